What follows belongs to an exercise in optimizing a design on an open flow for a short achievable clock period and few clock cycles; a production flow would make more cautious choices.
Function was checked by simulation only, so behaviour that the tests miss may differ from the original.
The runs stand in the order in which they began. Some may have run side by side, so a run need not build on the results above it, and the first need not be the original design.
Not every run is shown, and edits may drop behaviour that the tests do not exercise.
Power figures rest on the tool's default switching activity, not on a simulated workload.

## design.v

```verilog
`timescale 1ns/1ps
package hart_pkg;
  typedef logic [31:0] word_t;
  typedef logic [4:0] reg_addr_t;
  typedef enum logic [3:0] {
    ALU_ADD,
    ALU_SUB,
    ALU_SLL,
    ALU_SLT,
    ALU_SLTU,
    ALU_XOR,
    ALU_SRL,
    ALU_SRA,
    ALU_OR,
    ALU_AND,
    ALU_PASS_B
  } alu_op_e;
  typedef enum logic [1:0] {
    REQUEST,
    DISCARD,
    HALTED
  } fetch_state_e;
  localparam word_t RESET_ADDR = 32'h0000_0000;
  localparam logic [6:0] OPC_OP     = 7'b0110011;
  localparam logic [6:0] OPC_OP_IMM = 7'b0010011;
  localparam logic [6:0] OPC_LUI    = 7'b0110111;
  localparam logic [6:0] OPC_BRANCH = 7'b1100011;
  localparam logic [6:0] OPC_SYSTEM = 7'b1110011;
  localparam word_t EBREAK_INST = 32'h0010_0073;
  localparam word_t NOP_INST = 32'h0000_0013;
endpackage
`timescale 1ns/1ps
module fetch_unit (
  input  logic  i_clk,
  input  logic  i_rst,
  input  hart_pkg::word_t i_imem_dat,
  input  logic  i_imem_ack,
  input  logic  i_redirect,
  input  hart_pkg::word_t i_redirect_pc,
  input  logic  i_halt_seen,
  output logic  o_imem_cyc,
  output logic  o_imem_stb,
  output hart_pkg::word_t o_imem_adr,
  output logic  o_valid,
  output hart_pkg::word_t o_pc,
  output hart_pkg::word_t o_inst
);
  hart_pkg::fetch_state_e state_q;
  logic         req_q;
  hart_pkg::word_t        pc_q;
  hart_pkg::word_t        adr_q;
  logic         fd_valid_q;
  hart_pkg::word_t        fd_pc_q;
  hart_pkg::word_t        fd_inst_q;
  assign o_imem_cyc = req_q;
  assign o_imem_stb = req_q;
  assign o_imem_adr = adr_q;
  assign o_valid = fd_valid_q;
  assign o_pc    = fd_pc_q;
  assign o_inst  = fd_inst_q;
  always_ff @(posedge i_clk) begin
    if (i_rst) begin
      state_q    <= hart_pkg::REQUEST;
      req_q      <= 1'b0;
      pc_q       <= hart_pkg::RESET_ADDR;
      fd_valid_q <= 1'b0;
    end else begin
      fd_valid_q <= 1'b0;
      case (state_q)
        hart_pkg::REQUEST: begin
          if (i_redirect) begin
            pc_q <= i_redirect_pc;
            if (req_q && !i_imem_ack) begin
              state_q <= hart_pkg::DISCARD;
            end else begin
              req_q <= 1'b0;
            end
          end else if (req_q) begin
            if (i_imem_ack) begin
              req_q      <= 1'b0;
              pc_q       <= pc_q + 32'd4;
              fd_valid_q <= 1'b1;
              fd_pc_q    <= adr_q;
              fd_inst_q  <= i_imem_dat;
            end
          end else if (i_halt_seen) begin
            state_q <= hart_pkg::HALTED;
          end else begin
            req_q <= 1'b1;
            adr_q <= pc_q;
          end
        end
        hart_pkg::DISCARD: begin
          if (i_redirect) begin
            pc_q <= i_redirect_pc;
          end
          if (i_imem_ack) begin
            req_q   <= 1'b0;
            state_q <= hart_pkg::REQUEST;
          end
        end
        hart_pkg::HALTED: begin
          req_q <= 1'b0;
        end
        default: begin
          state_q <= hart_pkg::REQUEST;
          req_q   <= 1'b0;
        end
      endcase
    end
  end
endmodule
`timescale 1ns/1ps
module reg_file (
  input  logic      i_clk,
  input  logic      i_rst,
  input  hart_pkg::reg_addr_t i_rs1_addr,
  input  hart_pkg::reg_addr_t i_rs2_addr,
  input  logic      i_wb_we,
  input  hart_pkg::reg_addr_t i_wb_addr,
  input  hart_pkg::word_t     i_wb_data,
  output hart_pkg::word_t     o_rs1_data,
  output hart_pkg::word_t     o_rs2_data
);
  hart_pkg::word_t regs [1:31];
  always_ff @(posedge i_clk) begin
    if (i_rst) begin
      for (int i = 1; i < 32; i++) begin
        regs[i] <= '0;
      end
    end else if (i_wb_we && (i_wb_addr != '0)) begin
      regs[i_wb_addr] <= i_wb_data;
    end
  end
  always_comb begin
    if (i_rs1_addr == '0) begin
      o_rs1_data = '0;
    end else if (i_wb_we && (i_wb_addr == i_rs1_addr)) begin
      o_rs1_data = i_wb_data;
    end else begin
      o_rs1_data = regs[i_rs1_addr];
    end
    if (i_rs2_addr == '0) begin
      o_rs2_data = '0;
    end else if (i_wb_we && (i_wb_addr == i_rs2_addr)) begin
      o_rs2_data = i_wb_data;
    end else begin
      o_rs2_data = regs[i_rs2_addr];
    end
  end
endmodule
`timescale 1ns/1ps
module decode_unit (
  input  logic      i_clk,
  input  logic      i_rst,
  input  logic      i_valid,
  input  hart_pkg::word_t     i_pc,
  input  hart_pkg::word_t     i_inst,
  input  logic      i_redirect,
  input  logic      i_wb_we,
  input  hart_pkg::reg_addr_t i_wb_addr,
  input  hart_pkg::word_t     i_wb_data,
  output logic      o_halt_seen,
  output logic      o_x_valid,
  output hart_pkg::word_t     o_x_pc,
  output hart_pkg::word_t     o_x_inst,
  output hart_pkg::alu_op_e   o_x_alu_op,
  output logic      o_x_operand_b_is_imm,
  output hart_pkg::word_t     o_x_imm,
  output hart_pkg::reg_addr_t o_x_rs1_addr,
  output hart_pkg::reg_addr_t o_x_rs2_addr,
  output hart_pkg::word_t     o_x_rs1_data,
  output hart_pkg::word_t     o_x_rs2_data,
  output hart_pkg::reg_addr_t o_x_rd_addr,
  output logic      o_x_rd_we,
  output logic      o_x_is_branch,
  output logic      o_x_branch_ne
);
  logic      supported;
  hart_pkg::word_t     dec_inst;
  logic [6:0] opcode;
  logic [2:0] funct3;
  logic [6:0] funct7;
  hart_pkg::reg_addr_t rd_field;
  hart_pkg::word_t     imm_i;
  hart_pkg::word_t     imm_u;
  hart_pkg::word_t     imm_b;
  hart_pkg::alu_op_e   dec_alu_op;
  logic      dec_b_imm;
  hart_pkg::word_t     dec_imm;
  hart_pkg::reg_addr_t dec_rs1;
  hart_pkg::reg_addr_t dec_rs2;
  logic      dec_rd_we;
  logic      dec_branch;
  logic      dec_ne;
  hart_pkg::word_t     rs1_data;
  hart_pkg::word_t     rs2_data;
  function automatic hart_pkg::alu_op_e alu_from_funct(input logic [2:0] f3, input logic alt);
    hart_pkg::alu_op_e op;
    case (f3)
      3'b000: op = alt ? hart_pkg::ALU_SUB : hart_pkg::ALU_ADD;
      3'b001: op = hart_pkg::ALU_SLL;
      3'b010: op = hart_pkg::ALU_SLT;
      3'b011: op = hart_pkg::ALU_SLTU;
      3'b100: op = hart_pkg::ALU_XOR;
      3'b101: op = alt ? hart_pkg::ALU_SRA : hart_pkg::ALU_SRL;
      3'b110: op = hart_pkg::ALU_OR;
      default: op = hart_pkg::ALU_AND;
    endcase
    alu_from_funct = op;
  endfunction
  assign o_halt_seen = i_valid && (i_inst == hart_pkg::EBREAK_INST);
  always_comb begin
    case (i_inst[6:0])
      hart_pkg::OPC_OP: begin
        supported = (i_inst[31:25] == 7'b0000000) ||
                    ((i_inst[31:25] == 7'b0100000) &&
                     ((i_inst[14:12] == 3'b000) || (i_inst[14:12] == 3'b101)));
      end
      hart_pkg::OPC_OP_IMM: begin
        if (i_inst[14:12] == 3'b001) begin
          supported = (i_inst[31:25] == 7'b0000000);
        end else if (i_inst[14:12] == 3'b101) begin
          supported = ({i_inst[31], i_inst[29:25]} == 6'b000000);
        end else begin
          supported = 1'b1;
        end
      end
      hart_pkg::OPC_LUI:    supported = 1'b1;
      hart_pkg::OPC_BRANCH: supported = (i_inst[14:13] == 2'b00);
      default:    supported = 1'b0;
    endcase
  end
  assign dec_inst = (i_valid && supported) ? i_inst : hart_pkg::NOP_INST;
  assign opcode   = dec_inst[6:0];
  assign funct3   = dec_inst[14:12];
  assign funct7   = dec_inst[31:25];
  assign rd_field = dec_inst[11:7];
  assign imm_i = {{20{dec_inst[31]}}, dec_inst[31:20]};
  assign imm_u = {dec_inst[31:12], 12'b0};
  assign imm_b = {{19{dec_inst[31]}}, dec_inst[31], dec_inst[7], dec_inst[30:25],
                  dec_inst[11:8], 1'b0};
  always_comb begin
    dec_alu_op = hart_pkg::ALU_ADD;
    dec_b_imm  = 1'b0;
    dec_imm    = imm_i;
    dec_rs1    = dec_inst[19:15];
    dec_rs2    = '0;
    dec_rd_we  = 1'b0;
    dec_branch = 1'b0;
    dec_ne     = 1'b0;
    case (opcode)
      hart_pkg::OPC_OP: begin
        dec_alu_op = alu_from_funct(funct3, funct7[5]);
        dec_rs2    = dec_inst[24:20];
        dec_rd_we  = (rd_field != '0);
      end
      hart_pkg::OPC_OP_IMM: begin
        dec_alu_op = alu_from_funct(funct3, funct7[5] && (funct3 == 3'b101));
        dec_b_imm  = 1'b1;
        dec_rd_we  = (rd_field != '0);
      end
      hart_pkg::OPC_LUI: begin
        dec_alu_op = hart_pkg::ALU_PASS_B;
        dec_b_imm  = 1'b1;
        dec_imm    = imm_u;
        dec_rs1    = '0;
        dec_rd_we  = (rd_field != '0);
      end
      hart_pkg::OPC_BRANCH: begin
        dec_imm    = imm_b;
        dec_rs2    = dec_inst[24:20];
        dec_branch = 1'b1;
        dec_ne     = funct3[0];
      end
      default: begin
        dec_rs1 = '0;
      end
    endcase
  end
  reg_file u_reg_file (
    .i_clk      (i_clk),
    .i_rst      (i_rst),
    .i_rs1_addr (dec_rs1),
    .i_rs2_addr (dec_rs2),
    .i_wb_we    (i_wb_we),
    .i_wb_addr  (i_wb_addr),
    .i_wb_data  (i_wb_data),
    .o_rs1_data (rs1_data),
    .o_rs2_data (rs2_data)
  );
  always_ff @(posedge i_clk) begin
    if (i_rst || i_redirect) begin
      o_x_valid     <= 1'b0;
      o_x_rd_we     <= 1'b0;
      o_x_is_branch <= 1'b0;
    end else begin
      o_x_valid     <= i_valid;
      o_x_rd_we     <= dec_rd_we;
      o_x_is_branch <= dec_branch;
    end
  end
  always_ff @(posedge i_clk) begin
    o_x_pc               <= i_pc;
    o_x_inst             <= i_inst;
    o_x_alu_op           <= dec_alu_op;
    o_x_operand_b_is_imm <= dec_b_imm;
    o_x_imm              <= dec_imm;
    o_x_rs1_addr         <= dec_rs1;
    o_x_rs2_addr         <= dec_rs2;
    o_x_rs1_data         <= rs1_data;
    o_x_rs2_data         <= rs2_data;
    o_x_rd_addr          <= rd_field;
    o_x_branch_ne        <= dec_ne;
  end
endmodule
`timescale 1ns/1ps
module execute_unit (
  input  logic      i_clk,
  input  logic      i_rst,
  input  logic      i_x_valid,
  input  hart_pkg::word_t     i_x_pc,
  input  hart_pkg::word_t     i_x_inst,
  input  hart_pkg::alu_op_e   i_x_alu_op,
  input  logic      i_x_operand_b_is_imm,
  input  hart_pkg::word_t     i_x_imm,
  input  hart_pkg::reg_addr_t i_x_rs1_addr,
  input  hart_pkg::reg_addr_t i_x_rs2_addr,
  input  hart_pkg::word_t     i_x_rs1_data,
  input  hart_pkg::word_t     i_x_rs2_data,
  input  hart_pkg::reg_addr_t i_x_rd_addr,
  input  logic      i_x_rd_we,
  input  logic      i_x_is_branch,
  input  logic      i_x_branch_ne,
  output logic      o_redirect,
  output hart_pkg::word_t     o_redirect_pc,
  output logic      o_wb_we,
  output hart_pkg::reg_addr_t o_wb_addr,
  output hart_pkg::word_t     o_wb_data,
  output logic      o_retire_valid,
  output hart_pkg::word_t     o_retire_inst,
  output hart_pkg::word_t     o_retire_pc,
  output hart_pkg::word_t     o_retire_next_pc,
  output hart_pkg::reg_addr_t o_retire_rs1_raddr,
  output hart_pkg::reg_addr_t o_retire_rs2_raddr,
  output hart_pkg::word_t     o_retire_rs1_rdata,
  output hart_pkg::word_t     o_retire_rs2_rdata,
  output hart_pkg::reg_addr_t o_retire_rd_waddr,
  output hart_pkg::word_t     o_retire_rd_wdata,
  output logic      o_retire_halt
);
  hart_pkg::word_t     op_a;
  hart_pkg::word_t     op_b_reg;
  hart_pkg::word_t     op_b;
  hart_pkg::word_t     alu_result;
  logic      taken;
  hart_pkg::word_t     target;
  hart_pkg::word_t     next_pc;
  logic      xw_valid_q;
  logic      xw_we_q;
  logic      xw_halt_q;
  hart_pkg::reg_addr_t xw_addr_q;
  hart_pkg::word_t     xw_data_q;
  hart_pkg::word_t     xw_inst_q;
  hart_pkg::word_t     xw_pc_q;
  hart_pkg::word_t     xw_next_pc_q;
  hart_pkg::reg_addr_t xw_rs1_addr_q;
  hart_pkg::reg_addr_t xw_rs2_addr_q;
  hart_pkg::word_t     xw_rs1_data_q;
  hart_pkg::word_t     xw_rs2_data_q;
  assign op_a = (xw_we_q && (xw_addr_q != '0) && (xw_addr_q == i_x_rs1_addr)) ?
                xw_data_q : i_x_rs1_data;
  assign op_b_reg = (xw_we_q && (xw_addr_q != '0) && (xw_addr_q == i_x_rs2_addr)) ?
                    xw_data_q : i_x_rs2_data;
  assign op_b = i_x_operand_b_is_imm ? i_x_imm : op_b_reg;
  always_comb begin
    case (i_x_alu_op)
      hart_pkg::ALU_ADD:    alu_result = op_a + op_b;
      hart_pkg::ALU_SUB:    alu_result = op_a - op_b;
      hart_pkg::ALU_SLL:    alu_result = op_a << op_b[4:0];
      hart_pkg::ALU_SLT:    alu_result = {31'b0, $signed(op_a) < $signed(op_b)};
      hart_pkg::ALU_SLTU:   alu_result = {31'b0, op_a < op_b};
      hart_pkg::ALU_XOR:    alu_result = op_a ^ op_b;
      hart_pkg::ALU_SRL:    alu_result = op_a >> op_b[4:0];
      hart_pkg::ALU_SRA:    alu_result = $signed(op_a) >>> op_b[4:0];
      hart_pkg::ALU_OR:     alu_result = op_a | op_b;
      hart_pkg::ALU_AND:    alu_result = op_a & op_b;
      hart_pkg::ALU_PASS_B: alu_result = op_b;
      default:    alu_result = '0;
    endcase
  end
  assign taken   = i_x_is_branch && ((op_a == op_b_reg) != i_x_branch_ne);
  assign target  = i_x_pc + i_x_imm;
  assign next_pc = taken ? target : i_x_pc + 32'd4;
  assign o_redirect    = taken;
  assign o_redirect_pc = target;
  always_ff @(posedge i_clk) begin
    if (i_rst) begin
      xw_valid_q <= 1'b0;
      xw_we_q    <= 1'b0;
      xw_halt_q  <= 1'b0;
    end else begin
      xw_valid_q <= i_x_valid;
      xw_we_q    <= i_x_rd_we;
      xw_halt_q  <= i_x_valid && (i_x_inst == hart_pkg::EBREAK_INST);
    end
  end
  always_ff @(posedge i_clk) begin
    xw_addr_q     <= i_x_rd_we ? i_x_rd_addr : '0;
    xw_data_q     <= alu_result;
    xw_inst_q     <= i_x_inst;
    xw_pc_q       <= i_x_pc;
    xw_next_pc_q  <= next_pc;
    xw_rs1_addr_q <= i_x_rs1_addr;
    xw_rs2_addr_q <= i_x_rs2_addr;
    xw_rs1_data_q <= op_a;
    xw_rs2_data_q <= op_b_reg;
  end
  assign o_wb_we   = xw_we_q;
  assign o_wb_addr = xw_addr_q;
  assign o_wb_data = xw_data_q;
  assign o_retire_valid     = xw_valid_q;
  assign o_retire_inst      = xw_inst_q;
  assign o_retire_pc        = xw_pc_q;
  assign o_retire_next_pc   = xw_next_pc_q;
  assign o_retire_rs1_raddr = xw_rs1_addr_q;
  assign o_retire_rs2_raddr = xw_rs2_addr_q;
  assign o_retire_rs1_rdata = xw_rs1_data_q;
  assign o_retire_rs2_rdata = xw_rs2_data_q;
  assign o_retire_rd_waddr  = xw_addr_q;
  assign o_retire_rd_wdata  = xw_data_q;
  assign o_retire_halt      = xw_halt_q;
endmodule
`timescale 1ns/1ps
module hart (
  input  logic      i_clk,
  input  logic      i_rst,
  output logic      o_imem_cyc,
  output logic      o_imem_stb,
  output hart_pkg::word_t     o_imem_adr,
  input  hart_pkg::word_t     i_imem_dat,
  input  logic      i_imem_ack,
  output logic      o_retire_valid,
  output hart_pkg::word_t     o_retire_inst,
  output hart_pkg::word_t     o_retire_pc,
  output hart_pkg::word_t     o_retire_next_pc,
  output hart_pkg::reg_addr_t o_retire_rs1_raddr,
  output hart_pkg::reg_addr_t o_retire_rs2_raddr,
  output hart_pkg::word_t     o_retire_rs1_rdata,
  output hart_pkg::word_t     o_retire_rs2_rdata,
  output hart_pkg::reg_addr_t o_retire_rd_waddr,
  output hart_pkg::word_t     o_retire_rd_wdata,
  output logic      o_retire_halt
);
  logic      fd_valid;
  hart_pkg::word_t     fd_pc;
  hart_pkg::word_t     fd_inst;
  logic      redirect;
  hart_pkg::word_t     redirect_pc;
  logic      halt_seen;
  logic      wb_we;
  hart_pkg::reg_addr_t wb_addr;
  hart_pkg::word_t     wb_data;
  logic      x_valid;
  hart_pkg::word_t     x_pc;
  hart_pkg::word_t     x_inst;
  hart_pkg::alu_op_e   x_alu_op;
  logic      x_operand_b_is_imm;
  hart_pkg::word_t     x_imm;
  hart_pkg::reg_addr_t x_rs1_addr;
  hart_pkg::reg_addr_t x_rs2_addr;
  hart_pkg::word_t     x_rs1_data;
  hart_pkg::word_t     x_rs2_data;
  hart_pkg::reg_addr_t x_rd_addr;
  logic      x_rd_we;
  logic      x_is_branch;
  logic      x_branch_ne;
  fetch_unit u_fetch (
    .i_clk         (i_clk),
    .i_rst         (i_rst),
    .i_imem_dat    (i_imem_dat),
    .i_imem_ack    (i_imem_ack),
    .i_redirect    (redirect),
    .i_redirect_pc (redirect_pc),
    .i_halt_seen   (halt_seen),
    .o_imem_cyc    (o_imem_cyc),
    .o_imem_stb    (o_imem_stb),
    .o_imem_adr    (o_imem_adr),
    .o_valid       (fd_valid),
    .o_pc          (fd_pc),
    .o_inst        (fd_inst)
  );
  decode_unit u_decode (
    .i_clk       (i_clk),
    .i_rst       (i_rst),
    .i_valid     (fd_valid),
    .i_pc        (fd_pc),
    .i_inst      (fd_inst),
    .i_redirect  (redirect),
    .i_wb_we     (wb_we),
    .i_wb_addr   (wb_addr),
    .i_wb_data   (wb_data),
    .o_halt_seen (halt_seen),
    .o_x_valid (x_valid),
    .o_x_pc (x_pc),
    .o_x_inst (x_inst),
    .o_x_alu_op (x_alu_op),
    .o_x_operand_b_is_imm (x_operand_b_is_imm),
    .o_x_imm (x_imm),
    .o_x_rs1_addr (x_rs1_addr),
    .o_x_rs2_addr (x_rs2_addr),
    .o_x_rs1_data (x_rs1_data),
    .o_x_rs2_data (x_rs2_data),
    .o_x_rd_addr (x_rd_addr),
    .o_x_rd_we (x_rd_we),
    .o_x_is_branch (x_is_branch),
    .o_x_branch_ne (x_branch_ne)
  );
  execute_unit u_execute (
    .i_clk              (i_clk),
    .i_rst              (i_rst),
    .i_x_valid (x_valid),
    .i_x_pc (x_pc),
    .i_x_inst (x_inst),
    .i_x_alu_op (x_alu_op),
    .i_x_operand_b_is_imm (x_operand_b_is_imm),
    .i_x_imm (x_imm),
    .i_x_rs1_addr (x_rs1_addr),
    .i_x_rs2_addr (x_rs2_addr),
    .i_x_rs1_data (x_rs1_data),
    .i_x_rs2_data (x_rs2_data),
    .i_x_rd_addr (x_rd_addr),
    .i_x_rd_we (x_rd_we),
    .i_x_is_branch (x_is_branch),
    .i_x_branch_ne (x_branch_ne),
    .o_redirect         (redirect),
    .o_redirect_pc      (redirect_pc),
    .o_wb_we            (wb_we),
    .o_wb_addr          (wb_addr),
    .o_wb_data          (wb_data),
    .o_retire_valid     (o_retire_valid),
    .o_retire_inst      (o_retire_inst),
    .o_retire_pc        (o_retire_pc),
    .o_retire_next_pc   (o_retire_next_pc),
    .o_retire_rs1_raddr (o_retire_rs1_raddr),
    .o_retire_rs2_raddr (o_retire_rs2_raddr),
    .o_retire_rs1_rdata (o_retire_rs1_rdata),
    .o_retire_rs2_rdata (o_retire_rs2_rdata),
    .o_retire_rd_waddr  (o_retire_rd_waddr),
    .o_retire_rd_wdata  (o_retire_rd_wdata),
    .o_retire_halt      (o_retire_halt)
  );
endmodule
```

## run.sh

```bash
#!/bin/bash
# synth_recipe.tcl (not shown) runs the flow's synth.tcl, then flattens the netlist and writes it again
# the make line also repeats each setting of config.mk as NAME=value (left out here)
make -C /OpenROAD-flow-scripts/flow DESIGN_CONFIG=/design/flow/config.mk WORK_HOME=/design/flow/orfs CLKGATE_MAP_FILE= SYNTH_SCRIPT=/design/flow/synth_recipe.tcl finish
```

## config.mk

```make
export PLATFORM = sky130hd
export DESIGN_NAME = hart
export DESIGN_NICKNAME = hart
export VERILOG_FILES = /design/flow/design.v
export SDC_FILE = /design/flow/constraint.sdc
export NUM_CORES = 4
export LEC_CHECK = 0
export CAP_MARGIN = 20
export CORE_MARGIN = 2
export CORE_UTILIZATION = 40
export PLACE_DENSITY = 0.6
export SLEW_MARGIN = 20
```

## constraint.sdc

```tcl
create_clock -name core_clock -period 8.0 [get_ports {i_clk}]
set_input_delay 1.6000 -clock core_clock [delete_from_list [all_inputs] [get_ports {i_clk}]]
set_output_delay 1.6000 -clock core_clock [all_outputs]
set_load 0.01 [all_outputs]
```

==> run_results.csv, run 1 <==
group,metric,value,unit
die,die_h,456,um
clocking,holdBufCountCts,0,
timing,slew_viol_final,0,
cells_and_area,fill_cells,18700,
power,p_leak,33.6,nW
synthesis,synth_edf_count,1120,
synthesis,seq_area_frac_synth,51.8,%
worst_setup_path,slowest_delay,890,ps
drt,wl_per_cell,35.0,um
clocking,cts-htree-levels,4,
global_routing,grt_max_degree,118,
timing,fin_skew,65.2,ps
min_path,hold_class,"flop to flop",
clocking,cts_resized,0,
worst_setup_path,cp.arrival,7730,ps
cells_and_area,utilization,46.5,%
worst_setup_path,critPathKind,"flop to flop",
cells_and_area,largest_register_ffs,1024,
die,initial_utilization,40.3,%
timing,period_minus_slack,6990,ps
clocking,numCtsBuffers,173,
timing,finalHoldViolCount,0,
worst_setup_path,reg2reg_depth,20,
power,fin_total_pwr,17.9,mW
drt,viasPerCell,6.62,
power,powerDensity,190,nW/um^2
worst_setup_path,cp.required,8740,ps
synthesis,synth_area_per_cell,10.1,um^2
power,pwr-share-clk,45.9,%
drt,initialDrtViolationCount,12500,
timing,max_slew_margin,7.42,%
die,coreArea,203000,um^2
drt,ant_nets,0,
timing,period_share,87.3,%
worst_setup_path,cpMaxStageDelayCell,"o2111a_2",
place,gp_congestion,1.01,
power,share_comb_of_total_power,3.4,%
cells_and_area,syn_to_final_growth,15.5,%
clocking,clk_path_buf_depth,3,
cells_and_area,top_register,"u_decode.u_reg_file.regs",
timing,setup_viol,0,
synthesis,synth_top_flop_cell,"edfxtp_1",
die,die_width,456,um
die,num_rows,165,
cells_and_area,num-nets-final,8258,
worst_setup_path,start_kind,"flop",
clocking,postCtsSetupBuffers,0,
clocking,clk_latency,870,ps
die,io_pins,278,
worst_setup_path,cp_max_fo,49,
place,dp_hpwl,245,mm
place,io_buffers,277,
global_routing,grt_util_all_layers,35.4,%
global_routing,grt_pass1_wl,529,mm
global_routing,grt_pass1_vias,67600,
outcome,outcome,"no timing/DRC/antenna violations",
drt,drc_errors,0,
synthesis,synth_cells,8046,
synthesis,async_flop_share,0,%
drt,routed_wl,382,mm
worst_setup_path,crit_chain,"or3_1 > o2111a_2 > buf_4 > a21boi_1 > or2_2 > mux2i_1 > inv_1 > ha_1 > inv_1 > nor2_1 > a31oi_1 > o21a_1 > o21ai_0 > a21oi_1 > a21oi_1 > a211oi_1 > nor3_1 > nor2_1 > a41o_1 > a311o_1",
synthesis,yosysWarnings,4,
synthesis,ys_ff_latch,1550,
clocking,clockRootBuffer,"clkbuf_16",
min_path,holdPathStages,0,
clocking,cts_tree,"done",
job,cap_violations,0,
drt,firstDrtPassIters,8,
power,ir_worst_vdd,235,uV
synthesis,synth_cell_types,96,
global_routing,grt_remaining_overflow,0,
power,switching_share,23.1,%
timing,fin_setup_tns,0,ps
synthesis,synth.cell_area,81600,um^2
power,p_switching,4.13,mW
timing,worst_pin_slew,1370,ps
cells_and_area,drive_above_1_share,10.2,%
global_routing,antenna_found_initial,33,
worst_setup_path,cp-end-kind,"flop",
power,seq_power_share,50.8,%
power,p_int,13.7,mW
timing,max_freq,143,MHz
timing,rsz0062_at_grt,"no",
clocking,clock-sinks,1550,
clocking,clk_pin_slew,70,ps
drt,vias,72200,
die,dieArea,208000,um^2
-- Yosys cell counts, types with 13 or more instances --
cell type / number / area share [%]
a211oi_1: 158 / 1.5
o22ai_1: 267 / 2.0
xor2_1: 23 / 0.25
or2_2: 39 / 0.30
a31oi_1: 173 / 1.3
mux2i_1: 345 / 4.2
nand4_1: 25 / 0.19
o21ai_0: 270 / 1.7
o31ai_1: 16 / 0.15
a21o_1: 34 / 0.31
nor4_1: 59 / 0.45
xnor2_1: 68 / 0.73
mux2_2: 23 / 0.32
dfxtp_1: 430 / 11
nand2b_1: 24 / 0.18
o311ai_0: 59 / 0.63
and2_1: 1000 / 7.7
nor4b_1: 18 / 0.19
o32ai_1: 28 / 0.30
nor2b_1: 28 / 0.21
mux4_2: 44 / 1.2
a21oi_1: 447 / 2.7
o211a_1: 17 / 0.21
a311oi_1: 43 / 0.46
nand2_1: 864 / 4.0
nand3_1: 138 / 0.85
nor2_1: 445 / 2.0
a221oi_1: 68 / 0.73
and3_1: 89 / 0.68
buf_1: 62 / 0.29
clkbuf_1: 611 / 2.8
o221ai_1: 206 / 2.2
o21a_1: 16 / 0.15
o211ai_1: 66 / 0.61
ha_1: 136 / 2.1
edfxtp_1: 1120 / 41
or3_1: 13 / 0.10
a22oi_1: 20 / 0.18
inv_1: 130 / 0.60
a21boi_0: 39 / 0.36
o21bai_1: 26 / 0.24
nor3_1: 132 / 0.81
buf_2: 47 / 0.29
-- through the flow --
step	cell area [um^2]	hold WS (ps)	cells	setup slack, ps
2_1_floorplan	81700	323	8077	826
3_3_place_gp	88300	323	10600	1380
3_5_place_dp	88300	327	10600	1290
4_1_cts	94000	333	10900	1240
5_1_grt	94200	339	10900	667
6_report	94200	324	10900	1010
-- critical path, delay by kind of cell, from the launching register on --
kind,cells,cell delay (ps)
multiplexers,1,430
AO/OA/AOI/OAI,10,3020
buffers and inverters,3,560
flip-flops,1,590
adder cells (fa/ha/maj),1,540
AND/OR/NAND/NOR,5,1660
-- worst paths after layout --
kind,startpoint,endpoint,slack [ps]
worst max-delay path,u_execute.xw_addr_q[2]$_SDFF_PN0_,u_execute.xw_data_q[30]$_DFF_P_,1010
worst min-delay path,u_fetch.fd_pc_q[1]$_DFFE_PP_,u_decode.o_x_pc[1]$_DFF_P_,320
worst max register to register,u_execute.xw_addr_q[2]$_SDFF_PN0_,u_execute.xw_data_q[30]$_DFF_P_,1010
worst min register to register,u_fetch.fd_pc_q[1]$_DFFE_PP_,u_decode.o_x_pc[1]$_DFF_P_,320
-- routing by layer --
metal  GRT usage, %  share of wire [%]
met1           45.2                 37
met2           52.3                 43
met3           9.27                 12
met4           24.8                8.3
met5              0             0.0084
-- cell families after synthesis --
kind of cell / share of synthesized area (%)
mux: 5.77
xor+xnor: 0.977
fa+ha+maj: 2.16
compound gates: 17.1
buf+inv: 4.13
simple gates: 18.1
other cells: 0.00460
flops: 51.8
-- power by group through the flow --
stage / combinational [mW] / sequential [mW] / clock (mW)
after floorplan: 0.287 / 9.19 / 0
after CTS: 0.581 / 9.06 / 8.21
after global routing: 0.622 / 9.09 / 8.52
after global placement: 0.573 / 9.22 / 0
after detailed placement: 0.578 / 9.23 / 0
final: 0.603 / 9.07 / 8.20
-- layout by cell type (no fill, tap or decap), types with 259 or more instances in the layout --
| cell | instances |
|---|---|
| o22ai_1 | 267 |
| dfxtp_1 | 405 |
| a21oi_1 | 447 |
| nor2_1 | 404 |
| edfxtp_1 | 1120 |
| nand2_1 | 856 |
| buf_4 | 259 |
| clkdlybuf4s50_1 | 277 |
| and2_1 | 1000 |
| mux2i_1 | 344 |
-- layout make-up --
| cell class | count | area [um^2] | share of cell area (%) |
|---|---|---|---|
| Clock buffer | 231 | 4890 | 5.19 |
| Timing Repair Buffer | 562 | 5260 | 5.58 |
| Clock inverter | 87 | 822 | 0.873 |
| Multi-Input combinational cell | 5657 | 37000 | 39.3 |
| Sequential cell | 1550 | 42300 | 44.9 |
| Tap cell | 2672 | 3340 | 3.55 |
| Inverter | 140 | 557 | 0.591 |
| Antenna cell | 8 | 20.0 | 0.0213 |
Testbench counts, summed over its fixed seeds: cycles 149,616.
==> run 2: changes to the inputs <==
==> design.v (replaced) <==
`timescale 1ns/1ps
package hart_pkg;
  typedef logic [31:0] word_t;
  typedef logic [4:0]  reg_addr_t;
  localparam word_t RESET_ADDR = 32'h0000_0000;
  localparam logic [6:0] OPC_OP     = 7'b0110011;
  localparam logic [6:0] OPC_OP_IMM = 7'b0010011;
  localparam logic [6:0] OPC_LUI    = 7'b0110111;
  localparam logic [6:0] OPC_BRANCH = 7'b1100011;
  localparam word_t EBREAK_INST = 32'h0010_0073;
  localparam int IC_IDX_W = 6;
  localparam int IC_LINES = 1 << IC_IDX_W;
  localparam int IC_TAG_W = 32 - IC_IDX_W - 2;
  localparam int PREFETCH_AHEAD = 40;
endpackage
`timescale 1ns/1ps
module fetch_unit (
  input  logic  i_clk,
  input  logic  i_rst,
  input  hart_pkg::word_t i_imem_dat,
  input  logic  i_imem_ack,
  input  logic  i_redirect,
  input  hart_pkg::word_t i_redirect_pc,
  input  logic  i_halt,
  output logic  o_imem_cyc,
  output logic  o_imem_stb,
  output hart_pkg::word_t o_imem_adr,
  output logic  o_valid,
  output hart_pkg::word_t o_pc,
  output hart_pkg::word_t o_inst,
  output logic  o_pred
);
  localparam int IW = hart_pkg::IC_IDX_W;
  localparam int TW = hart_pkg::IC_TAG_W;
  localparam int NL = hart_pkg::IC_LINES;
  logic            busy_q;
  hart_pkg::word_t adr_q;
  hart_pkg::word_t fptr_q;
  logic            halted_q;
  logic            f_valid_q;
  hart_pkg::word_t f_adr_q;
  hart_pkg::word_t f_data_q;
  logic            c_val [NL];
  logic [TW-1:0]   c_tag [NL];
  hart_pkg::word_t c_data [NL];
  logic            c_pred [NL];
  hart_pkg::word_t c_tgt [NL];
  hart_pkg::word_t pc_q;
  logic            d_valid_q;
  hart_pkg::word_t d_pc_q;
  hart_pkg::word_t d_inst_q;
  logic            d_pred_q;
  assign o_imem_cyc = busy_q;
  assign o_imem_stb = busy_q;
  assign o_imem_adr = adr_q;
  assign o_valid = d_valid_q;
  assign o_pc    = d_pc_q;
  assign o_inst  = d_inst_q;
  assign o_pred  = d_pred_q;
  function automatic logic back_branch(input hart_pkg::word_t w);
    back_branch = (w[6:0] == hart_pkg::OPC_BRANCH) && (w[14:13] == 2'b00) && w[31];
  endfunction
  function automatic hart_pkg::word_t imm_b(input hart_pkg::word_t w);
    imm_b = {{19{w[31]}}, w[31], w[7], w[30:25], w[11:8], 1'b0};
  endfunction
  hart_pkg::word_t f_tgt;
  logic            f_pred;
  assign f_tgt  = f_adr_q + imm_b(f_data_q);
  assign f_pred = back_branch(f_data_q);
  logic [IW-1:0]   pc_idx;
  logic            bus_hit;
  logic            f_hit;
  logic            c_hit;
  logic            hit;
  hart_pkg::word_t word;
  logic            pred;
  hart_pkg::word_t tgt;
  assign pc_idx  = pc_q[IW+1:2];
  assign bus_hit = busy_q && i_imem_ack && (adr_q == pc_q);
  assign f_hit   = f_valid_q && (f_adr_q == pc_q);
  assign c_hit   = c_val[pc_idx] && (c_tag[pc_idx] == pc_q[31:IW+2]);
  assign hit     = bus_hit || f_hit || c_hit;
  always_comb begin
    if (bus_hit) begin
      word = i_imem_dat;
      pred = 1'b0;
      tgt  = f_tgt;
    end else if (f_hit) begin
      word = f_data_q;
      pred = f_pred;
      tgt  = f_tgt;
    end else begin
      word = c_data[pc_idx];
      pred = c_pred[pc_idx];
      tgt  = c_tgt[pc_idx];
    end
  end
  logic issue;
  assign issue = hit && !halted_q && !i_halt;
  always_ff @(posedge i_clk) begin
    if (i_rst) begin
      pc_q      <= hart_pkg::RESET_ADDR;
      d_valid_q <= 1'b0;
    end else if (i_redirect) begin
      pc_q      <= i_redirect_pc;
      d_valid_q <= 1'b0;
    end else begin
      d_valid_q <= issue;
      if (issue) begin
        pc_q <= pred ? tgt : (pc_q + 32'd4);
      end
    end
  end
  always_ff @(posedge i_clk) begin
    d_pc_q   <= pc_q;
    d_inst_q <= word;
    d_pred_q <= pred;
  end
  logic            bus_free;
  logic            need_pc;
  logic [IW-1:0]   ahead;
  logic            may_prefetch;
  assign bus_free     = !busy_q || i_imem_ack;
  assign need_pc      = !hit;
  assign ahead        = fptr_q[IW+1:2] - pc_q[IW+1:2];
  assign may_prefetch = (ahead < IW'(hart_pkg::PREFETCH_AHEAD));
  always_ff @(posedge i_clk) begin
    if (i_rst) begin
      busy_q   <= 1'b0;
      fptr_q   <= hart_pkg::RESET_ADDR;
      halted_q <= 1'b0;
    end else begin
      if (i_halt) halted_q <= 1'b1;
      if (bus_free) begin
        if (halted_q || i_halt || i_redirect) begin
          busy_q <= 1'b0;
        end else if (need_pc) begin
          busy_q <= 1'b1;
          adr_q  <= pc_q;
          fptr_q <= pc_q + 32'd4;
        end else if (may_prefetch) begin
          busy_q <= 1'b1;
          adr_q  <= fptr_q;
          fptr_q <= fptr_q + 32'd4;
        end else begin
          busy_q <= 1'b0;
        end
      end
    end
  end
  always_ff @(posedge i_clk) begin
    if (i_rst) begin
      f_valid_q <= 1'b0;
    end else begin
      f_valid_q <= busy_q && i_imem_ack;
    end
  end
  always_ff @(posedge i_clk) begin
    f_adr_q  <= adr_q;
    f_data_q <= i_imem_dat;
  end
  always_ff @(posedge i_clk) begin
    if (i_rst) begin
      for (int i = 0; i < NL; i++) c_val[i] <= 1'b0;
    end else if (f_valid_q) begin
      c_val[f_adr_q[IW+1:2]] <= 1'b1;
    end
  end
  always_ff @(posedge i_clk) begin
    if (f_valid_q) begin
      c_tag[f_adr_q[IW+1:2]]  <= f_adr_q[31:IW+2];
      c_data[f_adr_q[IW+1:2]] <= f_data_q;
      c_pred[f_adr_q[IW+1:2]] <= f_pred;
      c_tgt[f_adr_q[IW+1:2]]  <= f_tgt;
    end
  end
endmodule
`timescale 1ns/1ps
module reg_file (
  input  logic      i_clk,
  input  logic      i_rst,
  input  hart_pkg::reg_addr_t i_rs1_addr,
  input  hart_pkg::reg_addr_t i_rs2_addr,
  input  logic      i_we,
  input  hart_pkg::reg_addr_t i_waddr,
  input  hart_pkg::word_t     i_wdata,
  output hart_pkg::word_t     o_rs1_data,
  output hart_pkg::word_t     o_rs2_data
);
  hart_pkg::word_t regs [1:31];
  always_ff @(posedge i_clk) begin
    if (i_rst) begin
      for (int i = 1; i < 32; i++) regs[i] <= '0;
    end else if (i_we && (i_waddr != '0)) begin
      regs[i_waddr] <= i_wdata;
    end
  end
  assign o_rs1_data = (i_rs1_addr == '0) ? '0 : regs[i_rs1_addr];
  assign o_rs2_data = (i_rs2_addr == '0) ? '0 : regs[i_rs2_addr];
endmodule
`timescale 1ns/1ps
module decode_unit (
  input  logic      i_clk,
  input  logic      i_rst,
  input  logic      i_valid,
  input  hart_pkg::word_t     i_pc,
  input  hart_pkg::word_t     i_inst,
  input  logic      i_pred,
  input  logic      i_flush,
  input  logic      i_wb_we,
  input  hart_pkg::reg_addr_t i_wb_addr,
  input  hart_pkg::word_t     i_wb_data,
  output logic      o_x_valid,
  output hart_pkg::word_t     o_x_pc,
  output hart_pkg::word_t     o_x_pc4,
  output hart_pkg::word_t     o_x_target,
  output hart_pkg::word_t     o_x_inst,
  output logic      o_x_pred,
  output logic [2:0] o_x_funct3,
  output logic      o_x_alt,
  output logic      o_x_lui,
  output logic      o_x_use_imm,
  output hart_pkg::word_t     o_x_imm,
  output hart_pkg::reg_addr_t o_x_rs1_addr,
  output hart_pkg::reg_addr_t o_x_rs2_addr,
  output hart_pkg::word_t     o_x_rs1_data,
  output hart_pkg::word_t     o_x_rs2_data,
  output logic      o_x_fwd1,
  output logic      o_x_fwd2,
  output hart_pkg::reg_addr_t o_x_rd_addr,
  output logic      o_x_rd_we,
  output logic      o_x_is_branch,
  output logic      o_x_branch_ne,
  output logic      o_x_ebreak
);
  hart_pkg::word_t w;
  logic is_op, is_opimm, is_lui, is_br;
  logic ok_op, ok_opimm;
  hart_pkg::reg_addr_t rs1, rs2, rd;
  logic rd_we;
  hart_pkg::word_t rs1_data, rs2_data;
  assign w = i_inst;
  assign ok_op = (w[31:25] == 7'b0000000) ||
                 ((w[31:25] == 7'b0100000) && ((w[14:12] == 3'b000) || (w[14:12] == 3'b101)));
  assign ok_opimm = (w[14:12] == 3'b001) ? (w[31:25] == 7'b0000000) :
                    (w[14:12] == 3'b101) ? ({w[31], w[29:25]} == 6'b000000) : 1'b1;
  assign is_op    = (w[6:0] == hart_pkg::OPC_OP) && ok_op;
  assign is_opimm = (w[6:0] == hart_pkg::OPC_OP_IMM) && ok_opimm;
  assign is_lui   = (w[6:0] == hart_pkg::OPC_LUI);
  assign is_br    = (w[6:0] == hart_pkg::OPC_BRANCH) && (w[14:13] == 2'b00);
  assign rs1   = (is_op || is_opimm || is_br) ? w[19:15] : 5'd0;
  assign rs2   = (is_op || is_br) ? w[24:20] : 5'd0;
  assign rd    = w[11:7];
  assign rd_we = (is_op || is_opimm || is_lui) && (rd != 5'd0);
  reg_file u_reg_file (
    .i_clk      (i_clk),
    .i_rst      (i_rst),
    .i_rs1_addr (rs1),
    .i_rs2_addr (rs2),
    .i_we       (i_wb_we),
    .i_waddr    (i_wb_addr),
    .i_wdata    (i_wb_data),
    .o_rs1_data (rs1_data),
    .o_rs2_data (rs2_data)
  );
  always_ff @(posedge i_clk) begin
    if (i_rst || i_flush) begin
      o_x_valid     <= 1'b0;
      o_x_rd_we     <= 1'b0;
      o_x_is_branch <= 1'b0;
      o_x_pred      <= 1'b0;
      o_x_ebreak    <= 1'b0;
    end else begin
      o_x_valid     <= i_valid;
      o_x_rd_we     <= i_valid && rd_we;
      o_x_is_branch <= i_valid && is_br;
      o_x_pred      <= i_valid && i_pred;
      o_x_ebreak    <= i_valid && (w == hart_pkg::EBREAK_INST);
    end
  end
  always_ff @(posedge i_clk) begin
    o_x_pc       <= i_pc;
    o_x_pc4      <= i_pc + 32'd4;
    o_x_target   <= i_pc + {{19{w[31]}}, w[31], w[7], w[30:25], w[11:8], 1'b0};
    o_x_inst     <= w;
    o_x_funct3   <= is_lui ? 3'b000 : w[14:12];
    o_x_alt      <= (is_op && w[30]) || (is_opimm && w[30] && (w[14:12] == 3'b101));
    o_x_lui      <= is_lui;
    o_x_use_imm  <= is_opimm || is_lui;
    o_x_imm      <= is_lui ? {w[31:12], 12'b0} : {{20{w[31]}}, w[31:20]};
    o_x_rs1_addr <= rs1;
    o_x_rs2_addr <= rs2;
    o_x_rs1_data <= rs1_data;
    o_x_rs2_data <= rs2_data;
    o_x_fwd1     <= o_x_rd_we && (o_x_rd_addr == rs1);
    o_x_fwd2     <= o_x_rd_we && (o_x_rd_addr == rs2);
    o_x_rd_addr  <= rd;
    o_x_branch_ne <= w[12];
  end
endmodule
`timescale 1ns/1ps
module execute_unit (
  input  logic      i_clk,
  input  logic      i_rst,
  input  logic      i_x_valid,
  input  hart_pkg::word_t     i_x_pc,
  input  hart_pkg::word_t     i_x_pc4,
  input  hart_pkg::word_t     i_x_target,
  input  hart_pkg::word_t     i_x_inst,
  input  logic      i_x_pred,
  input  logic [2:0] i_x_funct3,
  input  logic      i_x_alt,
  input  logic      i_x_lui,
  input  logic      i_x_use_imm,
  input  hart_pkg::word_t     i_x_imm,
  input  hart_pkg::reg_addr_t i_x_rs1_addr,
  input  hart_pkg::reg_addr_t i_x_rs2_addr,
  input  hart_pkg::word_t     i_x_rs1_data,
  input  hart_pkg::word_t     i_x_rs2_data,
  input  logic      i_x_fwd1,
  input  logic      i_x_fwd2,
  input  hart_pkg::reg_addr_t i_x_rd_addr,
  input  logic      i_x_rd_we,
  input  logic      i_x_is_branch,
  input  logic      i_x_branch_ne,
  input  logic      i_x_ebreak,
  output logic      o_redirect,
  output hart_pkg::word_t     o_redirect_pc,
  output logic      o_halt,
  output logic      o_wb_we,
  output hart_pkg::reg_addr_t o_wb_addr,
  output hart_pkg::word_t     o_wb_data,
  output logic      o_retire_valid,
  output hart_pkg::word_t     o_retire_inst,
  output hart_pkg::word_t     o_retire_pc,
  output hart_pkg::word_t     o_retire_next_pc,
  output hart_pkg::reg_addr_t o_retire_rs1_raddr,
  output hart_pkg::reg_addr_t o_retire_rs2_raddr,
  output hart_pkg::word_t     o_retire_rs1_rdata,
  output hart_pkg::word_t     o_retire_rs2_rdata,
  output hart_pkg::reg_addr_t o_retire_rd_waddr,
  output hart_pkg::word_t     o_retire_rd_wdata,
  output logic      o_retire_halt
);
  hart_pkg::word_t op_a, op_b_reg, op_b, alu;
  logic taken;
  logic [4:0] sh;
  logic            w_valid_q;
  logic            w_halt_q;
  hart_pkg::word_t w_inst_q;
  hart_pkg::word_t w_pc_q;
  hart_pkg::word_t w_next_pc_q;
  hart_pkg::reg_addr_t w_rs1_addr_q;
  hart_pkg::reg_addr_t w_rs2_addr_q;
  hart_pkg::word_t w_rs1_data_q;
  hart_pkg::word_t w_rs2_data_q;
  hart_pkg::reg_addr_t w_rd_q;
  hart_pkg::word_t w_data_q;
  assign op_a     = i_x_fwd1 ? w_data_q : i_x_rs1_data;
  assign op_b_reg = i_x_fwd2 ? w_data_q : i_x_rs2_data;
  assign op_b     = i_x_use_imm ? i_x_imm : op_b_reg;
  assign sh       = op_b[4:0];
  always_comb begin
    if (i_x_lui) begin
      alu = op_b;
    end else begin
      case (i_x_funct3)
        3'd0: alu = i_x_alt ? (op_a - op_b) : (op_a + op_b);
        3'd1: alu = op_a << sh;
        3'd2: alu = {31'b0, $signed(op_a) < $signed(op_b)};
        3'd3: alu = {31'b0, op_a < op_b};
        3'd4: alu = op_a ^ op_b;
        3'd5: alu = i_x_alt ? 32'($signed(op_a) >>> sh) : (op_a >> sh);
        3'd6: alu = op_a | op_b;
        default: alu = op_a & op_b;
      endcase
    end
  end
  assign taken = i_x_is_branch && ((op_a == op_b_reg) != i_x_branch_ne);
  assign o_redirect    = i_x_valid && (taken != i_x_pred);
  assign o_redirect_pc = taken ? i_x_target : i_x_pc4;
  assign o_halt        = i_x_valid && i_x_ebreak;
  always_ff @(posedge i_clk) begin
    if (i_rst) begin
      w_valid_q <= 1'b0;
      w_halt_q  <= 1'b0;
      w_rd_q    <= '0;
    end else begin
      w_valid_q <= i_x_valid;
      w_halt_q  <= i_x_valid && i_x_ebreak;
      w_rd_q    <= (i_x_valid && i_x_rd_we) ? i_x_rd_addr : 5'd0;
    end
  end
  always_ff @(posedge i_clk) begin
    w_data_q     <= alu;
    w_inst_q     <= i_x_inst;
    w_pc_q       <= i_x_pc;
    w_next_pc_q  <= taken ? i_x_target : i_x_pc4;
    w_rs1_addr_q <= i_x_rs1_addr;
    w_rs2_addr_q <= i_x_rs2_addr;
    w_rs1_data_q <= op_a;
    w_rs2_data_q <= op_b_reg;
  end
  assign o_wb_we   = i_x_valid && i_x_rd_we;
  assign o_wb_addr = i_x_rd_addr;
  assign o_wb_data = alu;
  assign o_retire_valid     = w_valid_q;
  assign o_retire_inst      = w_inst_q;
  assign o_retire_pc        = w_pc_q;
  assign o_retire_next_pc   = w_next_pc_q;
  assign o_retire_rs1_raddr = w_rs1_addr_q;
  assign o_retire_rs2_raddr = w_rs2_addr_q;
  assign o_retire_rs1_rdata = w_rs1_data_q;
  assign o_retire_rs2_rdata = w_rs2_data_q;
  assign o_retire_rd_waddr  = w_rd_q;
  assign o_retire_rd_wdata  = w_data_q;
  assign o_retire_halt      = w_halt_q;
endmodule
`timescale 1ns/1ps
module hart (
  input  logic      i_clk,
  input  logic      i_rst,
  output logic      o_imem_cyc,
  output logic      o_imem_stb,
  output hart_pkg::word_t     o_imem_adr,
  input  hart_pkg::word_t     i_imem_dat,
  input  logic      i_imem_ack,
  output logic      o_retire_valid,
  output hart_pkg::word_t     o_retire_inst,
  output hart_pkg::word_t     o_retire_pc,
  output hart_pkg::word_t     o_retire_next_pc,
  output hart_pkg::reg_addr_t o_retire_rs1_raddr,
  output hart_pkg::reg_addr_t o_retire_rs2_raddr,
  output hart_pkg::word_t     o_retire_rs1_rdata,
  output hart_pkg::word_t     o_retire_rs2_rdata,
  output hart_pkg::reg_addr_t o_retire_rd_waddr,
  output hart_pkg::word_t     o_retire_rd_wdata,
  output logic      o_retire_halt
);
  logic      fd_valid;
  hart_pkg::word_t     fd_pc;
  hart_pkg::word_t     fd_inst;
  logic      fd_pred;
  logic      redirect;
  hart_pkg::word_t     redirect_pc;
  logic      halt;
  logic      wb_we;
  hart_pkg::reg_addr_t wb_addr;
  hart_pkg::word_t     wb_data;
  logic      x_valid;
  hart_pkg::word_t     x_pc;
  hart_pkg::word_t     x_pc4;
  hart_pkg::word_t     x_target;
  hart_pkg::word_t     x_inst;
  logic      x_pred;
  logic [2:0] x_funct3;
  logic      x_alt;
  logic      x_lui;
  logic      x_use_imm;
  hart_pkg::word_t     x_imm;
  hart_pkg::reg_addr_t x_rs1_addr;
  hart_pkg::reg_addr_t x_rs2_addr;
  hart_pkg::word_t     x_rs1_data;
  hart_pkg::word_t     x_rs2_data;
  logic      x_fwd1;
  logic      x_fwd2;
  hart_pkg::reg_addr_t x_rd_addr;
  logic      x_rd_we;
  logic      x_is_branch;
  logic      x_branch_ne;
  logic      x_ebreak;
  fetch_unit u_fetch (
    .i_clk         (i_clk),
    .i_rst         (i_rst),
    .i_imem_dat    (i_imem_dat),
    .i_imem_ack    (i_imem_ack),
    .i_redirect    (redirect),
    .i_redirect_pc (redirect_pc),
    .i_halt        (halt),
    .o_imem_cyc    (o_imem_cyc),
    .o_imem_stb    (o_imem_stb),
    .o_imem_adr    (o_imem_adr),
    .o_valid       (fd_valid),
    .o_pc          (fd_pc),
    .o_inst        (fd_inst),
    .o_pred        (fd_pred)
  );
  decode_unit u_decode (
    .i_clk        (i_clk),
    .i_rst        (i_rst),
    .i_valid      (fd_valid),
    .i_pc         (fd_pc),
    .i_inst       (fd_inst),
    .i_pred       (fd_pred),
    .i_flush      (redirect || halt),
    .i_wb_we      (wb_we),
    .i_wb_addr    (wb_addr),
    .i_wb_data    (wb_data),
    .o_x_valid    (x_valid),
    .o_x_pc       (x_pc),
    .o_x_pc4      (x_pc4),
    .o_x_target   (x_target),
    .o_x_inst     (x_inst),
    .o_x_pred     (x_pred),
    .o_x_funct3   (x_funct3),
    .o_x_alt      (x_alt),
    .o_x_lui      (x_lui),
    .o_x_use_imm  (x_use_imm),
    .o_x_imm      (x_imm),
    .o_x_rs1_addr (x_rs1_addr),
    .o_x_rs2_addr (x_rs2_addr),
    .o_x_rs1_data (x_rs1_data),
    .o_x_rs2_data (x_rs2_data),
    .o_x_fwd1     (x_fwd1),
    .o_x_fwd2     (x_fwd2),
    .o_x_rd_addr  (x_rd_addr),
    .o_x_rd_we    (x_rd_we),
    .o_x_is_branch (x_is_branch),
    .o_x_branch_ne (x_branch_ne),
    .o_x_ebreak   (x_ebreak)
  );
  execute_unit u_execute (
    .i_clk         (i_clk),
    .i_rst         (i_rst),
    .i_x_valid     (x_valid),
    .i_x_pc        (x_pc),
    .i_x_pc4       (x_pc4),
    .i_x_target    (x_target),
    .i_x_inst      (x_inst),
    .i_x_pred      (x_pred),
    .i_x_funct3    (x_funct3),
    .i_x_alt       (x_alt),
    .i_x_lui       (x_lui),
    .i_x_use_imm   (x_use_imm),
    .i_x_imm       (x_imm),
    .i_x_rs1_addr  (x_rs1_addr),
    .i_x_rs2_addr  (x_rs2_addr),
    .i_x_rs1_data  (x_rs1_data),
    .i_x_rs2_data  (x_rs2_data),
    .i_x_fwd1      (x_fwd1),
    .i_x_fwd2      (x_fwd2),
    .i_x_rd_addr   (x_rd_addr),
    .i_x_rd_we     (x_rd_we),
    .i_x_is_branch (x_is_branch),
    .i_x_branch_ne (x_branch_ne),
    .i_x_ebreak    (x_ebreak),
    .o_redirect    (redirect),
    .o_redirect_pc (redirect_pc),
    .o_halt        (halt),
    .o_wb_we       (wb_we),
    .o_wb_addr     (wb_addr),
    .o_wb_data     (wb_data),
    .o_retire_valid     (o_retire_valid),
    .o_retire_inst      (o_retire_inst),
    .o_retire_pc        (o_retire_pc),
    .o_retire_next_pc   (o_retire_next_pc),
    .o_retire_rs1_raddr (o_retire_rs1_raddr),
    .o_retire_rs2_raddr (o_retire_rs2_raddr),
    .o_retire_rs1_rdata (o_retire_rs1_rdata),
    .o_retire_rs2_rdata (o_retire_rs2_rdata),
    .o_retire_rd_waddr  (o_retire_rd_waddr),
    .o_retire_rd_wdata  (o_retire_rd_wdata),
    .o_retire_halt      (o_retire_halt)
  );
endmodule
--- a/config.mk
+++ b/config.mk
@@ -5,8 +5,11 @@
 export SDC_FILE = /design/flow/constraint.sdc
 export NUM_CORES = 4
 export LEC_CHECK = 0
+export ABC_CLOCK_PERIOD_IN_PS = 3500
 export CAP_MARGIN = 20
 export CORE_MARGIN = 2
 export CORE_UTILIZATION = 40
 export PLACE_DENSITY = 0.6
+export SETUP_SLACK_MARGIN = 3.5
 export SLEW_MARGIN = 20
+export TNS_END_PERCENT = 10
==> run_results.csv, run 2 <==
group,metric,value,unit
place,gp_congestion,0.960,
clocking,cts-htree-levels,6,
die,num_rows,322,
cells_and_area,syn_to_final_growth,16.1,%
die,dieArea,776000,um^2
drt,initialDrtViolationCount,32300,
synthesis,synth-xor-area-share,0.871,%
power,p_leak,113,nW
synthesis,synth.cell_area,308000,um^2
synthesis,synth_mux_area_share,16.2,%
synthesis,synth_edf_count,6752,
synthesis,synth_cells,17800,
place,dp_hpwl,619,mm
cells_and_area,fill_cells,64500,
global_routing,grt_util_all_layers,27.9,%
clocking,clk_path_buf_depth,4,
global_routing,antenna_found_initial,97,
place,io_buffers,277,
synthesis,synth-simple-area-share,4.54,%
clocking,cts_tree,"done",
timing,fin_skew,117,ps
cells_and_area,num-nets-final,18700,
synthesis,seq_area_frac_synth,70.6,%
die,initial_utilization,40.1,%
clocking,numCtsBuffers,760,
synthesis,post-synth-top-count-cell,"edfxtp_1",
cells_and_area,final_common_cell,"edfxtp_1",
synthesis,synth_top_area_share,65.9,%
die,io_pins,278,
worst_setup_path,critPathKind,"flop to flop",
power,share_comb_of_total_power,2.2,%
timing,worst_pin_slew,1300,ps
worst_setup_path,cp.required,9120,ps
worst_setup_path,cp_max_fo,10,
drt,drc_errors,0,
worst_setup_path,cp-end-kind,"flop",
clocking,clk_pin_slew,70,ps
timing,fin_setup_tns,0,ps
die,die_width,881,um
place,pre_cts_ws,1420,ps
timing,setup_ws,2970,ps
global_routing,grt_remaining_overflow,0,
cells_and_area,drive_above_1_share,24.7,%
synthesis,synth_cell_types,98,
synthesis,yosysWarnings,4,
drt,routed_wl,1120,mm
power,p_int,63.7,mW
die,die_h,881,um
worst_setup_path,crit_chain,"buf_4 > buf_12 > nand2_1 > nor2_1 > a22oi_1 > o211ai_1 > o41ai_1 > a21oi_4 > or4b_4 > nor4_4 > buf_4 > a21oi_4 > buf_4 > buf_12 > buf_16 > or4_4 > a2bb2oi_2 > a21oi_1",
drt,firstDrtPassIters,7,
synthesis,synth-compound-area-share,5.09,%
min_path,holdPathStages,0,
timing,max_freq,199,MHz
global_routing,grt_pass1_vias,179000,
clocking,holdBufCountCts,0,
synthesis,synth_top_cells_by_count,"edfxtp_1 (6,752), mux4_2 (1,732), nor2_1 (1,368)",
drt,vias,189000,
job,cap_violations,0,
global_routing,grt_max_degree,124,
timing,slew_viol_final,0,
timing,setup_viol,0,
drt,ant_nets,0,
power,pwr-share-clk,44.1,%
clocking,clock-sinks,7471,
worst_setup_path,cp.arrival,6150,ps
clocking,clk_latency,1200,ps
cells_and_area,multi_input_area,87800,um^2
power,powerDensity,227,nW/um^2
worst_setup_path,reg2reg_depth,18,
power,ir_worst_vdd,248,uV
timing,finalHoldViolCount,0,
timing,max_slew_margin,12.6,%
power,switching_share,21.3,%
die,coreArea,767000,um^2
synthesis,synth_fa_ha_area_share,0.693,%
outcome,outcome,"no timing/DRC/antenna violations",
worst_setup_path,slowest_delay,640,ps
synthesis,synth_top_area_cell,"edfxtp_1",
drt,viasPerCell,6.41,
cells_and_area,mostFrequentLayoutCells,"edfxtp_1 (6,752), mux4_2 (1,732), nor2_1 (1,287), nand2_1 (927), clkbuf_16 (782)",
global_routing,grt_pass1_wl,1500,mm
clocking,clockRootBuffer,"clkbuf_16",
min_path,hold_class,"flop to flop",
synthesis,ys_ff_latch,7471,
timing,period_share,62.9,%
worst_setup_path,start_kind,"flop",
power,p_switching,17.3,mW
worst_setup_path,cpMaxStageDelayCell,"dfxtp_4",
worst_setup_path,crit_top_cell,"buf_4",
timing,period_minus_slack,5030,ps
synthesis,async_flop_share,0,%
synthesis,synth_comb_area_leader,"multiplexers",
synthesis,synth_top_flop_cell,"edfxtp_1",
drt,wl_per_cell,38.1,um
power,seq_power_share,53.7,%
timing,rsz0062_at_grt,"yes",
synthesis,synth_area_per_cell,17.3,um^2
cells_and_area,seqCellArea,217000,um^2
synthesis,synth_area_leaders,"edfxtp_1 (66%), mux4_2 (13%), dfxtp_1 (4.7%), mux2i_1 (2.1%), nor2_1 (1.7%)",
-- run 2: path summary, 6_finish.rpt --
kind,from,end,slack [ps]
hold reg to reg,u_decode.o_x_inst[4]$_DFF_P_,u_execute.w_inst_q[4]$_DFF_P_,300
hold / removal,u_decode.o_x_inst[4]$_DFF_P_,u_execute.w_inst_q[4]$_DFF_P_,300
setup / recovery,flop,u_fetch.fptr_q[16]$_SDFFE_PP0P_,2970
setup reg to reg,flop,u_fetch.fptr_q[16]$_SDFFE_PP0P_,2970
-- run 2: final cells by class --
class	count	area share [%]
clock buffers	1018	5.84
well taps	10200	3.58
diodes	82	0.0575
inverters	212	0.267
repair buffers	1212	3.69
clock inverters	397	1.12
flip-flops and latches	7471	60.9
multi-input cells	8865	24.6
repair inverters	7	0.0172
-- run 2: stage by stage --
stage	hold WS (ps)	total power [mW]	area (um^2)	utilization, %	std cells
finish	298	80.9	357000	46.5	29500
floorplan	310	45.1	308000	-	17800
global placement	313	45.9	326000	42.5	27700
global route	328	82.8	357000	46.5	29400
detailed placement	312	46.0	326000	42.5	27700
CTS	296	81.1	356000	46.3	29300
-- run 2: what timing repair did --
action / 4_1_cts / 5_1_grt
pin swaps: 76 / 28
endpoints found under the setup margin: 2125 / 1427
gates cloned: 44 / 12
setup buffers: 152 / 30
resized for setup: 480 / 130
-- run 2: per-layer routing --
layer / GRT usage (%) / wire (um) / vias to the layer above
met4: 13.5 / 65700 / 26
li1: - / - / 72800
met3: 6.96 / 139000 / 2623
met5: 0.0246 / 178 / -
met2: 41.9 / 496000 / 13900
met1: 38.2 / 420000 / 99400
-- run 2: worst max-delay path, delay by kind of cell, from the launching register on --
kind	cells	cell delay [ps]
and+or+nand+nor	5	1990
buffers and inverters	6	1020
AOI/OAI and AO/OA	7	1260
DFF	1	640
-- run 2: power by group through the flow --
stage	Clock, mW	Combinational, mW	Sequential (mW)
2_1_floorplan	0	0.772	44.3
3_3_place_gp	0	1.64	44.3
3_5_place_dp	0	1.70	44.3
4_1_cts	35.9	1.75	43.4
5_1_grt	37.5	1.90	43.4
6_report	35.7	1.81	43.4
-- run 2: logic make-up (layout without fill, tap and decap cells) --
family | count (synthesis) | count (layout)
and+or+nand+nor | 3225 | 3228
xor gates and xnor gates | 306 | 306
DFF | 7471 | 7471
AOI/OAI and AO/OA | 2355 | 2358
other | 1 | 114
adders and majority gates | 168 | 168
buffers and inverters | 1477 | 2846
muxes | 2773 | 2773
Testbench counts for the RTL of run 2, summed over its fixed seeds: cycles 61,394.
==> run 3: changes to the inputs <==
==> design.v (replaced) <==
`timescale 1ns/1ps
package hart_pkg;
  typedef logic [31:0] word_t;
  typedef logic [4:0]  reg_addr_t;
  localparam word_t RESET_ADDR = 32'h0000_0000;
  localparam logic [6:0] OPC_OP     = 7'b0110011;
  localparam logic [6:0] OPC_OP_IMM = 7'b0010011;
  localparam logic [6:0] OPC_LUI    = 7'b0110111;
  localparam logic [6:0] OPC_BRANCH = 7'b1100011;
  localparam word_t EBREAK_INST = 32'h0010_0073;
  localparam int IC_IDX_W = 6;
  localparam int IC_LINES = 1 << IC_IDX_W;
  localparam int IC_TAG_W = 12 - IC_IDX_W - 2;
  localparam int PREFETCH_AHEAD = 40;
endpackage
`timescale 1ns/1ps
module fetch_unit (
  input  logic  i_clk,
  input  logic  i_rst,
  input  hart_pkg::word_t i_imem_dat,
  input  logic  i_imem_ack,
  input  logic  i_redirect,
  input  logic  i_taken,
  input  hart_pkg::word_t i_x_target,
  input  hart_pkg::word_t i_x_pc4,
  input  logic  i_halt,
  output logic  o_imem_cyc,
  output logic  o_imem_stb,
  output hart_pkg::word_t o_imem_adr,
  output logic  o_valid,
  output hart_pkg::word_t o_pc,
  output hart_pkg::word_t o_inst,
  output logic  o_pred,
  output logic [31:0] o_rs1_oh,
  output logic [31:0] o_rs2_oh
);
  localparam int IW = hart_pkg::IC_IDX_W;
  localparam int TW = hart_pkg::IC_TAG_W;
  localparam int NL = hart_pkg::IC_LINES;
  localparam int LW = 1 + 1 + 4 + 12 + 32;
  logic            busy_q;
  hart_pkg::word_t adr_q;
  logic            halted_q;
  logic            f_valid_q;
  hart_pkg::word_t f_adr_q;
  hart_pkg::word_t f_data_q;
  logic [NL-1:0]   f_oh_q;
  logic [NL-1:0]           c_val;
  logic [NL-1:0][TW-1:0]   c_tag;
  logic [NL-1:0][LW-1:0]   c_line;
  logic [NL-1:0][47:0]     c_words;
  hart_pkg::word_t pc_q;
  logic [NL-1:0]   pc_oh_q;
  logic            d_valid_q;
  hart_pkg::word_t d_pc_q;
  hart_pkg::word_t d_inst_q;
  logic            d_pred_q;
  logic [31:0]     d_rs1_oh_q;
  logic [31:0]     d_rs2_oh_q;
  logic [11:0]     d_tlo_q;
  hart_pkg::reg_addr_t d_rdw_q;
  logic [NL-1:0]   x_t_oh_q;
  logic [NL-1:0]   x_4_oh_q;
  logic            x_t_held_q;
  logic            x_4_held_q;
  hart_pkg::word_t out_adr_q;
  assign o_imem_cyc = busy_q;
  assign o_imem_stb = busy_q;
  assign o_imem_adr = out_adr_q;
  assign o_valid  = d_valid_q;
  assign o_pc     = d_pc_q;
  assign o_inst   = d_inst_q;
  assign o_pred   = d_pred_q;
  assign o_rs1_oh = d_rs1_oh_q;
  assign o_rs2_oh = d_rs2_oh_q;
  function automatic logic [NL-1:0] dec(input logic [IW-1:0] i);
    dec = '0;
    dec[i] = 1'b1;
  endfunction
  function automatic logic [NL-1:0] rotl(input logic [NL-1:0] v);
    rotl = {v[NL-2:0], v[NL-1]};
  endfunction
  function automatic logic [3:0] pd(input hart_pkg::word_t w);
    logic op, opimm, lui, br;
    op    = (w[6:0] == hart_pkg::OPC_OP) &&
            ((w[31:25] == 7'b0000000) ||
             ((w[31:25] == 7'b0100000) && ((w[14:12] == 3'b000) || (w[14:12] == 3'b101))));
    opimm = (w[6:0] == hart_pkg::OPC_OP_IMM) &&
            ((w[14:12] == 3'b001) ? (w[31:25] == 7'b0000000) :
             (w[14:12] == 3'b101) ? ({w[31], w[29:25]} == 6'b000000) : 1'b1);
    lui   = (w[6:0] == hart_pkg::OPC_LUI);
    br    = (w[6:0] == hart_pkg::OPC_BRANCH) && (w[14:13] == 2'b00);
    pd    = {op || opimm || br, op || br, br, (op || opimm || lui) && (w[11:7] != 5'd0)};
  endfunction
  function automatic hart_pkg::word_t imm_b(input hart_pkg::word_t w);
    imm_b = {{19{w[31]}}, w[31], w[7], w[30:25], w[11:8], 1'b0};
  endfunction
  logic [12:0]     f_tlo;
  logic            f_pred;
  logic [3:0]      f_pd;
  assign f_pd = pd(f_data_q);
  logic            l_valid_q;
  logic [9:0]      l_idx_q;
  hart_pkg::reg_addr_t l_rdw_q;
  logic            f_seq;
  logic            f_match;
  logic            f_dep;
  assign f_seq   = l_valid_q && ((l_idx_q + 10'd1) == f_adr_q[11:2]);
  assign f_match = (l_rdw_q != 5'd0) &&
                   ((f_pd[3] && (f_data_q[19:15] == l_rdw_q)) ||
                    (f_pd[2] && (f_data_q[24:20] == l_rdw_q)));
  assign f_dep   = !f_pd[1] && (f_pd[3] || f_pd[2]) && (!f_seq || f_match);
  always_ff @(posedge i_clk) begin
    if (i_rst) begin
      l_valid_q <= 1'b0;
    end else if (f_valid_q) begin
      l_valid_q <= 1'b1;
    end
  end
  always_ff @(posedge i_clk) begin
    if (f_valid_q) begin
      l_idx_q <= f_adr_q[11:2];
      l_rdw_q <= f_pd[0] ? f_data_q[11:7] : 5'd0;
    end
  end
  assign f_tlo  = {1'b0, f_adr_q[11:0]} +
                  {f_data_q[31], f_data_q[7], f_data_q[30:25], f_data_q[11:8], 1'b0};
  assign f_pred = (f_data_q[6:0] == hart_pkg::OPC_BRANCH) && (f_data_q[14:13] == 2'b00) &&
                  f_data_q[31];
  always_ff @(posedge i_clk) begin
    if (i_rst) begin
      f_valid_q <= 1'b0;
    end else begin
      f_valid_q <= busy_q && i_imem_ack;
    end
  end
  always_ff @(posedge i_clk) begin
    f_adr_q  <= adr_q;
    f_data_q <= i_imem_dat;
    f_oh_q   <= dec(adr_q[IW+1:2]);
  end
  for (genvar i = 0; i < NL; i++) begin : g_line
    always_ff @(posedge i_clk) begin
      if (i_rst) begin
        c_val[i] <= 1'b0;
      end else if (f_valid_q && f_oh_q[i]) begin
        c_val[i] <= 1'b1;
      end
    end
    always_ff @(posedge i_clk) begin
      if (f_valid_q && f_oh_q[i]) begin
        c_tag[i]  <= f_adr_q[11:IW+2];
        c_line[i] <= {f_pred, f_dep, f_pd, f_tlo[11:0], f_data_q};
      end
    end
    assign c_words[i] = c_line[i][47:0];
  end
  logic [LW-1:0]   line;
  logic [TW:0]     pc_vt;
  logic            bus_hit;
  logic            f_hit;
  logic            c_hit;
  logic            hit;
  hart_pkg::word_t word;
  logic            pred;
  hart_pkg::word_t tgt;
  hart_pkg::word_t pc4;
  logic            issue;
  onehot_mux #(.W(LW), .N(NL), .L(IW)) u_line_mux (
    .i_sel  (pc_oh_q),
    .i_data (c_line),
    .o_data (line)
  );
  lookup #(.NL(NL), .TW(TW), .IW(IW)) u_pc_look (
    .i_sel (pc_oh_q),
    .i_val (c_val),
    .i_tag (c_tag),
    .o_vt  (pc_vt)
  );
  prefix_adder u_pc4 (
    .i_a    (pc_q),
    .i_b    (32'd4),
    .i_cin  (1'b0),
    .o_sum  (pc4),
    .o_cout ()
  );
  assign bus_hit = busy_q && i_imem_ack && (adr_q[11:2] == pc_q[11:2]);
  assign f_hit   = f_valid_q && (f_adr_q[11:2] == pc_q[11:2]);
  assign c_hit   = pc_vt[TW] && (pc_vt[TW-1:0] == pc_q[11:IW+2]);
  assign hit     = bus_hit || f_hit || c_hit;
  always_comb begin
    if (bus_hit) begin
      word = i_imem_dat;
      pred = 1'b0;
    end else if (f_hit) begin
      word = f_data_q;
      pred = 1'b0;
    end else begin
      word = line[31:0];
      pred = line[49];
    end
  end
  assign tgt = {pc_q[31:12], line[43:32]};
  logic [3:0]      wpd;
  logic            haz;
  function automatic logic reads_d(input hart_pkg::word_t w, input logic [3:0] p);
    reads_d = !p[1] && ((p[3] && (w[19:15] == d_rdw_q)) || (p[2] && (w[24:20] == d_rdw_q)));
  endfunction
  logic [3:0]      bus_pd;
  assign bus_pd = pd(i_imem_dat);
  assign wpd = bus_hit ? bus_pd : f_hit ? f_pd : line[47:44];
  assign haz = d_valid_q && (d_rdw_q != 5'd0) &&
               (bus_hit ? reads_d(i_imem_dat, bus_pd) :
                f_hit   ? reads_d(f_data_q, f_pd) : line[48]);
  assign issue = hit && !haz && !halted_q && !i_halt;
  logic [47:0]     line_t;
  logic [47:0]     line_4;
  logic            r_hit;
  logic [47:0]     r_line;
  onehot_mux #(.W(48), .N(NL), .L(IW)) u_t_mux (
    .i_sel  (x_t_oh_q),
    .i_data (c_words),
    .o_data (line_t)
  );
  onehot_mux #(.W(48), .N(NL), .L(IW)) u_4_mux (
    .i_sel  (x_4_oh_q),
    .i_data (c_words),
    .o_data (line_4)
  );
  assign r_hit  = (i_taken ? x_t_held_q : x_4_held_q) && !halted_q && !i_halt;
  hart_pkg::word_t i_x_target4;
  hart_pkg::word_t i_x_pc8;
  prefix_adder u_t4 (.i_a(i_x_target), .i_b(32'd4), .i_cin(1'b0), .o_sum(i_x_target4),
                     .o_cout());
  prefix_adder u_p8 (.i_a(i_x_pc4), .i_b(32'd4), .i_cin(1'b0), .o_sum(i_x_pc8), .o_cout());
  assign r_line = i_taken ? line_t : line_4;
  always_ff @(posedge i_clk) begin
    if (i_rst) begin
      pc_q      <= hart_pkg::RESET_ADDR;
      pc_oh_q   <= dec(hart_pkg::RESET_ADDR[IW+1:2]);
      d_valid_q <= 1'b0;
    end else if (i_redirect) begin
      if (r_hit) begin
        pc_q    <= i_taken ? i_x_target4 : i_x_pc8;
        pc_oh_q <= i_taken ? rotl(x_t_oh_q) : rotl(x_4_oh_q);
      end else begin
        pc_q    <= i_taken ? i_x_target : i_x_pc4;
        pc_oh_q <= i_taken ? x_t_oh_q : x_4_oh_q;
      end
      d_valid_q <= r_hit;
    end else begin
      d_valid_q <= issue;
      if (issue) begin
        if (pred) begin
          pc_q    <= tgt;
          pc_oh_q <= dec(line[IW+33:34]);
        end else begin
          pc_q    <= pc4;
          pc_oh_q <= rotl(pc_oh_q);
        end
      end
    end
  end
  hart_pkg::word_t d_word;
  logic [11:0]     bus_tlo;
  logic [11:0]     tlo;
  logic [11:0]     d_tlo;
  assign bus_tlo = pc_q[11:0] + {i_imem_dat[7], i_imem_dat[30:25], i_imem_dat[11:8], 1'b0};
  assign tlo     = bus_hit ? bus_tlo : f_hit ? f_tlo[11:0] : line[43:32];
  assign d_word  = i_redirect ? r_line[31:0] : word;
  assign d_tlo   = i_redirect ? r_line[43:32] : tlo;
  logic [3:0]      d_pd;
  assign d_pd = i_redirect ? r_line[47:44] : wpd;
  always_ff @(posedge i_clk) begin
    d_pc_q     <= i_redirect ? (i_taken ? i_x_target : i_x_pc4) : pc_q;
    d_inst_q   <= d_word;
    d_pred_q   <= !i_redirect && pred;
    d_rs1_oh_q <= 32'b1 << d_word[19:15];
    d_rs2_oh_q <= 32'b1 << d_word[24:20];
    d_tlo_q    <= d_tlo;
    d_rdw_q    <= d_pd[0] ? d_word[11:7] : 5'd0;
  end
  logic [NL-1:0]   d_t_oh;
  logic [NL-1:0]   d_4_oh;
  logic [TW-1:0]   d_t_tag;
  logic [TW-1:0]   d_4_tag;
  logic [TW:0]     d_t_vt;
  logic [TW:0]     d_4_vt;
  logic [11:0]     d_4_lo;
  assign d_4_lo  = d_pc_q[11:0] + 12'd4;
  assign d_t_oh  = dec(d_tlo_q[IW+1:2]);
  assign d_4_oh  = dec(d_4_lo[IW+1:2]);
  assign d_t_tag = d_tlo_q[11:IW+2];
  assign d_4_tag = d_4_lo[11:IW+2];
  lookup #(.NL(NL), .TW(TW), .IW(IW)) u_t_look (
    .i_sel (d_t_oh),
    .i_val (c_val),
    .i_tag (c_tag),
    .o_vt  (d_t_vt)
  );
  lookup #(.NL(NL), .TW(TW), .IW(IW)) u_4_look (
    .i_sel (d_4_oh),
    .i_val (c_val),
    .i_tag (c_tag),
    .o_vt  (d_4_vt)
  );
  always_ff @(posedge i_clk) begin
    x_t_oh_q   <= d_t_oh;
    x_4_oh_q   <= d_4_oh;
    x_t_held_q <= d_t_vt[TW] && (d_t_vt[TW-1:0] == d_t_tag) &&
                  !(f_valid_q && ((f_oh_q & d_t_oh) != '0));
    x_4_held_q <= d_4_vt[TW] && (d_4_vt[TW-1:0] == d_4_tag) &&
                  !(f_valid_q && ((f_oh_q & d_4_oh) != '0));
  end
  logic            bus_free;
  logic            need_pc;
  logic            miss_q;
  always_ff @(posedge i_clk) begin
    if (i_rst) begin
      miss_q <= 1'b0;
    end else begin
      miss_q <= !hit && !i_redirect;
    end
  end
  logic            need_t;
  logic            need_4;
  logic            need_r;
  logic [IW-1:0]   ahead;
  logic            may_prefetch;
  hart_pkg::word_t seq;
  function automatic logic coming(input hart_pkg::word_t a);
    coming = (f_valid_q && (f_adr_q[11:2] == a[11:2])) || (busy_q && (adr_q[11:2] == a[11:2]));
  endfunction
  prefix_adder u_seq (
    .i_a    (adr_q),
    .i_b    (32'd4),
    .i_cin  (1'b0),
    .o_sum  (seq),
    .o_cout ()
  );
  assign bus_free = !busy_q || i_imem_ack;
  assign need_pc  = miss_q && !coming(pc_q);
  assign need_t   = !x_t_held_q && !coming(i_x_target);
  assign need_4   = !x_4_held_q && !coming(i_x_pc4);
  assign need_r   = i_taken ? need_t : need_4;
  assign ahead        = seq[IW+1:2] - pc_q[IW+1:2];
  assign may_prefetch = (ahead < IW'(hart_pkg::PREFETCH_AHEAD));
  always_ff @(posedge i_clk) begin
    if (i_rst) begin
      busy_q    <= 1'b0;
      adr_q     <= hart_pkg::RESET_ADDR - 32'd4;
      out_adr_q <= '0;
      halted_q  <= 1'b0;
    end else begin
      if (i_halt) halted_q <= 1'b1;
      if (bus_free) begin
        if (halted_q || i_halt) begin
          busy_q    <= 1'b0;
          out_adr_q <= '0;
        end else if (i_redirect && need_r) begin
          busy_q    <= 1'b1;
          adr_q     <= i_taken ? i_x_target : i_x_pc4;
          out_adr_q <= i_taken ? i_x_target : i_x_pc4;
        end else if (!i_redirect && need_pc) begin
          busy_q    <= 1'b1;
          adr_q     <= pc_q;
          out_adr_q <= pc_q;
        end else if (may_prefetch) begin
          busy_q    <= 1'b1;
          adr_q     <= seq;
          out_adr_q <= seq;
        end else begin
          busy_q    <= 1'b0;
          out_adr_q <= '0;
        end
      end
    end
  end
endmodule
module lookup #(
  parameter int NL = 64,
  parameter int TW = 4,
  parameter int IW = 6
) (
  input  logic [NL-1:0] i_sel,
  input  logic [NL-1:0] i_val,
  input  logic [NL-1:0][TW-1:0] i_tag,
  output logic [TW:0]   o_vt
);
  logic [NL-1:0][TW:0] vt;
  for (genvar i = 0; i < NL; i++) begin : g_vt
    assign vt[i] = {i_val[i], i_tag[i]};
  end
  onehot_mux #(.W(TW + 1), .N(NL), .L(IW)) u_mux (
    .i_sel  (i_sel),
    .i_data (vt),
    .o_data (o_vt)
  );
endmodule
module onehot_mux #(
  parameter int W = 32,
  parameter int N = 64,
  parameter int L = 6
) (
  input  logic [N-1:0] i_sel,
  input  logic [N-1:0][W-1:0] i_data,
  output logic [W-1:0] o_data
);
  logic [(2 << L)-1:1][W-1:0] t;
  for (genvar k = 1; k < (2 << L); k++) begin : g_node
    if (k >= (1 << L)) begin : g_leaf
      if (k - (1 << L) < N) begin : g_in
        assign t[k] = {W{i_sel[k - (1 << L)]}} & i_data[k - (1 << L)];
      end else begin : g_pad
        assign t[k] = '0;
      end
    end else begin : g_or
      assign t[k] = t[2*k] | t[2*k+1];
    end
  end
  assign o_data = t[1];
endmodule
`timescale 1ns/1ps
module reg_file (
  input  logic      i_clk,
  input  logic      i_rst,
  input  logic [31:0] i_rs1_oh,
  input  logic [31:0] i_rs2_oh,
  input  logic      i_we,
  input  hart_pkg::reg_addr_t i_waddr,
  input  hart_pkg::word_t     i_wdata,
  output hart_pkg::word_t     o_rs1_data,
  output hart_pkg::word_t     o_rs2_data
);
  logic [31:0][31:0] regs;
  assign regs[0] = '0;
  for (genvar i = 1; i < 32; i++) begin : g_reg
    hart_pkg::word_t q;
    always_ff @(posedge i_clk) begin
      if (i_rst) begin
        q <= '0;
      end else if (i_we && (i_waddr == 5'(i))) begin
        q <= i_wdata;
      end
    end
    assign regs[i] = q;
  end
  onehot_mux #(.W(32), .N(32), .L(5)) u_rd1 (
    .i_sel  (i_rs1_oh),
    .i_data (regs),
    .o_data (o_rs1_data)
  );
  onehot_mux #(.W(32), .N(32), .L(5)) u_rd2 (
    .i_sel  (i_rs2_oh),
    .i_data (regs),
    .o_data (o_rs2_data)
  );
endmodule
`timescale 1ns/1ps
module decode_unit (
  input  logic      i_clk,
  input  logic      i_rst,
  input  logic      i_valid,
  input  hart_pkg::word_t     i_pc,
  input  hart_pkg::word_t     i_inst,
  input  logic      i_pred,
  input  logic [31:0] i_rs1_oh,
  input  logic [31:0] i_rs2_oh,
  input  logic      i_flush,
  input  logic      i_wb_we,
  input  hart_pkg::reg_addr_t i_wb_addr,
  input  hart_pkg::word_t     i_wb_data,
  output logic      o_x_valid,
  output hart_pkg::word_t     o_x_pc,
  output hart_pkg::word_t     o_x_pc4,
  output hart_pkg::word_t     o_x_target,
  output logic      o_x_cross,
  output hart_pkg::word_t     o_x_inst,
  output logic      o_x_pred,
  output logic [8:0] o_x_sel,
  output logic      o_x_sub,
  output logic      o_x_alt,
  output hart_pkg::reg_addr_t o_x_rs1_addr,
  output hart_pkg::reg_addr_t o_x_rs2_addr,
  output hart_pkg::word_t     o_x_a,
  output hart_pkg::word_t     o_x_add_b,
  output logic      o_x_b31,
  output hart_pkg::word_t     o_x_sh_a,
  output logic [4:0] o_x_sh_amt,
  output hart_pkg::word_t     o_x_b,
  output hart_pkg::word_t     o_x_rs2_data,
  output logic      o_x_fwd_a,
  output logic      o_x_fwd_2,
  output hart_pkg::word_t     o_x_xor,
  output hart_pkg::reg_addr_t o_x_rd_addr,
  output logic      o_x_rd_we,
  output logic      o_x_is_branch,
  output logic      o_x_branch_ne,
  output logic      o_x_ebreak
);
  localparam int IW = hart_pkg::IC_IDX_W;
  hart_pkg::word_t w;
  logic is_op, is_opimm, is_lui, is_br;
  logic ok_op, ok_opimm;
  logic use1, use2, use_imm;
  hart_pkg::reg_addr_t rs1, rs2, rd;
  logic rd_we;
  hart_pkg::word_t rf1, rf2, rs1_data, rs2_data, imm;
  hart_pkg::word_t op_b;
  logic sub, shift;
  logic [2:0] f3;
  hart_pkg::word_t imm_b;
  hart_pkg::word_t pc4, target;
  hart_pkg::word_t rb1, rb2;
  assign w = i_inst;
  assign ok_op = (w[31:25] == 7'b0000000) ||
                 ((w[31:25] == 7'b0100000) && ((w[14:12] == 3'b000) || (w[14:12] == 3'b101)));
  assign ok_opimm = (w[14:12] == 3'b001) ? (w[31:25] == 7'b0000000) :
                    (w[14:12] == 3'b101) ? ({w[31], w[29:25]} == 6'b000000) : 1'b1;
  assign is_op    = (w[6:0] == hart_pkg::OPC_OP) && ok_op;
  assign is_opimm = (w[6:0] == hart_pkg::OPC_OP_IMM) && ok_opimm;
  assign is_lui   = (w[6:0] == hart_pkg::OPC_LUI);
  assign is_br    = (w[6:0] == hart_pkg::OPC_BRANCH) && (w[14:13] == 2'b00);
  assign use1    = is_op || is_opimm || is_br;
  assign use2    = is_op || is_br;
  assign use_imm = is_opimm || is_lui;
  assign rs1     = use1 ? w[19:15] : 5'd0;
  assign rs2     = use2 ? w[24:20] : 5'd0;
  assign rd      = w[11:7];
  assign rd_we   = (is_op || is_opimm || is_lui) && (rd != 5'd0);
  assign imm     = is_lui ? {w[31:12], 12'b0} : {{20{w[31]}}, w[31:20]};
  assign imm_b   = {{19{w[31]}}, w[31], w[7], w[30:25], w[11:8], 1'b0};
  prefix_adder u_pc4 (.i_a(i_pc), .i_b(32'd4), .i_cin(1'b0), .o_sum(pc4), .o_cout());
  prefix_adder u_tgt (.i_a(i_pc), .i_b(imm_b), .i_cin(1'b0), .o_sum(target), .o_cout());
  reg_file u_reg_file (
    .i_clk      (i_clk),
    .i_rst      (i_rst),
    .i_rs1_oh   (i_rs1_oh),
    .i_rs2_oh   (i_rs2_oh),
    .i_we       (i_wb_we),
    .i_waddr    (i_wb_addr),
    .i_wdata    (i_wb_data),
    .o_rs1_data (rf1),
    .o_rs2_data (rf2)
  );
  assign rb1      = (i_wb_we && (i_wb_addr == w[19:15])) ? i_wb_data : rf1;
  assign rb2      = (i_wb_we && (i_wb_addr == w[24:20])) ? i_wb_data : rf2;
  assign rs1_data = {32{use1}} & rb1;
  assign rs2_data = {32{use2}} & rb2;
  assign f3    = w[14:12];
  assign op_b  = use_imm ? imm : rs2_data;
  assign sub   = !is_lui && ((f3 == 3'b010) || (f3 == 3'b011) || ((f3 == 3'b000) && is_op && w[30]));
  assign shift = !is_lui && ((f3 == 3'b001) || (f3 == 3'b101));
  always_ff @(posedge i_clk) begin
    if (i_rst || i_flush) begin
      o_x_valid     <= 1'b0;
      o_x_rd_we     <= 1'b0;
      o_x_is_branch <= 1'b0;
      o_x_pred      <= 1'b0;
      o_x_ebreak    <= 1'b0;
    end else begin
      o_x_valid     <= i_valid;
      o_x_rd_we     <= i_valid && rd_we;
      o_x_is_branch <= i_valid && is_br;
      o_x_pred      <= i_valid && i_pred;
      o_x_ebreak    <= i_valid && (w == hart_pkg::EBREAK_INST);
    end
  end
  always_ff @(posedge i_clk) begin
    o_x_pc        <= i_pc;
    o_x_pc4       <= pc4;
    o_x_target    <= target;
    o_x_cross     <= (target[31:12] != i_pc[31:12]);
    o_x_inst      <= w;
    o_x_sel       <= is_lui ? 9'b1_0000_0000 :
                     {1'b0, f3 == 3'b111, f3 == 3'b110, f3 == 3'b100, f3 == 3'b101,
                      f3 == 3'b011, f3 == 3'b010, f3 == 3'b001, f3 == 3'b000};
    o_x_sub       <= sub;
    o_x_alt       <= (is_op && w[30]) || (is_opimm && w[30] && (w[14:12] == 3'b101));
    o_x_rs1_addr  <= rs1;
    o_x_rs2_addr  <= rs2;
    o_x_a         <= rs1_data;
    o_x_add_b     <= sub ? ~op_b : op_b;
    o_x_b31       <= op_b[31];
    o_x_sh_a      <= shift ? rs1_data : '0;
    o_x_sh_amt    <= op_b[4:0];
    o_x_b         <= op_b;
    o_x_rs2_data  <= rs2_data;
    o_x_rd_addr   <= rd;
    o_x_xor       <= rs1_data ^ rs2_data;
    o_x_fwd_a     <= o_x_rd_we && (o_x_rd_addr == rs1);
    o_x_fwd_2     <= o_x_rd_we && (o_x_rd_addr == rs2);
    o_x_branch_ne <= w[12];
  end
endmodule
`timescale 1ns/1ps
module execute_unit (
  input  logic      i_clk,
  input  logic      i_rst,
  input  logic      i_x_valid,
  input  hart_pkg::word_t     i_x_pc,
  input  hart_pkg::word_t     i_x_pc4,
  input  hart_pkg::word_t     i_x_target,
  input  logic      i_x_cross,
  input  hart_pkg::word_t     i_x_inst,
  input  logic      i_x_pred,
  input  logic [8:0] i_x_sel,
  input  logic      i_x_sub,
  input  logic      i_x_alt,
  input  hart_pkg::reg_addr_t i_x_rs1_addr,
  input  hart_pkg::reg_addr_t i_x_rs2_addr,
  input  hart_pkg::word_t     i_x_a,
  input  hart_pkg::word_t     i_x_add_b,
  input  logic      i_x_b31,
  input  hart_pkg::word_t     i_x_sh_a,
  input  logic [4:0] i_x_sh_amt,
  input  hart_pkg::word_t     i_x_b,
  input  hart_pkg::word_t     i_x_rs2_data,
  input  hart_pkg::reg_addr_t i_x_rd_addr,
  input  logic      i_x_fwd_a,
  input  logic      i_x_fwd_2,
  input  hart_pkg::word_t     i_x_xor,
  input  logic      i_x_rd_we,
  input  logic      i_x_is_branch,
  input  logic      i_x_branch_ne,
  input  logic      i_x_ebreak,
  output logic      o_redirect,
  output logic      o_taken,
  output logic      o_halt,
  output logic      o_wb_we,
  output hart_pkg::reg_addr_t o_wb_addr,
  output hart_pkg::word_t     o_wb_data,
  output logic      o_retire_valid,
  output hart_pkg::word_t     o_retire_inst,
  output hart_pkg::word_t     o_retire_pc,
  output hart_pkg::word_t     o_retire_next_pc,
  output hart_pkg::reg_addr_t o_retire_rs1_raddr,
  output hart_pkg::reg_addr_t o_retire_rs2_raddr,
  output hart_pkg::word_t     o_retire_rs1_rdata,
  output hart_pkg::word_t     o_retire_rs2_rdata,
  output hart_pkg::reg_addr_t o_retire_rd_waddr,
  output hart_pkg::word_t     o_retire_rd_wdata,
  output logic      o_retire_halt
);
  hart_pkg::word_t op_a, op_2, alu;
  logic taken;
  logic [4:0] sh;
  logic            w_valid_q;
  logic            w_halt_q;
  hart_pkg::word_t w_inst_q;
  hart_pkg::word_t w_pc_q;
  hart_pkg::word_t w_next_pc_q;
  hart_pkg::reg_addr_t w_rs1_addr_q;
  hart_pkg::reg_addr_t w_rs2_addr_q;
  hart_pkg::word_t w_rs1_data_q;
  hart_pkg::word_t w_rs2_data_q;
  logic            w_we_q;
  hart_pkg::reg_addr_t w_rd_q;
  hart_pkg::word_t w_data_q;
  hart_pkg::reg_addr_t r_rd_q;
  hart_pkg::word_t r_data_q;
  assign op_a = i_x_a;
  assign op_2 = i_x_rs2_data;
  assign sh   = i_x_sh_amt;
  hart_pkg::word_t sum;
  logic            cout;
  logic            lt_s;
  logic            lt_u;
  prefix_adder u_add (
    .i_a   (op_a),
    .i_b   (i_x_add_b),
    .i_cin (i_x_sub),
    .o_sum (sum),
    .o_cout(cout)
  );
  assign lt_u = !cout;
  assign lt_s = (op_a[31] != i_x_b31) ? op_a[31] : sum[31];
  always_comb begin
    alu = ({32{i_x_sel[0]}} & sum) |
          ({32{i_x_sel[1]}} & (i_x_sh_a << sh)) |
          ({32{i_x_sel[2]}} & {31'b0, lt_s}) |
          ({32{i_x_sel[3]}} & {31'b0, lt_u}) |
          ({32{i_x_sel[4]}} & (i_x_alt ? 32'($signed(i_x_sh_a) >>> sh) : (i_x_sh_a >> sh))) |
          ({32{i_x_sel[5]}} & (op_a ^ i_x_b)) |
          ({32{i_x_sel[6]}} & (op_a | i_x_b)) |
          ({32{i_x_sel[7]}} & (op_a & i_x_b)) |
          ({32{i_x_sel[8]}} & i_x_b);
  end
  hart_pkg::word_t br_a, br_2;
  assign br_a  = i_x_fwd_a ? w_data_q : op_a;
  assign br_2  = i_x_fwd_2 ? w_data_q : op_2;
  logic eq;
  always_comb begin
    case ({i_x_fwd_a, i_x_fwd_2})
      2'b10:   eq = (w_data_q == op_2);
      2'b01:   eq = (op_a == w_data_q);
      2'b11:   eq = 1'b1;
      default: eq = (i_x_xor == '0);
    endcase
  end
  assign taken = i_x_is_branch && (eq != i_x_branch_ne);
  assign o_redirect = i_x_valid && ((taken != i_x_pred) || (taken && i_x_cross));
  assign o_taken    = taken;
  assign o_halt     = i_x_valid && i_x_ebreak;
  always_ff @(posedge i_clk) begin
    if (i_rst) begin
      w_valid_q <= 1'b0;
      w_halt_q  <= 1'b0;
      w_we_q    <= 1'b0;
      r_rd_q    <= '0;
    end else begin
      w_valid_q <= i_x_valid;
      w_halt_q  <= i_x_valid && i_x_ebreak;
      w_we_q    <= i_x_valid && i_x_rd_we;
      r_rd_q    <= (i_x_valid && i_x_rd_we) ? i_x_rd_addr : 5'd0;
    end
  end
  always_ff @(posedge i_clk) begin
    w_data_q     <= alu;
    w_rd_q       <= i_x_rd_we ? i_x_rd_addr : 5'd0;
    r_data_q     <= {32{i_x_valid && i_x_rd_we}} & alu;
    w_inst_q     <= i_x_inst;
    w_pc_q       <= i_x_pc;
    w_next_pc_q  <= taken ? i_x_target : i_x_pc4;
    w_rs1_addr_q <= i_x_rs1_addr;
    w_rs2_addr_q <= i_x_rs2_addr;
    w_rs1_data_q <= br_a;
    w_rs2_data_q <= br_2;
  end
  assign o_wb_we   = w_we_q;
  assign o_wb_addr = w_rd_q;
  assign o_wb_data = w_data_q;
  assign o_retire_valid     = w_valid_q;
  assign o_retire_inst      = w_inst_q;
  assign o_retire_pc        = w_pc_q;
  assign o_retire_next_pc   = w_next_pc_q;
  assign o_retire_rs1_raddr = w_rs1_addr_q;
  assign o_retire_rs2_raddr = w_rs2_addr_q;
  assign o_retire_rs1_rdata = w_rs1_data_q;
  assign o_retire_rs2_rdata = w_rs2_data_q;
  assign o_retire_rd_waddr  = r_rd_q;
  assign o_retire_rd_wdata  = r_data_q;
  assign o_retire_halt      = w_halt_q;
endmodule
module prefix_adder (
  input  hart_pkg::word_t i_a,
  input  hart_pkg::word_t i_b,
  input  logic            i_cin,
  output hart_pkg::word_t o_sum,
  output logic            o_cout
);
  logic [31:0] g [6];
  logic [31:0] p [6];
  logic [31:0] p0;
  assign p0 = i_a ^ i_b;
  always_comb begin
    g[0] = i_a & i_b;
    p[0] = p0;
    g[0][0] = (i_a[0] & i_b[0]) | (p0[0] & i_cin);
    for (int l = 1; l < 6; l++) begin
      for (int i = 0; i < 32; i++) begin
        if (i >= (1 << (l - 1))) begin
          g[l][i] = g[l-1][i] | (p[l-1][i] & g[l-1][i - (1 << (l - 1))]);
          p[l][i] = p[l-1][i] & p[l-1][i - (1 << (l - 1))];
        end else begin
          g[l][i] = g[l-1][i];
          p[l][i] = p[l-1][i];
        end
      end
    end
  end
  assign o_sum  = p0 ^ {g[5][30:0], i_cin};
  assign o_cout = g[5][31];
endmodule
`timescale 1ns/1ps
module hart (
  input  logic      i_clk,
  input  logic      i_rst,
  output logic      o_imem_cyc,
  output logic      o_imem_stb,
  output hart_pkg::word_t     o_imem_adr,
  input  hart_pkg::word_t     i_imem_dat,
  input  logic      i_imem_ack,
  output logic      o_retire_valid,
  output hart_pkg::word_t     o_retire_inst,
  output hart_pkg::word_t     o_retire_pc,
  output hart_pkg::word_t     o_retire_next_pc,
  output hart_pkg::reg_addr_t o_retire_rs1_raddr,
  output hart_pkg::reg_addr_t o_retire_rs2_raddr,
  output hart_pkg::word_t     o_retire_rs1_rdata,
  output hart_pkg::word_t     o_retire_rs2_rdata,
  output hart_pkg::reg_addr_t o_retire_rd_waddr,
  output hart_pkg::word_t     o_retire_rd_wdata,
  output logic      o_retire_halt
);
  localparam int NL = hart_pkg::IC_LINES;
  logic      fd_valid;
  hart_pkg::word_t     fd_pc;
  hart_pkg::word_t     fd_inst;
  logic      fd_pred;
  logic [31:0] fd_rs1_oh;
  logic [31:0] fd_rs2_oh;
  logic      redirect;
  logic      taken;
  logic      halt;
  logic      wb_we;
  hart_pkg::reg_addr_t wb_addr;
  hart_pkg::word_t     wb_data;
  logic      x_valid;
  hart_pkg::word_t     x_pc;
  hart_pkg::word_t     x_pc4;
  hart_pkg::word_t     x_target;
  logic      x_cross;
  hart_pkg::word_t     x_inst;
  logic      x_pred;
  logic [8:0] x_sel;
  logic      x_sub;
  logic      x_alt;
  hart_pkg::reg_addr_t x_rs1_addr;
  hart_pkg::reg_addr_t x_rs2_addr;
  hart_pkg::word_t     x_a;
  hart_pkg::word_t     x_add_b;
  logic      x_b31;
  hart_pkg::word_t     x_sh_a;
  logic [4:0] x_sh_amt;
  hart_pkg::word_t     x_b;
  hart_pkg::word_t     x_rs2_data;
  logic      x_fwd_a;
  logic      x_fwd_2;
  hart_pkg::word_t     x_xor;
  hart_pkg::reg_addr_t x_rd_addr;
  logic      x_rd_we;
  logic      x_is_branch;
  logic      x_branch_ne;
  logic      x_ebreak;
  fetch_unit u_fetch (
    .i_clk         (i_clk),
    .i_rst         (i_rst),
    .i_imem_dat    (i_imem_dat),
    .i_imem_ack    (i_imem_ack),
    .i_redirect    (redirect),
    .i_taken       (taken),
    .i_x_target    (x_target),
    .i_x_pc4       (x_pc4),
    .i_halt        (halt),
    .o_imem_cyc    (o_imem_cyc),
    .o_imem_stb    (o_imem_stb),
    .o_imem_adr    (o_imem_adr),
    .o_valid       (fd_valid),
    .o_pc          (fd_pc),
    .o_inst        (fd_inst),
    .o_pred        (fd_pred),
    .o_rs1_oh      (fd_rs1_oh),
    .o_rs2_oh      (fd_rs2_oh)
  );
  decode_unit u_decode (
    .i_clk         (i_clk),
    .i_rst         (i_rst),
    .i_valid       (fd_valid),
    .i_pc          (fd_pc),
    .i_inst        (fd_inst),
    .i_pred        (fd_pred),
    .i_rs1_oh      (fd_rs1_oh),
    .i_rs2_oh      (fd_rs2_oh),
    .i_flush       (redirect || halt),
    .i_wb_we       (wb_we),
    .i_wb_addr     (wb_addr),
    .i_wb_data     (wb_data),
    .o_x_valid     (x_valid),
    .o_x_pc        (x_pc),
    .o_x_pc4       (x_pc4),
    .o_x_target    (x_target),
    .o_x_cross     (x_cross),
    .o_x_inst      (x_inst),
    .o_x_pred      (x_pred),
    .o_x_sel       (x_sel),
    .o_x_sub       (x_sub),
    .o_x_alt       (x_alt),
    .o_x_rs1_addr  (x_rs1_addr),
    .o_x_rs2_addr  (x_rs2_addr),
    .o_x_a         (x_a),
    .o_x_add_b     (x_add_b),
    .o_x_b31       (x_b31),
    .o_x_sh_a      (x_sh_a),
    .o_x_sh_amt    (x_sh_amt),
    .o_x_b         (x_b),
    .o_x_rs2_data  (x_rs2_data),
    .o_x_fwd_a     (x_fwd_a),
    .o_x_fwd_2     (x_fwd_2),
    .o_x_xor       (x_xor),
    .o_x_rd_addr   (x_rd_addr),
    .o_x_rd_we     (x_rd_we),
    .o_x_is_branch (x_is_branch),
    .o_x_branch_ne (x_branch_ne),
    .o_x_ebreak    (x_ebreak)
  );
  execute_unit u_execute (
    .i_clk         (i_clk),
    .i_rst         (i_rst),
    .i_x_valid     (x_valid),
    .i_x_pc        (x_pc),
    .i_x_pc4       (x_pc4),
    .i_x_target    (x_target),
    .i_x_cross     (x_cross),
    .i_x_inst      (x_inst),
    .i_x_pred      (x_pred),
    .i_x_sel       (x_sel),
    .i_x_sub       (x_sub),
    .i_x_alt       (x_alt),
    .i_x_rs1_addr  (x_rs1_addr),
    .i_x_rs2_addr  (x_rs2_addr),
    .i_x_a         (x_a),
    .i_x_add_b     (x_add_b),
    .i_x_b31       (x_b31),
    .i_x_sh_a      (x_sh_a),
    .i_x_sh_amt    (x_sh_amt),
    .i_x_b         (x_b),
    .i_x_rs2_data  (x_rs2_data),
    .i_x_rd_addr   (x_rd_addr),
    .i_x_fwd_a     (x_fwd_a),
    .i_x_fwd_2     (x_fwd_2),
    .i_x_xor       (x_xor),
    .i_x_rd_we     (x_rd_we),
    .i_x_is_branch (x_is_branch),
    .i_x_branch_ne (x_branch_ne),
    .i_x_ebreak    (x_ebreak),
    .o_redirect    (redirect),
    .o_taken       (taken),
    .o_halt        (halt),
    .o_wb_we       (wb_we),
    .o_wb_addr     (wb_addr),
    .o_wb_data     (wb_data),
    .o_retire_valid     (o_retire_valid),
    .o_retire_inst      (o_retire_inst),
    .o_retire_pc        (o_retire_pc),
    .o_retire_next_pc   (o_retire_next_pc),
    .o_retire_rs1_raddr (o_retire_rs1_raddr),
    .o_retire_rs2_raddr (o_retire_rs2_raddr),
    .o_retire_rs1_rdata (o_retire_rs1_rdata),
    .o_retire_rs2_rdata (o_retire_rs2_rdata),
    .o_retire_rd_waddr  (o_retire_rd_waddr),
    .o_retire_rd_wdata  (o_retire_rd_wdata),
    .o_retire_halt      (o_retire_halt)
  );
endmodule
==> config.mk (replaced) <==
export PLATFORM = sky130hd
export DESIGN_NAME = hart
export DESIGN_NICKNAME = hart
export VERILOG_FILES = /design/flow/design.v
export SDC_FILE = /design/flow/constraint.sdc
export NUM_CORES = 4
export LEC_CHECK = 0
export ABC_CLOCK_PERIOD_IN_PS = 3000
export CAP_MARGIN = 20
export CORE_MARGIN = 2
export CORE_UTILIZATION = 50
export PLACE_DENSITY = 0.7
export SETUP_SLACK_MARGIN = 4.5
export SLEW_MARGIN = 20
export TNS_END_PERCENT = 10
==> run_results.csv, run 3 <==
group,metric,value,unit
synthesis,synth_cells,22500,
global_routing,grt_pass1_vias,273000,
synthesis,synth_top_area_cell,"edfxtp_1",
outcome,error,"[ERROR GRT-0116] Global routing finished with congestion. Check the congestion regions in the DRC Viewer.",
synthesis,synth.cell_area,251000,um^2
global_routing,grt_pass1_wl,2840,mm
synthesis,synth_area_leaders,"edfxtp_1 (39%), dfxtp_1 (18%), a22o_1 (6.8%), a221oi_1 (6.8%), a22oi_1 (5.3%)",
synthesis,seq_area_frac_synth,56.8,%
outcome,failing_step,"global routing",
clocking,numCtsBuffers,584,
die,io_pins,278,
die,num_rows,260,
clocking,clock-sinks,5473,
global_routing,grt_util_all_layers,84.2,%
synthesis,synth_cell_types,117,
place,gp_congestion,1.20,
synthesis,async_flop_share,0,%
global_routing,grt_remaining_overflow,20,
outcome,outcome,"aborted with a tool error",
place,io_buffers,277,
die,die_h,712,um
clocking,clk_path_buf_depth,4,
synthesis,synth_edf_count,3279,
synthesis,ys_ff_latch,5473,
place,dp_hpwl,1240,mm
clocking,cts-htree-levels,6,
die,die_width,712,um
place,placed_cell_area,265000,um^2
synthesis,post-synth-top-count-cell,"edfxtp_1",
synthesis,synth_top_area_share,39.3,%
global_routing,grt_max_degree,253,
die,initial_utilization,50.1,%
clocking,clockRootBuffer,"clkbuf_16",
synthesis,synth_area_per_cell,11.1,um^2
synthesis,synth_top_flop_cell,"edfxtp_1",
synthesis,synth_top_cells_by_count,"edfxtp_1 (3,279), nand2_1 (2,563), dfxtp_1 (2,194)",
synthesis,yosysWarnings,7,
-- run 3: kinds of logic after synthesis --
group / count (synthesis) / synth area share (%)
AOI/OAI and AO/OA: 8079 / 24.8
and+or+nand+nor: 5582 / 10.4
DFF: 5473 / 56.8
buffers and inverters: 2338 / 3.62
xor gates and xnor gates: 439 / 1.60
muxes: 407 / 1.86
adders and majority gates: 180 / 0.913
-- run 3: how the worst min path moves through the flow --
| stage | slack [ps] | startpoint | to | cells after the start |
|---|---|---|---|---|
| CTS | 320 | u_decode.o_x_rs2_addr[0]$_DFF_P_ | u_execute.w_rs2_addr_q[0]$_DFF_P_ | 0 |
| detailed placement | 310 | u_decode.o_x_inst[14]$_DFF_P_ | u_execute.w_inst_q[14]$_DFF_P_ | 0 |
| global placement | 310 | u_decode.o_x_pc[21]$_DFF_P_ | u_execute.w_pc_q[21]$_DFF_P_ | 0 |
| floorplan | 310 | u_fetch.d_pc_q[0]$_DFF_P_ | u_decode.o_x_pc[0]$_DFF_P_ | 0 |
-- run 3: power by group through the flow --
stage | logic (mW) | clock network [mW] | registers, mW
4_1_cts | 3.49 | 28.5 | 31.5
2_1_floorplan | 1.48 | 0 | 32.1
3_5_place_dp | 3.06 | 0 | 32.1
3_3_place_gp | 3.01 | 0 | 32.1
-- run 3: what timing repair did --
item                                     CTS
gates resized for setup                  999
gates cloned                              57
pin swaps                                253
endpoints found under the setup margin  1622
hold buffers                               0
endpoints found under the hold margin      0
setup buffers                            532
-- run 3: stage by stage --
step	utilization [%]	hold slack (ps)	worst slack (ps)	cells
global placement	53.0	311	1650	28500
CTS	59.2	324	3910	30100
detailed placement	53.1	312	1710	28500
floorplan	-	310	3790	22500
-- run 3: per-layer routing --
metal  GRT overflow  track usage (%)
met1              2             85.6
met2              2             92.4
met3             10             77.6
met4              5             79.5
met5              1             59.5
Testbench counts for the RTL of run 3, summed over its fixed seeds: cycles 61,523.

re-timing with driven ports:
The results above use ideal ports. As a check the final layouts listed here were re-extracted and re-timed, cells and wires unchanged. Step 1 assumes that a clkbuf_16 drives the clock port and a buf_2 every other input. Step 2 adds t to the input delays and takes it off the output delays; t is the mean of the earliest and latest rising clock arrival at the registers after step 1. Input paths then give back, and output paths get back, about the clock's delay inside the block. Slacks: ideal / step 1 / step 2; pairs: ideal / step 1.
| run | t (ns) | setup slack, ns | worst slew at a driven data input, ns |
|---|---|---|---|
| run 1 | 0.934 | 1.013 / 1.013 / 1.013 | 0.07 |
| run 2 | 1.286 | 2.971 / 2.971 / 2.280 | 0.24 |
After both steps every run listed still meets setup and hold. The setup slack of run 2, which loses most, moves by 0.000 ns with the drivers and by -0.691 ns with both steps.
